From an optimization exercise on the open Yosys and OpenROAD flow, aimed at small area; shortcuts taken in it are not production practice.
Only simulation tests tie the RTL to the original design; equivalence was not proved.
The runs stand in the order in which they began. Some may have run side by side, so a run need not build on the results above it, and the first need not be the original design.
Some runs may be left out. An edit can pass the tests and still lose a function that they never use.
Power and IR drop assume default switching activity.

==> flow/design.v <==
package ibex_pkg;
  typedef struct packed {
    logic [63:0] cycle;
    logic [31:0] hart;
    logic [63:0] order;
    logic [31:0] pc;
    logic [31:0] next_pc;
    logic [31:0] insn;
    logic [1:0]  mode;
    logic        trap;
    logic        halt;
    logic        intr;
    logic        compressed;
    logic [4:0]  rd_addr;
    logic [31:0] rd_wdata;
    logic [31:0] mem_addr;
    logic [3:0]  mem_rmask;
    logic [3:0]  mem_wmask;
    logic [31:0] mem_data;
  } trace_rec_t;
  localparam int unsigned TraceRecW = 371;   
  typedef enum logic [1:0] {
    MEM_NONE  = 2'd0,
    MEM_READ  = 2'd1,
    MEM_WRITE = 2'd2
  } mem_kind_e;
  function automatic logic [1:0] mem_kind_of(input logic [3:0] rmask,
                                             input logic [3:0] wmask);
    if (wmask != 4'b0000) begin
      mem_kind_of = 2'd2;   
    end else if (rmask != 4'b0000) begin
      mem_kind_of = 2'd1;    
    end else begin
      mem_kind_of = 2'd0;    
    end
  endfunction
  function automatic logic is_compressed(input logic [31:0] insn);
    is_compressed = insn[1:0] != 2'b11;
  endfunction
endpackage
module ibex_trace_fifo #(
  parameter int unsigned Width = 32,
  parameter int unsigned Depth = 4
) (
  input  logic             clk_i,
  input  logic             rst_ni,
  input  logic             push_i,
  input  logic [Width-1:0] wdata_i,
  output logic             full_o,
  input  logic             pop_i,
  output logic             empty_o,
  output logic [Width-1:0] rdata_o
);
  localparam int unsigned AddrW = $clog2(Depth);
  localparam int unsigned PtrW  = AddrW + 1;
  logic [PtrW-1:0]  wr_ptr_q, wr_ptr_d;
  logic [PtrW-1:0]  rd_ptr_q, rd_ptr_d;
  logic [AddrW-1:0] wr_idx, rd_idx;
  logic             push_acc, pop_acc;
  logic [Width-1:0] mem_q [Depth];
  assign wr_idx  = wr_ptr_q[AddrW-1:0];
  assign rd_idx  = rd_ptr_q[AddrW-1:0];
  assign empty_o = (wr_ptr_q == rd_ptr_q);
  assign full_o  = (wr_ptr_q[AddrW] != rd_ptr_q[AddrW]) && (wr_idx == rd_idx);
  assign pop_acc  = pop_i & ~empty_o;
  assign push_acc = push_i & (~full_o | pop_acc);
  assign wr_ptr_d = wr_ptr_q + PtrW'(push_acc);
  assign rd_ptr_d = rd_ptr_q + PtrW'(pop_acc);
  always_ff @(posedge clk_i or negedge rst_ni) begin
    if (!rst_ni) begin
      wr_ptr_q <= '0;
      rd_ptr_q <= '0;
    end else begin
      wr_ptr_q <= wr_ptr_d;
      rd_ptr_q <= rd_ptr_d;
    end
  end
  always_ff @(posedge clk_i) begin
    if (push_acc) begin
      mem_q[wr_idx] <= wdata_i;
    end
  end
  assign rdata_o = mem_q[rd_idx];
endmodule
module ibex_rvfi_tracer #(
  parameter int unsigned Depth    = 4,
  parameter int unsigned DropCntW = 16
) (
  input  logic                clk_i,
  input  logic                rst_ni,
  input  logic [31:0]         hart_id_i,
  input  logic                rvfi_valid,
  input  logic [63:0]         rvfi_order,
  input  logic [31:0]         rvfi_insn,
  input  logic                rvfi_trap,
  input  logic                rvfi_halt,
  input  logic                rvfi_intr,
  input  logic [1:0]          rvfi_mode,
  input  logic [31:0]         rvfi_pc_rdata,
  input  logic [31:0]         rvfi_pc_wdata,
  input  logic [4:0]          rvfi_rd_addr,
  input  logic [31:0]         rvfi_rd_wdata,
  input  logic [31:0]         rvfi_mem_addr,
  input  logic [3:0]          rvfi_mem_rmask,
  input  logic [3:0]          rvfi_mem_wmask,
  input  logic [31:0]         rvfi_mem_rdata,
  input  logic [31:0]         rvfi_mem_wdata,
  output logic                trace_valid_o,
  input  logic                trace_ready_i,
  output logic [ibex_pkg::TraceRecW-1:0] trace_rec_o,
  output logic                order_err_o,
  output logic                overflow_o,
  output logic [DropCntW-1:0] drop_cnt_o,
  output logic [63:0]         retired_cnt_o
  );
  logic [31:0] wmask_bits, rmask_bits;
  logic [1:0]  mem_kind;
  ibex_pkg::trace_rec_t  rec_d;
  ibex_pkg::trace_rec_t  fifo_head;
  logic        fifo_full, fifo_empty;
  logic        pop, drop;
  logic [63:0]         cycle_q;
  logic [63:0]         retired_q;
  logic [DropCntW-1:0] drop_cnt_q;
  logic                overflow_q;
  logic                order_first_q;
  logic [63:0]         order_exp_q;
  logic                order_err_q;
  for (genvar gi = 0; gi < 4; gi++) begin : g_byte_mask
    assign wmask_bits[gi*8 +: 8] = {8{rvfi_mem_wmask[gi]}};
    assign rmask_bits[gi*8 +: 8] = {8{rvfi_mem_rmask[gi]}};
  end
  assign mem_kind = ibex_pkg::mem_kind_of(rvfi_mem_rmask, rvfi_mem_wmask);
  always_comb begin
    rec_d            = '0;
    rec_d.cycle      = cycle_q;
    rec_d.hart       = hart_id_i;
    rec_d.order      = rvfi_order;
    rec_d.pc         = rvfi_pc_rdata;
    rec_d.next_pc    = rvfi_pc_wdata;
    rec_d.insn       = rvfi_insn;
    rec_d.mode       = rvfi_mode;
    rec_d.trap       = rvfi_trap;
    rec_d.halt       = rvfi_halt;
    rec_d.intr       = rvfi_intr;
    rec_d.compressed = ibex_pkg::is_compressed(rvfi_insn);
    rec_d.mem_rmask  = rvfi_mem_rmask;
    rec_d.mem_wmask  = rvfi_mem_wmask;
    if (rvfi_rd_addr != 5'd0) begin
      rec_d.rd_addr  = rvfi_rd_addr;
      rec_d.rd_wdata = rvfi_rd_wdata;
    end
    unique case (mem_kind)
      ibex_pkg::MEM_WRITE: begin
        rec_d.mem_addr = rvfi_mem_addr;
        rec_d.mem_data = rvfi_mem_wdata & wmask_bits;
      end
      ibex_pkg::MEM_READ: begin
        rec_d.mem_addr = rvfi_mem_addr;
        rec_d.mem_data = rvfi_mem_rdata & rmask_bits;
      end
      default: ;
    endcase
  end
  assign trace_valid_o = ~fifo_empty;
  assign pop           = trace_valid_o & trace_ready_i;
  assign drop          = rvfi_valid & fifo_full & ~pop;
  ibex_trace_fifo #(
    .Width (ibex_pkg::TraceRecW),
    .Depth (Depth)
  ) u_fifo (
    .clk_i   (clk_i),
    .rst_ni  (rst_ni),
    .push_i  (rvfi_valid),
    .wdata_i (rec_d),
    .full_o  (fifo_full),
    .pop_i   (pop),
    .empty_o (fifo_empty),
    .rdata_o (fifo_head)
  );
  assign trace_rec_o = trace_valid_o ? fifo_head : '0;
  always_ff @(posedge clk_i or negedge rst_ni) begin
    if (!rst_ni) begin
      cycle_q    <= '0;
      retired_q  <= '0;
      drop_cnt_q <= '0;
      overflow_q <= 1'b0;
    end else begin
      cycle_q <= cycle_q + 64'd1;
      if (rvfi_valid) begin
        retired_q <= retired_q + 64'd1;
      end
      if (drop) begin
        overflow_q <= 1'b1;
        if (drop_cnt_q != {DropCntW{1'b1}}) begin
          drop_cnt_q <= drop_cnt_q + DropCntW'(1);
        end
      end
    end
  end
  always_ff @(posedge clk_i or negedge rst_ni) begin
    if (!rst_ni) begin
      order_first_q <= 1'b1;
      order_exp_q   <= '0;
      order_err_q   <= 1'b0;
    end else if (rvfi_valid) begin
      order_first_q <= 1'b0;
      order_exp_q   <= rvfi_order + 64'd1;
      if (!order_first_q && (rvfi_order != order_exp_q)) begin
        order_err_q <= 1'b1;
      end
    end
  end
  assign retired_cnt_o = retired_q;
  assign drop_cnt_o    = drop_cnt_q;
  assign overflow_o    = overflow_q;
  assign order_err_o   = order_err_q;
endmodule
==> flow/run.sh <==
#!/bin/bash
# synth_recipe.tcl (not shown) runs the flow's synth.tcl, then flattens the netlist and writes it again
# the make line also repeats each setting of config.mk as NAME=value (left out here)
make -C /OpenROAD-flow-scripts/flow DESIGN_CONFIG=/design/flow/config.mk WORK_HOME=/design/flow/orfs CLKGATE_MAP_FILE= SYNTH_SCRIPT=/design/flow/synth_recipe.tcl finish
==> flow/config.mk <==
export PLATFORM = sky130hd
export DESIGN_NAME = ibex_rvfi_tracer
export DESIGN_NICKNAME = ibex_rvfi_tracer
export VERILOG_FILES = /design/flow/design.v
export SDC_FILE = /design/flow/constraint.sdc
export NUM_CORES = 4
export LEC_CHECK = 0
export CAP_MARGIN = 20
export CORE_MARGIN = 2
export CORE_UTILIZATION = 40
export SLEW_MARGIN = 20
==> flow/constraint.sdc <==
create_clock -name core_clock -period 5.0 [get_ports {clk_i}]
set_input_delay 1.0000 -clock core_clock [delete_from_list [all_inputs] [get_ports {clk_i}]]
set_output_delay 1.0000 -clock core_clock [all_outputs]
set_load 0.01 [all_outputs]
==> results of run 1 <==
## per-layer routing
layer | global-route usage [%] | vias up
li1 | - | 15900
met3 | 4.87 | 243
met4 | 5.85 | 28
met5 | 0 | -
met2 | 32.1 | 965
met1 | 24.7 | 18800
## metrics by stage
stage / setup WS [ps] / hold WS [ps]
2_1_floorplan: -8450 / 432
3_3_place_gp: 1200 / 446
3_5_place_dp: 1190 / 449
4_1_cts: 375 / 173
5_1_grt: 320 / 207
6_report: 528 / 168
## flip-flops by register name, indices dropped and copies added, names as in the netlist
signal	cells
retired_q	64
drop_cnt_q	16
u_fifo.rd_ptr_q	3
cycle_q	64
order_exp_q	64
order_err_q	1
u_fifo.mem_q	1484
overflow_q	1
u_fifo.wr_ptr_q	3
order_first_q	1
## worst max-delay path: stages (launching register included)
cell and delay (ps):
dfrtp_4 570, xor2_1 220, nor3b_2 400, buf_12 240, buf_12 420, nor2b_1 140
clkdlybuf4s50_1 540
## logic make-up (layout without fill, tap and decap cells)
group / count (synthesis) / in the layout / share of synthesized area (%)
AND/OR/NAND/NOR: 954 / 954 / 8.17
buffers and inverters: 205 / 1239 / 1.22
other: 0 / 4 / 0
flip-flops: 1701 / 1701 / 73.7
XOR/XNOR: 247 / 247 / 3.19
AO/OA/AOI/OAI: 121 / 121 / 1.14
adder cells (fa/ha/maj): 8 / 8 / 0.148
multiplexers: 374 / 374 / 12.4
## path summary, 6_finish.rpt
check | startpoint | slack (ps) | cells past startpoint | to
hold / removal | rst_ni | 170 | 1 | cycle_q[10]$_DFF_PN0_
max in group asynchronous | rst_ni | 3670 | 2 | u_fifo.rd_ptr_q[0]$_DFF_PN0_
min in group core_clock | order_first_q$_DFFE_PN1P_ | 450 | 2 | order_first_q$_DFFE_PN1P_
hold reg to reg | order_first_q$_DFFE_PN1P_ | 450 | 2 | order_first_q$_DFFE_PN1P_
setup / recovery | u_fifo.rd_ptr_q[0]$_DFF_PN0_ | 530 | 6 | trace_rec_o[121]
setup reg to reg | cycle_q[29]$_DFF_PN0_ | 2140 | 5 | cycle_q[61]$_DFF_PN0_
## power by group through the flow
stage                     clock network, uW  logic, uW  registers (uW)
after detailed placement                  0      21100           19400
final                                 13300      20600           19100
after CTS                             13600      21100           19100
after floorplan                           0      10100           20300
after global placement                    0      21100           19300
after global routing                  14100      21900           19300
## cells in the final DEF, fill, tap and decap left out, types with 6 or more instances in the layout
cell and n:
nor4_2 9, nor2b_1 406, nand4_1 96, buf_12 32, buf_4 57, a22o_1 32, inv_6 11, clkbuf_1 46
edfxtp_1 1484, a31oi_1 23, nor4_1 15, clkbuf_8 10, clkbuf_16 178, nor2_1 118, ha_1 8, o21ai_1 19
clkdlybuf4s50_1 793, dfrtp_1 214, and4_1 17, xnor2_1 166, a21oi_1 38, and3_1 20, xor2_1 81, or3_1 25
clkinvlp_4 6, inv_1 27, nand3_1 71, bufinv_16 21, and2_1 47, nor3_1 32, nor3_2 7, clkinv_2 24
nand2_1 71, clkinv_1 27, mux4_2 371
## final cells by class
class / instances / area [sq um]
clock buffers: 234 / 4760
flip-flops and latches: 1701 / 50000
clock inverters: 95 / 1080
diodes: 4 / 10.0
inverters: 27 / 101
multi-input cells: 1704 / 17000
repair buffers: 883 / 9020
fillers: 14000 / 84100
well taps: 2218 / 2780
==> impl_results.md, run 1 <==
- Share of layout cells above drive strength 1: 16.2%
- Top Layer Used: met5
- Avg WL per Cell: 24.5 um
- Nets: 4843
- Worst-path clk slew: 60 ps
- Critical Path Sink Type: output port
- Post-synth top cells: edfxtp_1 (1484), nor2b_1 (406), mux4_2 (371)
- Most frequent cell after synthesis: edfxtp_1
- Critical Path AT: 3470 ps
- Via count: 36000
- Setup TNS: 0 ps
- Synth Net Count: 3960
- Seq pwr share: 36.1%
- Setup Buffers After CTS: 0
- Syn Area/Cell: 18.8 sq um
- Max-slew headroom: 22.3%
- Met2 WL: 84200 um
- GRT overflow: 0
- Comb power frac: 38.9%
- Clock skew: 24.0 ps
- Switching power: 16300 uW
- Post-synth EDFFs: 1484
- Cell Count, Final, Fillers Out: 6866
- Seq cells post-synth: 1701
- Syn Std Cell Area: 67800 sq um
- Routed WL: 168000 um
- Largest buffer count on any clock path: 3
- HPWL after DPL: 108000 um
- DR DRC count: 0
- Largest area contributor in the netlist: edfxtp_1
- First-pass GRT wire length: 248000 um
- Metal3 WL: 10300 um
- 1st-iter DRT viols: 2370
- Fin crit share: 89.4%
- CP required: 4000 ps
- Die width: 416 um
- Synth unique cells: 45
- Final min period: 4470 ps
- Total power: 53000 uW
- Final Instance Area: 84800 sq um
- Drt first pass iters: 7
- CTS tree: done
- Via/cell ratio: 5.24
- Setup Viol. Count Final: 0
- Num CTS Buffers: 176
- Placed cell area: 78900 sq um
- M1 WL: 69100 um
- Pins Over Slew Limit: 0
- Number of I/O port buffers: 795
- Worst VDD drop: 0.505 mV
- Status: finished clean
- Setup repair after global routing missed its margin: false
- Clk latency of the worst-skew pair: 810 ps
- Die area: 173000 sq um
- Post-CTS Hold Buffers: 0
- Static leakage: 0.0281 uW
- Syn Inst Count: 3610
- Root Driver: clkbuf_16
- DP Cell Count: 6533
- CP startpoint kind: flip-flop
- Fmax: 224 MHz
- Ys flop type: edfxtp_1
- Async set-reset flop share out of synthesis: 12.8%
- Standard-cell rows: 151
- P_int: 36600 uW
- Initial antenna violation count: 27
- Post-route ant nets: 0
- GP Congestion: 0.837
- CTS H-tree depth: 4
- Fin util: 50.2%
- Tot GR Track Use: 19.2%
- Switching share of power: 30.9%
- Area grow syn2layout: 25.0%
- Sequential area share after synthesis: 73.7%
- Tightest Hold Check Type: in2async
- Vias in the first global route: 37300
- Crit Path Class: reg2out
- Total core area: 169000 sq um
- Hold Fails Final Rpt: 0
- Largest net degree at the start of global routing: 137
- Io pins: 796
- Max FO, Critical Path: 105
- Starting Density: 40.1%
- Synth top area share: 65.7%
- Synth warn: 2
- Clock Power Share: 25.0%
- Post-cts sizing count: 0
- Die Ht: 416 um
- Power Density: 625 nW/um^2
- Largest cells by area after synthesis: edfxtp_1 (66%), mux4_2 (12%), dfrtp_1 (8.0%), nor2b_1 (3.7%), xnor2_1 (2.1%)
- Sink Count: 1701
- Worst-Margin Slew: 1170 ps
- MaxCap Viol Count: 0
==> inputs of run 2 (changes only) <==
==> flow/design.v (replaced) <==
package ibex_pkg;
  typedef struct packed {
    logic [63:0] cycle;
    logic [31:0] hart;
    logic [63:0] order;
    logic [31:0] pc;
    logic [31:0] next_pc;
    logic [31:0] insn;
    logic [1:0]  mode;
    logic        trap;
    logic        halt;
    logic        intr;
    logic        compressed;
    logic [4:0]  rd_addr;
    logic [31:0] rd_wdata;
    logic [31:0] mem_addr;
    logic [3:0]  mem_rmask;
    logic [3:0]  mem_wmask;
    logic [31:0] mem_data;
  } trace_rec_t;
  localparam int unsigned TraceRecW = 371;   
  typedef struct packed {
    logic [63:0] cycle;
    logic [63:0] order;
    logic [31:0] pc;
    logic [31:0] next_pc;
    logic [31:0] insn;
    logic [1:0]  mode;
    logic        trap;
    logic        halt;
    logic        intr;
    logic [4:0]  rd_addr;
    logic [31:0] rd_wdata;
    logic [31:0] mem_addr;
    logic [3:0]  mem_rmask;
    logic [3:0]  mem_wmask;
    logic [31:0] mem_data;
  } slot_rec_t;
  localparam int unsigned SlotRecW = 338;   
  typedef enum logic [1:0] {
    MEM_NONE  = 2'd0,
    MEM_READ  = 2'd1,
    MEM_WRITE = 2'd2
  } mem_kind_e;
  function automatic logic [1:0] mem_kind_of(input logic [3:0] rmask,
                                             input logic [3:0] wmask);
    if (wmask != 4'b0000) begin
      mem_kind_of = 2'd2;   
    end else if (rmask != 4'b0000) begin
      mem_kind_of = 2'd1;    
    end else begin
      mem_kind_of = 2'd0;    
    end
  endfunction
  function automatic logic is_compressed(input logic [31:0] insn);
    is_compressed = insn[1:0] != 2'b11;
  endfunction
  function automatic logic is_succ(input logic [63:0] a, input logic [63:0] b);
    logic [63:0] t;
    logic        ok;
    t  = a ^ b;
    ok = t[0];
    for (int i = 0; i < 63; i++) begin
      ok = ok & (t[i+1] ? (t[i] & b[i]) : (~t[i] | a[i]));
    end
    is_succ = ok;
  endfunction
endpackage
module ibex_trace_fifo #(
  parameter int unsigned Width = 32,
  parameter int unsigned Depth = 4
) (
  input  logic                   clk_i,
  input  logic                   rst_ni,
  input  logic                   push_i,
  input  logic [Width-1:0]       wdata_i,
  output logic                   full_o,
  input  logic                   pop_i,
  output logic                   empty_o,
  output logic [Depth-1:0]       head_sel_o,
  output logic [Depth*Width-1:0] slots_o
);
  localparam int unsigned AddrW = $clog2(Depth);
  localparam int unsigned PtrW  = AddrW + 1;
  logic [PtrW-1:0]  wr_ptr_q, rd_ptr_q;
  logic [AddrW-1:0] wr_idx, rd_idx;
  logic             push_acc, pop_acc;
  logic [Width-1:0] mem_q [Depth];
  assign wr_idx  = wr_ptr_q[AddrW-1:0];
  assign rd_idx  = rd_ptr_q[AddrW-1:0];
  assign empty_o = (wr_ptr_q == rd_ptr_q);
  assign full_o  = (wr_ptr_q[AddrW] != rd_ptr_q[AddrW]) && (wr_idx == rd_idx);
  assign pop_acc  = pop_i & ~empty_o;
  assign push_acc = push_i & (~full_o | pop_acc);
  always_ff @(posedge clk_i or negedge rst_ni) begin
    if (!rst_ni) begin
      wr_ptr_q <= '0;
      rd_ptr_q <= '0;
    end else begin
      wr_ptr_q <= wr_ptr_q + PtrW'(push_acc);
      rd_ptr_q <= rd_ptr_q + PtrW'(pop_acc);
    end
  end
  for (genvar gi = 0; gi < Depth; gi++) begin : g_slot
    always_ff @(posedge clk_i) begin
      if (push_acc && (wr_idx == AddrW'(gi))) begin
        mem_q[gi] <= wdata_i;
      end
    end
    assign head_sel_o[gi]            = ~empty_o & (rd_idx == AddrW'(gi));
    assign slots_o[gi*Width +: Width] = mem_q[gi];
  end
endmodule
module ibex_rvfi_tracer #(
  parameter int unsigned Depth    = 4,
  parameter int unsigned DropCntW = 16
) (
  input  logic                clk_i,
  input  logic                rst_ni,
  input  logic [31:0]         hart_id_i,
  input  logic                rvfi_valid,
  input  logic [63:0]         rvfi_order,
  input  logic [31:0]         rvfi_insn,
  input  logic                rvfi_trap,
  input  logic                rvfi_halt,
  input  logic                rvfi_intr,
  input  logic [1:0]          rvfi_mode,
  input  logic [31:0]         rvfi_pc_rdata,
  input  logic [31:0]         rvfi_pc_wdata,
  input  logic [4:0]          rvfi_rd_addr,
  input  logic [31:0]         rvfi_rd_wdata,
  input  logic [31:0]         rvfi_mem_addr,
  input  logic [3:0]          rvfi_mem_rmask,
  input  logic [3:0]          rvfi_mem_wmask,
  input  logic [31:0]         rvfi_mem_rdata,
  input  logic [31:0]         rvfi_mem_wdata,
  output logic                trace_valid_o,
  input  logic                trace_ready_i,
  output logic [ibex_pkg::TraceRecW-1:0] trace_rec_o,
  output logic                order_err_o,
  output logic                overflow_o,
  output logic [DropCntW-1:0] drop_cnt_o,
  output logic [63:0]         retired_cnt_o
  );
  localparam int unsigned SlotW = ibex_pkg::SlotRecW;
  ibex_pkg::slot_rec_t   slot_d;
  ibex_pkg::trace_rec_t  rec_out;
  logic [Depth-1:0]       head_sel;
  logic [Depth*SlotW-1:0] slots;
  logic                   fifo_full, fifo_empty;
  logic                   pop, drop;
  logic                   wr_kind;
  logic [3:0]             wbyte, rbyte;
  logic [63:0]         cycle_q;
  logic [63:0]         retired_q;
  logic [DropCntW-1:0] drop_cnt_q;
  logic                overflow_q;
  logic                order_first_q;
  logic [63:0]         order_last_q;
  logic                order_err_q;
  assign wr_kind = rvfi_mem_wmask != 4'b0000;
  assign wbyte   = rvfi_mem_wmask & {4{wr_kind}};
  assign rbyte   = rvfi_mem_rmask & {4{~wr_kind}};
  always_comb begin
    slot_d           = '0;
    slot_d.cycle     = cycle_q;
    slot_d.order     = rvfi_order;
    slot_d.pc        = rvfi_pc_rdata;
    slot_d.next_pc   = rvfi_pc_wdata;
    slot_d.insn      = rvfi_insn;
    slot_d.mode      = rvfi_mode;
    slot_d.trap      = rvfi_trap;
    slot_d.halt      = rvfi_halt;
    slot_d.intr      = rvfi_intr;
    slot_d.rd_addr   = rvfi_rd_addr;
    slot_d.rd_wdata  = rvfi_rd_wdata;
    slot_d.mem_addr  = rvfi_mem_addr;
    slot_d.mem_rmask = rvfi_mem_rmask;
    slot_d.mem_wmask = rvfi_mem_wmask;
    for (int b = 0; b < 4; b++) begin
      slot_d.mem_data[b*8 +: 8] = (rvfi_mem_wdata[b*8 +: 8] & {8{wbyte[b]}}) |
                                  (rvfi_mem_rdata[b*8 +: 8] & {8{rbyte[b]}});
    end
  end
  assign trace_valid_o = ~fifo_empty;
  assign pop           = trace_valid_o & trace_ready_i;
  assign drop          = rvfi_valid & fifo_full & ~pop;
  ibex_trace_fifo #(
    .Width (SlotW),
    .Depth (Depth)
  ) u_fifo (
    .clk_i      (clk_i),
    .rst_ni     (rst_ni),
    .push_i     (rvfi_valid),
    .wdata_i    (slot_d),
    .full_o     (fifo_full),
    .pop_i      (pop),
    .empty_o    (fifo_empty),
    .head_sel_o (head_sel),
    .slots_o    (slots)
  );
  logic [ibex_pkg::TraceRecW-1:0] masked [Depth];
  for (genvar gi = 0; gi < Depth; gi++) begin : g_head
    ibex_pkg::slot_rec_t s;
    logic hs, hs_rd, hs_mem;
    assign s      = slots[gi*SlotW +: SlotW];
    assign hs     = head_sel[gi];
    assign hs_rd  = hs & (s.rd_addr != 5'd0);
    assign hs_mem = hs & ((s.mem_rmask != 4'b0000) | (s.mem_wmask != 4'b0000));
    assign masked[gi] = {s.cycle     & {64{hs}},
                         32'd0,
                         s.order     & {64{hs}},
                         s.pc        & {32{hs}},
                         s.next_pc   & {32{hs}},
                         s.insn      & {32{hs}},
                         s.mode      & {2{hs}},
                         s.trap      & hs,
                         s.halt      & hs,
                         s.intr      & hs,
                         1'b0,
                         s.rd_addr   & {5{hs}},
                         s.rd_wdata  & {32{hs_rd}},
                         s.mem_addr  & {32{hs_mem}},
                         s.mem_rmask & {4{hs}},
                         s.mem_wmask & {4{hs}},
                         s.mem_data  & {32{hs}}};
  end
  always_comb begin
    rec_out = '0;
    for (int i = 0; i < Depth; i++) begin
      rec_out = rec_out | masked[i];
    end
    rec_out.hart       = hart_id_i & {32{trace_valid_o}};
    rec_out.compressed = trace_valid_o & ibex_pkg::is_compressed(rec_out.insn);
  end
  assign trace_rec_o = rec_out;
  always_ff @(posedge clk_i or negedge rst_ni) begin
    if (!rst_ni) begin
      cycle_q    <= '0;
      retired_q  <= '0;
      drop_cnt_q <= '0;
      overflow_q <= 1'b0;
    end else begin
      cycle_q   <= cycle_q + 64'd1;
      retired_q <= retired_q + {63'd0, rvfi_valid};
      if (drop) begin
        overflow_q <= 1'b1;
        if (drop_cnt_q != {DropCntW{1'b1}}) begin
          drop_cnt_q <= drop_cnt_q + DropCntW'(1);
        end
      end
    end
  end
  always_ff @(posedge clk_i or negedge rst_ni) begin
    if (!rst_ni) begin
      order_first_q <= 1'b1;
      order_err_q   <= 1'b0;
    end else if (rvfi_valid) begin
      order_first_q <= 1'b0;
      if (!order_first_q && !ibex_pkg::is_succ(rvfi_order, order_last_q)) begin
        order_err_q <= 1'b1;
      end
    end
  end
  always_ff @(posedge clk_i) begin
    if (rvfi_valid) begin
      order_last_q <= rvfi_order;
    end
  end
  assign retired_cnt_o = retired_q;
  assign drop_cnt_o    = drop_cnt_q;
  assign overflow_o    = overflow_q;
  assign order_err_o   = order_err_q;
endmodule
==> flow/flow/run.sh (new file) <==
#!/bin/bash
# Standard ORFS layout (standard.sh, unchanged synthesis) with two
# layout-only changes: ports are buffered with the smallest buffer instead of
# clkdlybuf4s50_1, and CTS builds its tree from small clock buffers without
# dummy balancing loads.
set -euo pipefail
export BUFFER_PORTS_ARGS="-buffer_cell sky130_fd_sc_hd__buf_1"
export CTS_ARGS="-sink_clustering_enable -repair_clock_nets -dont_use_dummy_load -buf_list {sky130_fd_sc_hd__clkbuf_4 sky130_fd_sc_hd__clkbuf_8}"
bash standard.sh finish > standard_flow.log 2>&1
==> flow/standard.sh (new file) <==
#!/bin/bash
# synth_recipe.tcl (not shown) runs the flow's synth.tcl, then flattens the netlist and writes it again
# the make line also repeats each setting of config.mk as NAME=value (left out here)
make -C /OpenROAD-flow-scripts/flow DESIGN_CONFIG=/design/flow/config.mk WORK_HOME=/design/flow/orfs CLKGATE_MAP_FILE= SYNTH_SCRIPT=/design/flow/synth_recipe.tcl "${@:-finish}"
removed: flow/run.sh
==> run 2 against run 1 <==
  * Register-to-register slack lost 580 ps
  * Highest routed layer unchanged
  * Flip-flop and latch count shrank 132
  * Sequential power shrank 8%
  * Global-route usage grew 1.2 points
==> impl_results.md, run 2 <==
- Die Ht: 390 um (was 416 um)
- Via/cell ratio: 5.47 (was 5.24)
- Clk latency of the worst-skew pair: 930 ps (was 810 ps)
- R2r endpoint: u_fifo.mem_q[3][232]$_DFFE_PP_ (was cycle_q[61]$_DFF_PN0_)
- GRT overflow: 0 (unchanged)
- Routed WL: 160000 um (was 168000 um)
- Async set-reset flop share out of synthesis: 9.75% (was 12.8%)
- DR DRC count: 0 (unchanged)
- Io pins: 796 (unchanged)
- Num CTS Buffers: 278 (was 176)
- Fin crit share: 97.0% (was 89.4%)
- Setup Viol. Count Final: 0 (unchanged)
- Final min period: 4850 ps (was 4470 ps)
- GP Congestion: 0.811 (was 0.837)
- Avg WL per Cell: 24.6 um (was 24.5 um)
- First-pass GRT wire length: 232000 um (was 248000 um)
- Worst-path clk slew: 60 ps (about the same)
- Largest net degree at the start of global routing: 143 (was 137)
- Fmax: 206 MHz (was 224 MHz)
- Sequential area share after synthesis: 77.6% (was 73.7%)
- Max FO, Critical Path: 134 (was 105)
- Crit Path Class: reg2out (unchanged)
- Area grow syn2layout: 15.8% (was 25.0%)
- Tightest Hold Check Type: in2reg (was in2async)
- Standard-cell rows: 141 (was 151)
- Pins Over Slew Limit: 0 (unchanged)
- Starting Density: 40.4% (was 40.1%)
- Power Density: 582 nW/um^2 (was 625 nW/um^2)
- Post-synth EDFFs: 1416 (was 1484)
- Number of I/O port buffers: 795 (unchanged)
- CTS tree: done (unchanged)
- Die width: 390 um (was 416 um)
- Most flops, register: u_fifo.mem_q (unchanged)
- Syn Area/Cell: 16.6 sq um (was 18.8 sq um)
- Largest area contributor in the netlist: edfxtp_1 (unchanged)
- Status: finished clean (unchanged)
- CTS H-tree depth: 5 (was 4)
- Syn Inst Count: 3600 (was 3610)
- Hold Path Stages: 1
- Max reg flops: 1352 (was 1484)
- Vias in the first global route: 34800 (was 37300)
- Nets: 5044 (was 4843)
- Static leakage: 0.0244 uW (was 0.0281 uW)
- Initial antenna violation count: 44 (was 27)
- Most frequent cell after synthesis: edfxtp_1 (unchanged)
- Cells on worst reg2reg path: 6 (was 5)
- Setup Buffers After CTS: 0 (unchanged)
- Dpl ws: 1260 ps (was 1190 ps)
- CP required: 4000 ps (about the same)
- Hold Fails Final Rpt: 0 (unchanged)
- Die area: 152000 sq um (was 173000 sq um)
- Setup slack, reg-to-reg: 1560 ps (was 2140 ps)
- CP startpoint kind: flip-flop (unchanged)
- Share of layout cells above drive strength 1: 8.21% (was 16.2%)
- Tot GR Track Use: 20.4% (was 19.2%)
- MaxCap Viol Count: 0 (unchanged)
- Ys flop type: edfxtp_1 (unchanged)
- Worst VDD drop: 0.811 mV (was 0.505 mV)
- Max-slew headroom: 17.7% (was 22.3%)
- Largest cells by area after synthesis: edfxtp_1 (71%), a22oi_1 (8.6%), dfrtp_1 (6.4%), ha_1 (2.8%), nand2_1 (2.5%) (was edfxtp_1 (66%), mux4_2 (12%), dfrtp_1 (8.0%), nor2b_1 (3.7%), xnor2_1 (2.1%))
- Post-synth top cells: edfxtp_1 (1416), a22oi_1 (681), nand2_1 (398) (was edfxtp_1 (1484), nor2b_1 (406), mux4_2 (371))
- Drt first pass iters: 6 (was 7)
- Total core area: 148000 sq um (was 169000 sq um)
- Commonest non-fill, non-tap cell in the layout: edfxtp_1 (unchanged)
- Critical Path Sink Type: output port (unchanged)
- Synth Net Count: 4076 (was 3960)
- Largest buffer count on any clock path: 4 (was 3)
- Worst-Margin Slew: 1230 ps (was 1170 ps)
- Worst hold endpoint: u_fifo.mem_q[0][123]$_DFFE_PP_
- Sink Count: 1569 (was 1701)
- Critical Path AT: 3850 ps (was 3470 ps)
- Post-route ant nets: 0 (unchanged)
- Synth top area share: 71.2% (was 65.7%)
- HP Start: rvfi_insn[9]
- HPWL after DPL: 102000 um (was 108000 um)
- Reg2reg start: u_fifo.wr_ptr_q[0]$_DFF_PN0_ (was cycle_q[29]$_DFF_PN0_)
- Syn Std Cell Area: 59700 sq um (was 67800 sq um)
- 1st-iter DRT viols: 2543 (was 2370)
- Setup repair after global routing missed its margin: false (unchanged)
- Seq cells post-synth: 1569 (was 1701)
- Synth warn: 4 (was 2)
- Setup TNS: 0 ps (unchanged)
- Root Driver: clkbuf_8 (was clkbuf_16)
- Synth unique cells: 55 (was 45)
- Clock skew: 74.0 ps (was 24.0 ps)
- Most frequent cells in the layout: edfxtp_1 (1416), buf_1 (793), a22oi_1 (681) (was edfxtp_1 (1484), clkdlybuf4s50_1 (793), nor2b_1 (406))
- Final WS setup: 150 ps (was 528 ps)
- Via count: 35600 (was 36000)
## run 2: cells by family after synthesis
logic type      count (synthesis)  synth area share, %
flops                        1569                 77.6
fa+ha+maj                     134                 2.81
buf+inv                       255                 1.84
xor+xnor                      146                 2.15
mux                             2               0.0356
compound gates                787                 10.0
simple gates                  707                 5.55
## run 2: worst max-delay path, cell delays in order, from the launching register on
cell      delay [ps]
dfrtp_1          420
xnor2_2          710
a311oi_4         250
buf_12           250
a22oi_1          510
nand2_1          140
buf_1            190
## run 2: through the flow
stage | total power [uW] | cell area, sq um | util (%) | hold WS (ps) | instances
final | 40300 | 69100 | 46.7 | 299 | 6514
after global routing | 42300 | 69100 | 46.7 | 243 | 6505
after CTS | 40700 | 69100 | 46.7 | 184 | 6496
after detailed placement | 31200 | 65300 | 44.1 | 442 | 6217
after global placement | 31200 | 65300 | 44.1 | 442 | 6217
after floorplan | 25500 | 59700 | - | 431 | 3600
## run 2: final cells by class
class	instances	area, sq um
antenna	18	45.0
sequential	1569	46400
multi-input combinational	1776	12400
timing repair buffer	862	3850
clock buffer	278	3830
inverter	81	304
fill	12900	78900
tap	1930	2410
## run 2: metal layers
metal  part of all wire, %  global-route usage [%]  up-vias
met4                   2.7                    7.07       42
met2                    46                    30.7     1461
met3                   9.6                    6.93      319
met5                  0.17                       0        -
li1                      -                       -    15900
met1                    42                    27.7    17900
## run 2: worst max path at each step
stage	cells past startpoint	startpoint	to	slack, ps
2_1_floorplan	4	trace_ready_i	u_fifo.mem_q[1][0]$_DFFE_PP_	-1800
3_3_place_gp	6	u_fifo.wr_ptr_q[2]$_DFF_PN0_	trace_rec_o[105]	1230
3_5_place_dp	6	u_fifo.wr_ptr_q[2]$_DFF_PN0_	trace_rec_o[105]	1260
4_1_cts	6	u_fifo.wr_ptr_q[2]$_DFF_PN0_	trace_rec_o[105]	170
5_1_grt	6	u_fifo.rd_ptr_q[2]$_DFF_PN0_	trace_rec_o[370]	60
6_report	6	u_fifo.wr_ptr_q[2]$_DFF_PN0_	trace_rec_o[333]	150
## run 2: power breakdown
group / internal, uW / switching [uW] / leakage [uW]
sequential: 16900 / 597 / 0.0153
clock: 4900 / 4510 / 0.00200
combinational: 3610 / 9750 / 0.00709
total: 25400 / 14900 / 0.0244
## run 2: timing repair
action	in CTS	in global routing
endpoints found under the hold margin	21	0
gates resized for setup	0	0
hold buffers	1	0
==> inputs of run 3 (changes only) <==
==> flow/run.sh (new file) <==
#!/bin/bash
# synth_recipe.tcl (not shown) runs the flow's synth.tcl, then flattens the netlist and writes it again
# the make line also repeats each setting of config.mk as NAME=value (left out here)
make -C /OpenROAD-flow-scripts/flow DESIGN_CONFIG=/design/flow/config.mk WORK_HOME=/design/flow/orfs CLKGATE_MAP_FILE= SYNTH_SCRIPT=/design/flow/synth_recipe.tcl finish
removed: flow/flow/run.sh
removed: flow/standard.sh
==> run 3 against run 2 <==
  * Still clean on timing, DRC and antenna
  * Worst hold slack worse by 62 ps
  * Die area unchanged
  * Sequential share of layout area down 5.6 points
  * Final area up 9.2%
  * Synthesized area unchanged
  * Clock skew down 40 ps
  * Combinational power up 27%
  * First-iteration DRC count up 3.7%
  * Sequential power about the same
  * Non-clock buffer count unchanged
  * Global-route usage up 0.72 points
  * Count of clock-buffer cells in the layout down 74
  * Critical path type unchanged
  * Critical endpoint is now trace_rec_o[312]
==> impl_results.md, run 3 <==
- Status: finished clean (unchanged)
- Fin crit share: 95.4% (was 97.0%)
- Post-synth EDFFs: 1416 (unchanged)
- Num CTS Buffers: 162 (was 278)
- Synth top area share: 71.2% (unchanged)
- Top Layer Used: met5 (unchanged)
- CP startpoint kind: flip-flop (unchanged)
- Post-synth top cells: edfxtp_1 (1416), a22oi_1 (681), nand2_1 (398) (unchanged)
- Syn Area/Cell: 16.6 sq um (unchanged)
- Root Driver: clkbuf_16 (was clkbuf_8)
- Standard-cell rows: 141 (unchanged)
- Worst VDD drop: 0.615 mV (was 0.811 mV)
- Critical Path AT: 3770 ps (was 3850 ps)
- Met2 WL: 78100 um (was 73200 um)
- Max-slew headroom: 31.7% (was 17.7%)
- First-pass GRT wire length: 238000 um (was 232000 um)
- Async set-reset flop share out of synthesis: 9.75% (unchanged)
- Via/cell ratio: 5.39 (was 5.47)
- CP required: 4000 ps (about the same)
- Power Density: 611 nW/um^2 (was 582 nW/um^2)
- Synth unique cells: 55 (unchanged)
- Setup repair after global routing missed its margin: false (unchanged)
- HPWL after DPL: 105000 um (was 102000 um)
- Initial antenna violation count: 37 (was 44)
- CTS H-tree depth: 4 (was 5)
- Io pins: 796 (unchanged)
- Tightest Hold Check Type: in2async (was in2reg)
- Syn Inst Count: 3600 (unchanged)
- Die area: 152000 sq um (unchanged)
- Clk latency of the worst-skew pair: 790 ps (was 930 ps)
- M1 WL: 69600 um (was 67100 um)
- Drt first pass iters: 5 (was 6)
- Sequential area share after synthesis: 77.6% (unchanged)
- Total core area: 148000 sq um (unchanged)
- Vias in the first global route: 35000 (was 34800)
- Max reg flops: 1352 (unchanged)
- Seq cells post-synth: 1569 (unchanged)
- Hold Fails Final Rpt: 0 (unchanged)
- Ys flop type: edfxtp_1 (unchanged)
- 1st-iter DRT viols: 2638 (was 2543)
- Avg WL per Cell: 25.4 um (was 24.6 um)
- Max FO, Critical Path: 123 (was 134)
- Clock skew: 33.8 ps (was 74.0 ps)
- Fin util: 51.0% (was 46.7%)
- Crit Path Class: reg2out (unchanged)
- Die width: 390 um (unchanged)
- Metal3 WL: 15200 um (was 15500 um)
- Final min period: 4770 ps (was 4850 ps)
- Number of I/O port buffers: 795 (unchanged)
- CTS tree: done (unchanged)
- Synth warn: 4 (unchanged)
- DR DRC count: 0 (unchanged)
- Syn Std Cell Area: 59700 sq um (unchanged)
- Most frequent cells in the layout: edfxtp_1 (1416), clkdlybuf4s50_1 (793), a22oi_1 (681) (was edfxtp_1 (1416), buf_1 (793), a22oi_1 (681))
- Routed WL: 166000 um (was 160000 um)
- Tot GR Track Use: 21.2% (was 20.4%)
- Post-route ant nets: 0 (unchanged)
- Commonest non-fill, non-tap cell in the layout: edfxtp_1 (unchanged)
- Sink Count: 1569 (unchanged)
- Most frequent cell after synthesis: edfxtp_1 (unchanged)
- Largest buffer count on any clock path: 3 (was 4)
- Fmax: 210 MHz (was 206 MHz)
- Largest area contributor in the netlist: edfxtp_1 (unchanged)
- Critical Path Sink Type: output port (unchanged)
- Largest cells by area after synthesis: edfxtp_1 (71%), a22oi_1 (8.6%), dfrtp_1 (6.4%), ha_1 (2.8%), nand2_1 (2.5%) (unchanged)
- GRT overflow: 0 (unchanged)
- Via count: 35300 (was 35600)
- Largest net degree at the start of global routing: 142 (was 143)
- Pins Over Slew Limit: 0 (unchanged)
- Nets: 4928 (was 5044)
- Area grow syn2layout: 26.4% (was 15.8%)
- MaxCap Viol Count: 0 (unchanged)
- Setup Viol. Count Final: 0 (unchanged)
- Worst-Margin Slew: 1020 ps (was 1230 ps)
- Die Ht: 390 um (unchanged)
- Hold_ws: 237 ps (was 299 ps)
- GP Congestion: 0.817 (was 0.811)
- Worst-path clk slew: 60 ps (about the same)
- Static leakage: 0.0270 uW (was 0.0244 uW)
- Starting Density: 40.4% (unchanged)
- Most flops, register: u_fifo.mem_q (unchanged)
- Share of layout cells above drive strength 1: 7.15% (was 8.21%)
- Synth Net Count: 4076 (unchanged)
## run 3: changes by cell type in the layout (fill, tap and decap cells not counted), moves of 33 or more
cell	previous run	this run
clkbuf_8	278	4
clkbuf_16	0	166
buf_1	793	0
clkinv_2	0	33
clkbuf_1	0	36
clkdlybuf4s50_1	0	793
clkinv_1	0	35
## run 3: layout make-up
cell class	count	area [sq um]
Fill cell	12200	72500
Sequential cell	1569	46400
Multi-Input combinational cell	1776	12400
Timing Repair Buffer	862	8870
Clock buffer	204	4290
Tap cell	1930	2410
Clock inverter	97	855
Inverter	81	304
Antenna cell	25	62.6
## run 3: logic make-up after synthesis
group                    share of synthesized area (%)
XOR/XNOR                                          2.15
adder cells (fa/ha/maj)                           2.81
AO/OA/AOI/OAI                                     10.0
buffers and inverters                             1.84
AND/OR/NAND/NOR                                   5.55
multiplexers                                    0.0356
flip-flops                                        77.6
## run 3: what timing repair did
item                       4_1_cts  5_1_grt
hold buffers                     0        0
resized for setup                0        4
setup endpoints to repair        0       89
setup buffers                    0        5
## run 3: report_power, final
| part | total (uW) | internal, uW | switching, uW |
|---|---|---|---|
| clock network | 11700 | 6610 | 5060 |
| registers | 17500 | 16900 | 595 |
| logic | 17000 | 7030 | 9940 |
## run 3: critical path, stage by stage (launching register included)
cell and delay, ps:
dfrtp_1 530, inv_1 250, o311a_4 550, buf_12 240, a22oi_1 560, nand2_1 120
clkdlybuf4s50_1 490
## run 3: path summary, 6_finish.rpt
| kind | startpoint | endpoint | slack, ps | depth (start not counted) |
|---|---|---|---|---|
| max in group asynchronous | rst_ni | order_first_q$_DFFE_PN1P_ | 3760 | 2 |
| min reg2reg | order_first_q$_DFFE_PN1P_ | order_first_q$_DFFE_PN1P_ | 460 | 2 |
| min | rst_ni | retired_q[48]$_DFF_PN0_ | 240 | 1 |
| max reg2reg | u_fifo.wr_ptr_q[2]$_DFF_PN0_ | u_fifo.mem_q[2][275]$_DFFE_PP_ | 1650 | 5 |
| max | u_fifo.wr_ptr_q[1]$_DFF_PN0_ | trace_rec_o[312] | 230 | 6 |
| min in group core_clock | order_first_q$_DFFE_PN1P_ | order_first_q$_DFFE_PN1P_ | 460 | 2 |
## run 3: routing by layer
metal / up-vias / global-route usage, %
met5: - / 0
met4: 32 / 6.26
met3: 209 / 6.94
met2: 1229 / 32.8
met1: 17900 / 28.4
li1: 15900 / -
## run 3: per-stage QoR
stage / area [sq um] / setup TNS, ps / power, uW / cells / setup WS (ps)
after detailed placement: 70200 / 0 / 34800 / 6211 / 767
after CTS: 75400 / 0 / 46500 / 6512 / 4.14
after global placement: 70200 / 0 / 34800 / 6211 / 770
final: 75500 / 0 / 46100 / 6544 / 230
after floorplan: 59700 / -1746560 / 25500 / 3600 / -1800
after global routing: 75500 / 0 / 48300 / 6530 / 71.5
==> inputs of run 4 (changes only) <==
==> flow/flow/run.sh (new file) <==
#!/bin/bash
# Standard ORFS layout (standard.sh, unchanged synthesis) with two
# layout-only changes: ports are buffered with the smallest buffer instead of
# clkdlybuf4s50_1, and CTS builds its tree from clkbuf_8 leaves driving larger
# sink clusters, without dummy balancing loads.
set -euo pipefail
export BUFFER_PORTS_ARGS="-buffer_cell sky130_fd_sc_hd__buf_1"
export CTS_ARGS="-sink_clustering_enable -repair_clock_nets -dont_use_dummy_load -buf_list {sky130_fd_sc_hd__clkbuf_8} -sink_clustering_size 20 -sink_clustering_max_diameter 60"
bash standard.sh finish > standard_flow.log 2>&1
==> flow/standard.sh (new file) <==
#!/bin/bash
# synth_recipe.tcl (not shown) runs the flow's synth.tcl, then flattens the netlist and writes it again
# the make line also repeats each setting of config.mk as NAME=value (left out here)
make -C /OpenROAD-flow-scripts/flow DESIGN_CONFIG=/design/flow/config.mk WORK_HOME=/design/flow/orfs CLKGATE_MAP_FILE= SYNTH_SCRIPT=/design/flow/synth_recipe.tcl "${@:-finish}"
--- a/flow/config.mk
+++ b/flow/config.mk
@@ -7,5 +7,5 @@
 export LEC_CHECK = 0
 export CAP_MARGIN = 20
 export CORE_MARGIN = 2
-export CORE_UTILIZATION = 40
+export CORE_UTILIZATION = 65
 export SLEW_MARGIN = 20
removed: flow/run.sh
==> run 4 against run 3 <==
  * Clock skew rose by 45 ps
  * Flip-flop and latch count unchanged
  * Routed wire length decreased by 9.1%
  * Die area shrank 38%
  * Synthesized area did not move
  * Sequential share of layout area increased by 9.1 points
  * Non-clock buffer count down 12
  * Via count about the same
  * Cell count decreased by 14%
  * Maximum frequency grew 5.9%
  * Sequential power barely moved
  * Critical endpoint is now trace_rec_o[366]
  * Largest cell class unchanged
  * Largest power group unchanged
  * Highest routed layer unchanged
==> impl_results.md, run 4 <==
- Status: finished clean (unchanged)
- Max-slew headroom: 28.7% (was 31.7%)
- Avg WL per Cell: 27.0 um (was 25.4 um)
- Largest buffer count on any clock path: 3 (unchanged)
- Post-cts sizing count: 0 (unchanged)
- Power Density: 554 nW/um^2 (was 611 nW/um^2)
- Die area: 94300 sq um (was 152000 sq um)
- Most frequent cells in the layout: edfxtp_1 (1416), buf_1 (793), a22oi_1 (681) (was edfxtp_1 (1416), clkdlybuf4s50_1 (793), a22oi_1 (681))
- Synth top area share: 71.2% (unchanged)
- CP startpoint kind: flip-flop (unchanged)
- Initial antenna violation count: 43 (was 37)
- Standard-cell rows: 111 (was 141)
- Largest cells by area after synthesis: edfxtp_1 (71%), a22oi_1 (8.6%), dfrtp_1 (6.4%), ha_1 (2.8%), nand2_1 (2.5%) (unchanged)
- Total power: 36500 uW (was 46100 uW)
- CP required: 4000 ps (about the same)
- Crit Path Class: reg2out (unchanged)
- HPWL after DPL: 99300 um (was 105000 um)
- Tightest Hold Check Type: in2async (unchanged)
- Worst VDD drop: 0.625 mV (was 0.615 mV)
- Crit path max-delay family: buffers and inverters (was compound AO/OA/AOI/OAI gates)
- Io pins: 796 (unchanged)
- Share of layout cells above drive strength 1: 4.36% (was 7.15%)
- Tot GR Track Use: 31.4% (was 21.2%)
- MaxCap Viol Count: 0 (unchanged)
- Total core area: 91400 sq um (was 148000 sq um)
- GP Congestion: 0.884 (was 0.817)
- CTS tree: done (unchanged)
- Via/cell ratio: 6.31 (was 5.39)
- Static leakage: 0.0231 uW (was 0.0270 uW)
- Async set-reset flop share out of synthesis: 9.75% (unchanged)
- Critical Path AT: 3510 ps (was 3770 ps)
- Fmax: 222 MHz (was 210 MHz)
- Most flops, register: u_fifo.mem_q (unchanged)
- Number of I/O port buffers: 795 (unchanged)
- Drt first pass iters: 6 (was 5)
- Starting Density: 65.4% (was 40.4%)
- Setup repair after global routing missed its margin: false (unchanged)
- Synth unique cells: 55 (unchanged)
- Largest area contributor in the netlist: edfxtp_1 (unchanged)
- DR DRC count: 0 (unchanged)
- Routed WL: 151000 um (was 166000 um)
- Max reg flops: 1352 (unchanged)
- Most frequent cell after synthesis: edfxtp_1 (unchanged)
- Crit-path cells: inv_1 -> a311oi_4 -> buf_12 -> a22oi_1 -> nand2_1 -> buf_1 (was inv_1 -> o311a_4 -> buf_12 -> a22oi_1 -> nand2_1 -> clkdlybuf4s50_1)
- Reg2reg start: u_fifo.rd_ptr_q[1]$_DFF_PN0_ (was u_fifo.wr_ptr_q[2]$_DFF_PN0_)
- Commonest non-fill, non-tap cell in the layout: edfxtp_1 (unchanged)
- Die Ht: 307 um (was 390 um)
- Synth warn: 4 (unchanged)
- Critical path's slowest cell: buf_12 (was a22oi_1)
- Via count: 35300 (about the same)
- Num CTS Buffers: 106 (was 162)
- R2r endpoint: u_fifo.mem_q[3][123]$_DFFE_PP_ (was u_fifo.mem_q[2][275]$_DFFE_PP_)
- Ys flop type: edfxtp_1 (unchanged)
- Nets: 4860 (was 4928)
- Post-CTS Hold Buffers: 0 (unchanged)
- Worst-path clk slew: 110 ps (was 60 ps)
- CTS H-tree depth: 3 (was 4)
- Pins Over Slew Limit: 0 (unchanged)
- Synth Net Count: 4076 (unchanged)
- Worst-Margin Slew: 1070 ps (was 1020 ps)
- Syn Std Cell Area: 59700 sq um (unchanged)
- Slowest stage delay, CP: 570 ps (was 560 ps)
- Setup slack, reg-to-reg: 1880 ps (was 1650 ps)
- Cells on worst reg2reg path: 6 (was 5)
- Fin crit share: 90.1% (was 95.4%)
- GRT overflow: 0 (unchanged)
- Max FO, Critical Path: 157 (was 123)
- Area grow syn2layout: 10.2% (was 26.4%)
- Vias in the first global route: 33400 (was 35000)
- 1st-iter DRT viols: 3816 (was 2638)
- Setup Viol. Count Final: 0 (unchanged)
- Seq cells post-synth: 1569 (unchanged)
- Clk latency of the worst-skew pair: 790 ps (about the same)
- Hold Fails Final Rpt: 0 (unchanged)
- First-pass GRT wire length: 218000 um (was 238000 um)
- Syn Inst Count: 3600 (unchanged)
- Sink Count: 1569 (unchanged)
- Setup TNS: 0 ps (unchanged)
- Post-synth EDFFs: 1416 (unchanged)
- Crit path buffers/inverters: 3 (unchanged)
- Die width: 307 um (was 390 um)
- Clock skew: 78.6 ps (was 33.8 ps)
- Critical Path Sink Type: output port (unchanged)
- Setup Buffers After CTS: 0 (unchanged)
- Final min period: 4510 ps (was 4770 ps)
- Sequential area share after synthesis: 77.6% (unchanged)
- Root Driver: clkbuf_8 (was clkbuf_16)
- Post-route ant nets: 0 (unchanged)
- Largest net degree at the start of global routing: 158 (was 142)
- Syn Area/Cell: 16.6 sq um (unchanged)
- Post-synth top cells: edfxtp_1 (1416), a22oi_1 (681), nand2_1 (398) (unchanged)
==> run 4: worst max-delay path by stage <==
stage / start / endpoint / slack, ps / cells past startpoint
after floorplan: trace_ready_i / u_fifo.mem_q[1][0]$_DFFE_PP_ / -1800 / 4
after global placement: u_fifo.wr_ptr_q[1]$_DFF_PN0_ / trace_rec_o[366] / 1420 / 6
after detailed placement: u_fifo.wr_ptr_q[1]$_DFF_PN0_ / trace_rec_o[92] / 1340 / 7
after CTS: u_fifo.wr_ptr_q[1]$_DFF_PN0_ / trace_rec_o[92] / 450 / 7
after global routing: u_fifo.wr_ptr_q[1]$_DFF_PN0_ / trace_rec_o[366] / 240 / 6
final: u_fifo.wr_ptr_q[1]$_DFF_PN0_ / trace_rec_o[366] / 490 / 6
==> run 4: cell families after synthesis <==
family | Yosys count | synth area share, %
adders and majority gates | 134 | 2.81
buffers and inverters | 255 | 1.84
xor gates and xnor gates | 146 | 2.15
DFF | 1569 | 77.6
and+or+nand+nor | 707 | 5.55
muxes | 2 | 0.0356
AOI/OAI and AO/OA | 787 | 10.0
==> run 4: through the flow <==
stage	instances	setup slack, ps	instance area, sq um	hold WS [ps]	utilization [%]
3_5_place_dp	5462	1340	64300	454	70.3
2_1_floorplan	3600	-1800	59700	431	-
6_report	5599	494	65800	293	72.0
3_3_place_gp	5462	1420	64300	446	70.3
4_1_cts	5568	453	65700	219	71.9
5_1_grt	5583	239	65800	262	72.0
==> run 4: cell type report <==
| cell class | count | area [sq um] |
|---|---|---|
| sequential | 1569 | 46400 |
| fill | 5999 | 25600 |
| multi-input combinational | 1776 | 12400 |
| timing repair buffer | 850 | 3770 |
| tap | 1186 | 1480 |
| clock buffer | 106 | 1460 |
| inverter | 81 | 304 |
| antenna | 31 | 77.6 |
==> run 4: power by group <==
| part | internal [uW] | switching, uW |
|---|---|---|
| Clock | 1900 | 3660 |
| Sequential | 16900 | 614 |
| Combinational | 3570 | 9870 |
| Total | 22300 | 14100 |
==> run 4: metal layers <==
metal  global-route usage, %  share of wire (%)
met3                    9.70                 11
met1                    43.3                 39
met2                    48.0                 47
met5                       0               0.15
met4                    11.4                3.7
==> inputs of run 5 (changes only) <==
--- a/flow/config.mk
+++ b/flow/config.mk
@@ -7,5 +7,5 @@
 export LEC_CHECK = 0
 export CAP_MARGIN = 20
 export CORE_MARGIN = 2
-export CORE_UTILIZATION = 65
+export CORE_UTILIZATION = 40
 export SLEW_MARGIN = 20
==> run 5 against run 4 <==
  * Still clean on timing, DRC and antenna
  * Via count is 1.5% lower
  * Global-route usage shrank 11 points
  * Worst setup slack got worse by 93 ps
  * Combinational power is essentially flat
  * Cell count increased by 13%
  * Clock power grew 4.0%
  * Worst hold slack worse by 140 ps
  * Maximum frequency is 2.0% lower
  * Non-clock buffer count up 11
  * Clock skew is 70 ps higher
  * Synthesized area did not move
==> impl_results.md, run 5 <==
- Status: finished clean (unchanged)
- Fin crit share: 92.0% (was 90.1%)
- Dpl ws: 1260 ps (was 1340 ps)
- Largest net degree at the start of global routing: 143 (was 158)
- Sink Count: 1569 (unchanged)
- Max reg flops: 1352 (unchanged)
- Critical Path AT: 3600 ps (was 3510 ps)
- Initial antenna violation count: 47 (was 43)
- Drt first pass iters: 5 (was 6)
- Number of I/O port buffers: 795 (unchanged)
- Syn Std Cell Area: 59700 sq um (unchanged)
- Setup Buffers After CTS: 0 (unchanged)
- CP required: 4000 ps (about the same)
- Io pins: 796 (unchanged)
- Post-synth top cells: edfxtp_1 (1416), a22oi_1 (681), nand2_1 (398) (unchanged)
- Post-CTS Hold Buffers: 0 (unchanged)
- Standard-cell rows: 141 (was 111)
- Syn Area/Cell: 16.6 sq um (unchanged)
- Placed cell area: 65300 sq um (was 64300 sq um)
- Largest buffer count on any clock path: 3 (unchanged)
- Root Driver: clkbuf_8 (unchanged)
- Final WS setup: 400 ps (was 494 ps)
- Hold Fails Final Rpt: 0 (unchanged)
- Commonest non-fill, non-tap cell in the layout: edfxtp_1 (unchanged)
- Crit Path Class: reg2out (unchanged)
- Most frequent cell after synthesis: edfxtp_1 (unchanged)
- Nets: 4877 (was 4860)
- Setup slack, reg-to-reg: 1640 ps (was 1880 ps)
- Post-cts sizing count: 0 (unchanged)
- Post-synth EDFFs: 1416 (unchanged)
- Sequential area share after synthesis: 77.6% (unchanged)
- Power Density: 547 nW/um^2 (was 554 nW/um^2)
- Clk latency of the worst-skew pair: 880 ps (was 790 ps)
- GP Congestion: 0.811 (was 0.884)
- Via count: 34800 (was 35300)
- Worst-Margin Slew: 1190 ps (was 1070 ps)
- Worst-path clk slew: 120 ps (was 110 ps)
- Most frequent cells in the layout: edfxtp_1 (1416), buf_1 (793), a22oi_1 (681) (unchanged)
- Die area: 152000 sq um (was 94300 sq um)
- Synth warn: 4 (unchanged)
- Worst VDD drop: 0.831 mV (was 0.625 mV)
- Synth unique cells: 55 (unchanged)
- Most flops, register: u_fifo.mem_q (unchanged)
- Seq cells post-synth: 1569 (unchanged)
- Ys flop type: edfxtp_1 (unchanged)
- Critical Path Sink Type: output port (unchanged)
- Setup TNS: 0 ps (unchanged)
- Die width: 390 um (was 307 um)
- MaxCap Viol Count: 0 (unchanged)
- Tightest Hold Check Type: in2async (unchanged)
- Share of layout cells above drive strength 1: 4.75% (was 4.36%)
- CTS tree: done (unchanged)
- 1st-iter DRT viols: 2796 (was 3816)
- Footprint of the multi-input gates: 12400 sq um (about the same)
- HPWL after DPL: 102000 um (was 99300 um)
- Hold_ws: 155 ps (was 293 ps)
- Reg area: 46400 sq um (unchanged)
- Tot GR Track Use: 20.0% (was 31.4%)
- Largest area contributor in the netlist: edfxtp_1 (unchanged)
- Critical path's slowest cell: a311oi_4 (was buf_12)
- Final min period: 4600 ps (was 4510 ps)
- Static leakage: 0.0232 uW (was 0.0231 uW)
- Setup Viol. Count Final: 0 (unchanged)
- Fmax: 217 MHz (was 222 MHz)
- Final Instance Area: 66800 sq um (was 65800 sq um)
- Crit-path cells: xnor2_2 -> a311oi_4 -> buf_12 -> a22oi_1 -> nand2_1 -> buf_1 (was inv_1 -> a311oi_4 -> buf_12 -> a22oi_1 -> nand2_1 -> buf_1)
- Die Ht: 390 um (was 307 um)
- Setup repair after global routing missed its margin: false (unchanged)
- Pins Over Slew Limit: 0 (unchanged)
- CP startpoint kind: flip-flop (unchanged)
- DR DRC count: 0 (unchanged)
- Vias in the first global route: 33300 (was 33400)
- Async set-reset flop share out of synthesis: 9.75% (unchanged)
- Layout filler cell count: 13000 (was 5999)
- Max FO, Critical Path: 142 (was 157)
- Slowest stage delay, CP: 540 ps (was 570 ps)
- Post-route ant nets: 0 (unchanged)
- Total core area: 148000 sq um (was 91400 sq um)
- Num CTS Buffers: 112 (was 106)
- Clock skew: 149 ps (was 78.6 ps)
- Synth top area share: 71.2% (unchanged)
- Max-slew headroom: 20.5% (was 28.7%)
- CTS H-tree depth: 3 (unchanged)
- Via/cell ratio: 5.48 (was 6.31)
- Area grow syn2layout: 11.9% (was 10.2%)
- Largest cells by area after synthesis: edfxtp_1 (71%), a22oi_1 (8.6%), dfrtp_1 (6.4%), ha_1 (2.8%), nand2_1 (2.5%) (unchanged)
- Fin util: 45.2% (was 72.0%)
- Syn Inst Count: 3600 (unchanged)
- Avg WL per Cell: 24.8 um (was 27.0 um)
- Starting Density: 40.4% (was 65.4%)
- Synth Net Count: 4076 (unchanged)
- First-pass GRT wire length: 228000 um (was 218000 um)
- GRT overflow: 0 (unchanged)
- Routed WL: 158000 um (was 151000 um)
[run 5: cell counts after synthesis]
No cell type changed its count.
[run 5: report_power, final]
group	internal, uW	switching [uW]	leakage, uW	total, uW
clock	1990	3770	0.000805	5770
sequential	16900	597	0.0153	17500
combinational	3610	9750	0.00709	13400
total	22500	14100	0.0232	36600
[run 5: final timing paths]
check,startpoint,endpoint,cells after the start
worst min register to register,order_first_q$_DFFE_PN1P_,order_first_q$_DFFE_PN1P_,2
max in group asynchronous,rst_ni,order_err_q$_DFFE_PN0P_,2
min in group core_clock,rvfi_mem_addr[21],u_fifo.mem_q[2][61]$_DFFE_PP_,1
worst max-delay path,u_fifo.rd_ptr_q[2]$_DFF_PN0_,trace_rec_o[370],6
worst max register to register,u_fifo.wr_ptr_q[0]$_DFF_PN0_,u_fifo.mem_q[3][244]$_DFFE_PP_,6
worst min-delay path,rst_ni,retired_q[7]$_DFF_PN0_,1
[run 5: through the flow]
stage               std cells  total power (uW)
detailed placement       6217             31200
CTS                      6329             37000
global placement         6217             31200
global route             6341             38500
floorplan                3600             25500
finish                   6348             36600
[run 5: cell families (layout without fill, tap and decap cells)]
family	count (synthesis)	count (layout)	share of synthesized area (%)
AO/OA/AOI/OAI	787	787	10.0
XOR/XNOR	146	146	2.15
adder cells (fa/ha/maj)	134	134	2.81
buffers and inverters	255	1054	1.84
flip-flops	1569	1569	77.6
multiplexers	2	2	0.0356
other	0	19	0
AND/OR/NAND/NOR	707	707	5.55
[run 5: cell type report]
type                       instances  area share [%]
timing repair buffer             861            5.74
tap                             1930            3.61
antenna                           19          0.0711
clock buffer                     112            2.31
sequential                      1569            69.3
multi-input combinational       1776            18.5
inverter                          81           0.455
[run 5: metal layers]
metal  share of wire, %  vias up  track usage [%]
li1                   -    15600                -
met1                 43    17700             27.9
met2                 46     1223             30.7
met3                9.2      211             6.25
met4                2.0       42             4.63
met5               0.18        -                0
[run 5: critical path, delay by kind of cell, from the launching register on]
family / cells / cell delay, ps
AO/OA/AOI/OAI: 2 / 690
XOR/XNOR: 1 / 340
buffers and inverters: 2 / 820
flip-flops: 1 / 430
AND/OR/NAND/NOR: 1 / 140
==> inputs of run 6 (changes only) <==
--- a/flow/design.v
+++ b/flow/design.v
@@ -56,14 +56,9 @@
     is_compressed = insn[1:0] != 2'b11;
   endfunction
   function automatic logic is_succ(input logic [63:0] a, input logic [63:0] b);
-    logic [63:0] t;
-    logic        ok;
-    t  = a ^ b;
-    ok = t[0];
-    for (int i = 0; i < 63; i++) begin
-      ok = ok & (t[i+1] ? (t[i] & b[i]) : (~t[i] | a[i]));
-    end
-    is_succ = ok;
+    logic [63:0] g;
+    g = ~a & b;
+    is_succ = ((a ^ b ^ {g[62:0], 1'b1}) == 64'd0);
   endfunction
 endpackage
 module ibex_trace_fifo #(
==> flow/flow/run.sh (replaced) <==
#!/bin/bash
# Standard ORFS layout (standard.sh, unchanged synthesis) with two
# layout-only changes: ports are buffered with the smallest buffer instead of
# clkdlybuf4s50_1, and CTS builds its tree from clkbuf_8 leaves driving larger
# sink clusters, without dummy balancing loads. The make output goes to
# standard_flow.log; each ORFS step keeps its own log under orfs/logs.
set -euo pipefail
export BUFFER_PORTS_ARGS="-buffer_cell sky130_fd_sc_hd__buf_1"
export CTS_ARGS="-sink_clustering_enable -repair_clock_nets -dont_use_dummy_load -buf_list {sky130_fd_sc_hd__clkbuf_8} -sink_clustering_size 16 -sink_clustering_max_diameter 50"
bash standard.sh finish > standard_flow.log 2>&1
--- a/flow/config.mk
+++ b/flow/config.mk
@@ -7,5 +7,5 @@
 export LEC_CHECK = 0
 export CAP_MARGIN = 20
 export CORE_MARGIN = 2
-export CORE_UTILIZATION = 40
+export CORE_UTILIZATION = 50
 export SLEW_MARGIN = 20
==> run 6 against run 5 <==
  * Still clean on timing, DRC and antenna
  * Register-to-register slack better by 250 ps
  * Via count decreased by 1.9%
  * Utilization up 11 points
  * Clock skew decreased by 59 ps
  * Critical path type unchanged
  * Critical endpoint is now trace_rec_o[41]
  * Largest cell class unchanged
  * Largest power group unchanged
  * Highest routed layer unchanged
==> impl_results.md, run 6 <==
- Crit path buffers/inverters: 3 (was 2)
- Post-synth top cells: edfxtp_1 (1416), a22oi_1 (678), nand2_1 (391) (was edfxtp_1 (1416), a22oi_1 (681), nand2_1 (398))
- Setup slack, reg-to-reg: 1890 ps (was 1640 ps)
- MaxCap Viol Count: 0 (unchanged)
- Seq cells post-synth: 1569 (unchanged)
- Root Driver: clkbuf_8 (unchanged)
- Syn Std Cell Area: 59000 sq um (was 59700 sq um)
- Post-cts sizing count: 0 (unchanged)
- CTS tree: done (unchanged)
- Commonest non-fill, non-tap cell in the layout: edfxtp_1 (unchanged)
- Largest net degree at the start of global routing: 132 (was 143)
- CP required: 4000 ps (about the same)
- Via count: 34100 (was 34800)
- Post-route ant nets: 0 (unchanged)
- Slowest stage delay, CP: 720 ps (was 540 ps)
- Via/cell ratio: 5.75 (was 5.48)
- Post-synth EDFFs: 1416 (unchanged)
- Num CTS Buffers: 143 (was 112)
- Worst-Margin Slew: 1050 ps (was 1190 ps)
- Clock skew: 89.6 ps (was 149 ps)
- Sink Count: 1569 (unchanged)
- Tot GR Track Use: 24.2% (was 20.0%)
- Pins Over Slew Limit: 0 (unchanged)
- Synth unique cells: 51 (was 55)
- Setup repair after global routing missed its margin: false (unchanged)
- Worst-path clk slew: 80 ps (was 120 ps)
- Critical path's slowest cell: a311oi_4 (unchanged)
- Synth Net Count: 3960 (was 4076)
- Status: finished clean (unchanged)
- Share of layout cells above drive strength 1: 5.68% (was 4.75%)
- Total power: 37300 uW (was 36600 uW)
- Max-slew headroom: 30.2% (was 20.5%)
- Hold Fails Final Rpt: 0 (unchanged)
- Standard-cell rows: 126 (was 141)
- Syn Inst Count: 3547 (was 3600)
- Footprint of the multi-input gates: 11700 sq um (was 12400 sq um)
- Fin crit share: 90.6% (was 92.0%)
- Die area: 121000 sq um (was 152000 sq um)
- Reg area: 46400 sq um (unchanged)
- HPWL after DPL: 95200 um (was 102000 um)
- GRT overflow: 0 (unchanged)
- Avg WL per Cell: 25.1 um (was 24.8 um)
- Worst VDD drop: 0.401 mV (was 0.831 mV)
- Synth top area share: 72.1% (was 71.2%)
- Number of I/O port buffers: 795 (unchanged)
- Die width: 347 um (was 390 um)
- Fmax: 221 MHz (was 217 MHz)
- Initial antenna violation count: 23 (was 47)
- Most frequent cell after synthesis: edfxtp_1 (unchanged)
- GP Congestion: 0.810 (was 0.811)
- Post-CTS Hold Buffers: 0 (unchanged)
- CTS H-tree depth: 4 (was 3)
- Largest area contributor in the netlist: edfxtp_1 (unchanged)
- Final Instance Area: 66200 sq um (was 66800 sq um)
- Nets: 4799 (was 4877)
- Setup Buffers After CTS: 0 (unchanged)
- DR DRC count: 0 (unchanged)
- Vias in the first global route: 32800 (was 33300)
- Total core area: 118000 sq um (was 148000 sq um)
- Static leakage: 0.0230 uW (was 0.0232 uW)
- Max reg flops: 1352 (unchanged)
- Layout filler cell count: 9321 (was 13000)
- First-pass GRT wire length: 217000 um (was 228000 um)
- Critical Path AT: 3530 ps (was 3600 ps)
- CP startpoint kind: flip-flop (unchanged)
- Io pins: 796 (unchanged)
- Max FO, Critical Path: 32 (was 142)
- 1st-iter DRT viols: 3068 (was 2796)
- Placed cell area: 64200 sq um (was 65300 sq um)
- Power Density: 564 nW/um^2 (was 547 nW/um^2)
- Most flops, register: u_fifo.mem_q (unchanged)
- Cells on worst reg2reg path: 7 (was 6)
- Most frequent cells in the layout: edfxtp_1 (1416), buf_1 (793), a22oi_1 (678) (was edfxtp_1 (1416), buf_1 (793), a22oi_1 (681))
- Routed WL: 149000 um (was 158000 um)
- Clk latency of the worst-skew pair: 860 ps (was 880 ps)
- DP Cell Count: 5777 (was 6217)
- Cell Count, Final, Fillers Out: 5936 (was 6348)
- Setup Viol. Count Final: 0 (unchanged)
- Crit Path Class: reg2out (unchanged)
- Final WS setup: 472 ps (was 400 ps)
- Final min period: 4530 ps (was 4600 ps)
- Crit path max-delay family: compound AO/OA/AOI/OAI gates (was buffers and inverters)
- Syn Area/Cell: 16.6 sq um (about the same)
- Starting Density: 50.2% (was 40.4%)
- Largest buffer count on any clock path: 3 (unchanged)
- R2r endpoint: u_fifo.mem_q[1][67]$_DFFE_PP_ (was u_fifo.mem_q[3][244]$_DFFE_PP_)
- Ys flop type: edfxtp_1 (unchanged)
- Drt first pass iters: 5 (unchanged)
- Dpl ws: 1260 ps (about the same)
- Tightest Hold Check Type: in2async (unchanged)
- Crit-path cells: inv_1 -> a311oi_4 -> a21boi_2 -> buf_4 -> a22oi_1 -> nand2_1 -> buf_1 (was xnor2_2 -> a311oi_4 -> buf_12 -> a22oi_1 -> nand2_1 -> buf_1)
- Async set-reset flop share out of synthesis: 9.75% (unchanged)
- Die Ht: 347 um (was 390 um)
- Sequential area share after synthesis: 78.6% (was 77.6%)
- Reg2reg start: u_fifo.rd_ptr_q[2]$_DFF_PN0_ (was u_fifo.wr_ptr_q[0]$_DFF_PN0_)
- Critical Path Sink Type: output port (unchanged)
- Largest cells by area after synthesis: edfxtp_1 (72%), a22oi_1 (8.6%), dfrtp_1 (6.4%), nand2_1 (2.5%), ha_1 (1.5%) (was edfxtp_1 (71%), a22oi_1 (8.6%), dfrtp_1 (6.4%), ha_1 (2.8%), nand2_1 (2.5%))
- Area grow syn2layout: 12.2% (was 11.9%)
- Synth warn: 4 (unchanged)
==> run 6: per-stage QoR <==
| stage | hold WS [ps] | util (%) | TNS, ps |
|---|---|---|---|
| after floorplan | 431 | - | -4436830 |
| after global placement | 444 | 54.6 | 0 |
| after detailed placement | 452 | 54.6 | 0 |
| after CTS | 245 | 56.2 | 0 |
| after global routing | 327 | 56.3 | 0 |
| final | 304 | 56.3 | 0 |
==> run 6: worst register-to-register path, cell delays in order, from the launching register on <==
cell and delay (ps):
dfrtp_1 420, xnor2_1 580, nor4_4 150, nand2b_4 220, inv_1 80, nand2_1 130
nor2_4 500, buf_4 610
==> run 6: cell type report <==
class | instances | area share [%]
Timing Repair Buffer | 857 | 5.79
Antenna cell | 16 | 0.0605
Sequential cell | 1569 | 70.0
Inverter | 94 | 0.533
Tap cell | 1536 | 2.90
Multi-Input combinational cell | 1721 | 17.7
Clock buffer | 143 | 2.97
==> run 6: how the worst max path moves through the flow <==
stage | from | end | cells after the start
after global routing | u_fifo.wr_ptr_q[1]$_DFF_PN0_ | trace_rec_o[44] | 7
final | u_fifo.wr_ptr_q[1]$_DFF_PN0_ | trace_rec_o[41] | 7
after detailed placement | u_fifo.wr_ptr_q[1]$_DFF_PN0_ | trace_rec_o[41] | 7
after CTS | u_fifo.wr_ptr_q[1]$_DFF_PN0_ | trace_rec_o[41] | 7
after global placement | u_fifo.wr_ptr_q[1]$_DFF_PN0_ | trace_rec_o[41] | 7
after floorplan | trace_ready_i | u_fifo.mem_q[0][0]$_DFFE_PP_ | 3
==> run 6: routing by layer <==
metal / wire length (um) / vias up / GRT usage (%)
met2: 70200 / 1281 / 37.5
met5: 101 / - / 0
li1: - / 15400 / -
met4: 4100 / 14 / 8.15
met3: 12700 / 213 / 6.48
met1: 62100 / 17200 / 33.4
==> run 6: power by group <==
part           total (uW)  switching, uW  internal (uW)
clock                6410           3860           2550
sequential          17500            604          16900
combinational       13400           9710           3690
==> run 6: cell families (layout without fill, tap and decap cells) <==
group,after synthesis,count (layout),share of synthesized area (%)
buf+inv,257,1094,1.75
xor+xnor,190,190,2.82
fa+ha+maj,71,71,1.51
other cells,0,16,0
compound gates,743,743,9.55
simple gates,716,716,5.79
flops,1569,1569,78.6
mux,1,1,0.0191
==> inputs of run 7 (changes only) <==
--- a/flow/design.v
+++ b/flow/design.v
@@ -56,9 +56,9 @@
     is_compressed = insn[1:0] != 2'b11;
   endfunction
   function automatic logic is_succ(input logic [63:0] a, input logic [63:0] b);
-    logic [63:0] g;
-    g = ~a & b;
-    is_succ = ((a ^ b ^ {g[62:0], 1'b1}) == 64'd0);
+    logic [63:0] t;
+    t = a ^ b;
+    is_succ = ((t ^ {t[62:0] & b[62:0], 1'b1}) == 64'd0);
   endfunction
 endpackage
 module ibex_trace_fifo #(
@@ -229,6 +229,17 @@
     rec_out.compressed = trace_valid_o & ibex_pkg::is_compressed(rec_out.insn);
   end
   assign trace_rec_o = rec_out;
+  logic [63:0] cycle_inc;
+  logic [64:0] cycle_cy;
+  logic        drop_inc;
+  always_comb begin
+    cycle_cy[0] = 1'b1;
+    for (int i = 0; i < 64; i++) begin
+      cycle_inc[i]  = cycle_q[i] ^ cycle_cy[i];
+      cycle_cy[i+1] = cycle_q[i] & cycle_cy[i];
+    end
+  end
+  assign drop_inc = drop & (drop_cnt_q != {DropCntW{1'b1}});
   always_ff @(posedge clk_i or negedge rst_ni) begin
     if (!rst_ni) begin
       cycle_q    <= '0;
@@ -236,13 +247,11 @@
       drop_cnt_q <= '0;
       overflow_q <= 1'b0;
     end else begin
-      cycle_q   <= cycle_q + 64'd1;
-      retired_q <= retired_q + {63'd0, rvfi_valid};
+      cycle_q    <= cycle_inc;
+      retired_q  <= retired_q + {63'd0, rvfi_valid};
+      drop_cnt_q <= drop_cnt_q + {{(DropCntW-1){1'b0}}, drop_inc};
       if (drop) begin
         overflow_q <= 1'b1;
-        if (drop_cnt_q != {DropCntW{1'b1}}) begin
-          drop_cnt_q <= drop_cnt_q + DropCntW'(1);
-        end
       end
     end
   end
==> run 7 against run 6 <==
  * Now fails the layout checks on negative setup slack
  * Routed wire length down 3.8%
  * Count of clock-buffer cells in the layout up 1
  * Worst setup slack worse by 5800 ps
  * Cell count down 7.6%
  * Maximum frequency down 56%
  * Global-route usage down 0.62 points
  * Synthesized area down 1.3%
  * Clock power about the same
  * Combinational power up 9%
  * First-iteration DRC count down 20%
  * Die area down 1.3%
==> impl_results.md, run 7 <==
- Status: finished with violations (was finished clean)
- Violated checks: negative setup slack
- GRT overflow: 0 (unchanged)
- Post-synth EDFFs: 1416 (unchanged)
- 1st-iter DRT viols: 2448 (was 3068)
- Switching power: 14100 uW (was 14200 uW)
- Worst VDD drop: 0.345 mV (was 0.401 mV)
- R2r endpoint: cycle_q[63]$_DFF_PN0_ (was u_fifo.mem_q[1][67]$_DFFE_PP_)
- Commonest non-fill, non-tap cell in the layout: edfxtp_1 (unchanged)
- Crit Path Class: reg2reg (was reg2out)
- Io pins: 796 (unchanged)
- Fin util: 57.5% (was 56.3%)
- Final min period: 10310 ps (was 4530 ps)
- Standard-cell rows: 125 (was 126)
- Setup TNS: -94480 ps (was 0 ps)
- Synth Net Count: 3521 (was 3960)
- Via count: 32100 (was 34100)
- GP Congestion: 0.957 (was 0.810)
- P_int: 24600 uW (was 23100 uW)
- Starting Density: 50.2% (about the same)
- Share of layout cells above drive strength 1: 9.02% (was 5.68%)
- Vias in the first global route: 31700 (was 32800)
- HPWL after DPL: 92900 um (was 95200 um)
- Drt first pass iters: 5 (unchanged)
- Comb power frac: 37.7% (was 35.9%)
- DR DRC count: 0 (unchanged)
- Critical Path AT: 10930 ps (was 3530 ps)
- Syn Std Cell Area: 58200 sq um (was 59000 sq um)
- Seq cells post-synth: 1569 (unchanged)
- Largest area contributor in the netlist: edfxtp_1 (unchanged)
- Post-synth top cells: edfxtp_1 (1416), a22o_1 (370), a221o_1 (338) (was edfxtp_1 (1416), a22oi_1 (678), nand2_1 (391))
- Sink Count: 1569 (unchanged)
- Tightest Hold Check Type: in2async (unchanged)
- Crit path max-delay family: adder cells (was compound AO/OA/AOI/OAI gates)
- Initial antenna violation count: 20 (was 23)
- Worst-path clk slew: 100 ps (was 80 ps)
- Synth warn: 4 (unchanged)
- CP startpoint kind: flip-flop (unchanged)
- Nets: 4424 (was 4799)
- Seq pwr share: 45.6% (was 46.9%)
- Fmax: 97.0 MHz (was 221 MHz)
- Via/cell ratio: 5.85 (was 5.75)
- Sequential area share after synthesis: 79.6% (was 78.6%)
- Reg area: 46400 sq um (unchanged)
- Ys flop type: edfxtp_1 (unchanged)
- Critical path's slowest cell: dfrtp_1 (was a311oi_4)
- CP required: 5620 ps (was 4000 ps)
- Largest cells by area after synthesis: edfxtp_1 (73%), dfrtp_1 (6.5%), a221o_1 (5.8%), a22o_1 (5.6%), ha_1 (2.9%) (was edfxtp_1 (72%), a22oi_1 (8.6%), dfrtp_1 (6.4%), nand2_1 (2.5%), ha_1 (1.5%))
- Top cell by count, worst path: ha_4
- Die area: 119000 sq um (was 121000 sq um)
- Switching share of power: 36.3% (was 38.0%)
- Area grow syn2layout: 14.5% (was 12.2%)
- Post-route ant nets: 0 (unchanged)
- Cells on worst reg2reg path: 63 (was 7)
- Footprint of the multi-input gates: 11900 sq um (was 11700 sq um)
- Hold Fails Final Rpt: 0 (unchanged)
- Dpl ws: -5230 ps (was 1260 ps)
- Async set-reset flop share out of synthesis: 9.75% (unchanged)
- CTS tree: done (unchanged)
- Syn Area/Cell: 19.1 sq um (was 16.6 sq um)
- Max reg flops: 1352 (unchanged)
- Most frequent cell after synthesis: edfxtp_1 (unchanged)
- Most frequent cells in the layout: edfxtp_1 (1416), buf_1 (793), a22o_1 (370) (was edfxtp_1 (1416), buf_1 (793), a22oi_1 (678))
- Largest buffer count on any clock path: 3 (unchanged)
- Power Density: 580 nW/um^2 (was 564 nW/um^2)
- Layout filler cell count: 9030 (was 9321)
- Crit path buffers/inverters: 0 (was 3)
- Most flops, register: u_fifo.mem_q (unchanged)
- Synth unique cells: 44 (was 51)
- Pins Over Slew Limit: 0 (unchanged)
- Synth top area share: 73.0% (was 72.1%)
- Clock Power Share: 16.6% (was 17.2%)
- Slowest stage delay, CP: 400 ps (was 720 ps)
- Setup repair after global routing missed its margin: true (was false)
- Die width: 345 um (was 347 um)
- Clock skew: 104 ps (was 89.6 ps)
- MaxCap Viol Count: 0 (unchanged)
- First-pass GRT wire length: 209000 um (was 217000 um)
- Syn Inst Count: 3046 (was 3547)
- Max-slew headroom: 37.0% (was 30.2%)
- Static leakage: 0.0226 uW (was 0.0230 uW)
- Final WS setup: -5310 ps (was 472 ps)
- Routed WL: 144000 um (was 149000 um)
- Reg2reg start: cycle_q[0]$_DFF_PN0_ (was u_fifo.rd_ptr_q[2]$_DFF_PN0_)
- Setup Viol. Count Final: 35 (was 0)
- Die Ht: 345 um (was 347 um)
- Number of I/O port buffers: 795 (unchanged)
- Largest net degree at the start of global routing: 154 (was 132)
- CTS H-tree depth: 4 (unchanged)
- Fin crit share: 206% (was 90.6%)
- Critical Path Sink Type: flip-flop (was output port)
- Root Driver: clkbuf_8 (unchanged)
- Total core area: 116000 sq um (was 118000 sq um)
- Tot GR Track Use: 23.6% (was 24.2%)
- Setup slack, reg-to-reg: -5310 ps (was 1890 ps)
- Clk latency of the worst-skew pair: 850 ps (was 860 ps)
- Avg WL per Cell: 26.2 um (was 25.1 um)
- Num CTS Buffers: 144 (was 143)
- Post-CTS Hold Buffers: 0 (unchanged)
- Max FO, Critical Path: 2 (was 32)
- Worst-Margin Slew: 945 ps (was 1050 ps)
-- run 7: changes by cell type after synthesis, moves of 20 or more --
cell,delta
nand2_1,-354
buf_2,-48
a22o_1,+337
a221o_1,+338
clkbuf_1,+37
nor2_1,-28
a22oi_1,-678
nand3_1,-25
xor2_1,-43
ha_1,+62
nor3_1,-35
inv_1,-20
-- run 7: power groups by stage --
stage | Combinational, uW | Clock, uW | Sequential, uW
after floorplan | 8470 | 0 | 18200
after global placement | 14800 | 0 | 17900
after detailed placement | 14800 | 0 | 18000
after CTS | 14900 | 6630 | 17700
after global routing | 15600 | 7100 | 17900
final | 14600 | 6430 | 17700
-- run 7: timing repair --
item | in CTS | in global routing
setup endpoints to repair | 43 | 36
pin swaps | 1 | 1
resized for setup | 1 | 1
setup buffers | 1 | 0
-- run 7: worst max-delay path by stage --
stage / startpoint / endpoint / slack, ps / depth (start not counted)
2_1_floorplan: cycle_q[0]$_DFF_PN0_ / cycle_q[63]$_DFF_PN0_ / -5020 / 63
3_3_place_gp: cycle_q[1]$_DFF_PN0_ / cycle_q[63]$_DFF_PN0_ / -5180 / 63
3_5_place_dp: cycle_q[1]$_DFF_PN0_ / cycle_q[63]$_DFF_PN0_ / -5230 / 63
4_1_cts: cycle_q[1]$_DFF_PN0_ / cycle_q[63]$_DFF_PN0_ / -5340 / 63
5_1_grt: cycle_q[0]$_DFF_PN0_ / cycle_q[63]$_DFF_PN0_ / -5540 / 63
6_report: cycle_q[0]$_DFF_PN0_ / cycle_q[63]$_DFF_PN0_ / -5310 / 63
-- run 7: through the flow --
stage	total power, uW	area, sq um	hold WS (ps)	cells
after CTS	39200	66600	306	5471
after global routing	40600	66700	360	5479
after detailed placement	32800	64600	448	5326
after floorplan	26600	59000	431	3046
final	38700	66700	334	5486
after global placement	32700	64600	451	5326
-- run 7: layout make-up --
class	count	area share, %
sequential	1569	69.5
multi-input combinational	1242	17.8
timing repair buffer	918	6.38
clock buffer	144	2.97
tap	1524	2.86
inverter	74	0.417
antenna	15	0.0563
-- run 7: cell families after synthesis --
logic type | Yosys count | synth area share, %
buf+inv | 235 | 1.53
fa+ha+maj | 133 | 2.86
compound gates | 741 | 11.8
simple gates | 240 | 2.33
flops | 1569 | 79.6
xor+xnor | 128 | 1.93
-- run 7: routing by layer --
layer  GRT usage (%)  wire (um)  share of wire (%)  vias to the layer above
met4            8.20       4510                3.1                       10
met3            5.66       9810                6.8                      207
met2            38.7      70300                 49                     1059
li1                -          -                  -                    14300
met5               0         76              0.053                        -
met1            30.9      58900                 41                    16500
==> inputs of run 8 (changes only) <==
--- a/flow/config.mk
+++ b/flow/config.mk
@@ -7,5 +7,5 @@
 export LEC_CHECK = 0
 export CAP_MARGIN = 20
 export CORE_MARGIN = 2
-export CORE_UTILIZATION = 50
+export CORE_UTILIZATION = 65
 export SLEW_MARGIN = 20
==> run 8 against run 7 <==
  * The layout still fails its checks (negative setup slack)
  * Critical path depth did not move
  * Routed wire length fell by 1.4%
  * Synthesized area did not move
  * Register-to-register slack barely moved
  * Worst setup slack improved by 14 ps
  * Maximum frequency rose by 0.14%
  * Flip-flop and latch count did not move
  * Sequential share of layout area rose by 0.71 points
  * First-iteration DRC count rose by 10%
  * Utilization rose by 17 points
  * Cell count fell by 6.9%
  * Largest cell class unchanged
  * Largest power group unchanged
  * Highest routed layer unchanged
==> impl_results.md, run 8 <==
- Pins Over Slew Limit: 0 (unchanged)
- DR DRC count: 0 (unchanged)
- Syn Std Cell Area: 58200 sq um (unchanged)
- Top cell by count, worst path: ha_4 (unchanged)
- Die area: 92000 sq um (was 119000 sq um)
- Largest area contributor in the netlist: edfxtp_1 (unchanged)
- CTS tree: done (unchanged)
- Met3 GRT Util: 7.47% (was 5.66%)
- Max reg flops: 1352 (unchanged)
- Clock skew: 51.8 ps (was 104 ps)
- Total core area: 88600 sq um (was 116000 sq um)
- Worst VDD drop: 0.550 mV (was 0.345 mV)
- Switching power: 14100 uW (about the same)
- Most frequent cell after synthesis: edfxtp_1 (unchanged)
- Seq pwr share: 46.0% (was 45.6%)
- Initial antenna violation count: 25 (was 20)
- Worst-path clk slew: 90 ps (was 100 ps)
- Max-slew headroom: 37.7% (was 37.0%)
- Footprint of the multi-input gates: 11900 sq um (about the same)
- Seq cells post-synth: 1569 (unchanged)
- Sink Count: 1569 (unchanged)
- Syn Area/Cell: 19.1 sq um (unchanged)
- Via count: 33000 (was 32100)
- Syn Inst Count: 3046 (unchanged)
- Global-route layer with the greatest usage: met2 (unchanged)
- Tot GR Track Use: 30.2% (was 23.6%)
- HPWL after DPL: 91600 um (was 92900 um)
- Avg WL per Cell: 27.7 um (was 26.2 um)
- Sequential area share after synthesis: 79.6% (unchanged)
- Switching share of power: 36.5% (was 36.3%)
- Synth warn: 4 (unchanged)
- Via/cell ratio: 6.45 (was 5.85)
- Worst-Margin Slew: 934 ps (was 945 ps)
- CP startpoint kind: flip-flop (unchanged)
- Met2 Use GR: 48.8% (was 38.7%)
- Final WS setup: -5290 ps (was -5310 ps)
- Clk latency of the worst-skew pair: 840 ps (was 850 ps)
- Synth Net Count: 3521 (unchanged)
- Largest buffer count on any clock path: 3 (unchanged)
- Async set-reset flop share out of synthesis: 9.75% (unchanged)
- Die width: 303 um (was 345 um)
- Reg area: 46400 sq um (unchanged)
- Static leakage: 0.0224 uW (was 0.0226 uW)
- CP required: 5710 ps (was 5620 ps)
- Status: finished with violations (unchanged)
- Fmax: 97.2 MHz (was 97.0 MHz)
- Critical Path AT: 11000 ps (was 10930 ps)
- Critical path's slowest cell: dfrtp_1 (unchanged)
- MaxCap Viol Count: 0 (unchanged)
- Slowest stage delay, CP: 420 ps (was 400 ps)
- Fin crit share: 206% (about the same)
- Final min period: 10290 ps (was 10310 ps)
- Starting Density: 65.7% (was 50.2%)
- Number of I/O port buffers: 795 (unchanged)
- Standard-cell rows: 109 (was 125)
- Vias in the first global route: 32700 (was 31700)
- Violated checks: negative setup slack (unchanged)
- Post-CTS Hold Buffers: 0 (unchanged)
- Area grow syn2layout: 13.4% (was 14.5%)
- Nets: 4392 (was 4424)
- GRT overflow: 0 (unchanged)
- Die Ht: 303 um (was 345 um)
- 1st-iter DRT viols: 2704 (was 2448)
- Power Density: 585 nW/um^2 (was 580 nW/um^2)
- Clock Power Share: 16.2% (was 16.6%)
- Routed WL: 142000 um (was 144000 um)
- Layout filler cell count: 5279 (was 9030)
- Post-route ant nets: 0 (unchanged)
- P_int: 24500 uW (was 24600 uW)
- Fin util: 74.5% (was 57.5%)
- R2r endpoint: cycle_q[63]$_DFF_PN0_ (unchanged)
- Synth unique cells: 44 (unchanged)
- Cells on worst reg2reg path: 63 (unchanged)
- GP Congestion: 0.908 (was 0.957)
- Commonest non-fill, non-tap cell in the layout: edfxtp_1 (unchanged)
- Drt first pass iters: 5 (unchanged)
- Largest net degree at the start of global routing: 137 (was 154)
- Post-synth EDFFs: 1416 (unchanged)
- Setup repair after global routing missed its margin: true (unchanged)
- Comb power frac: 37.8% (was 37.7%)
- Reg2reg start: cycle_q[1]$_DFF_PN0_ (was cycle_q[0]$_DFF_PN0_)
- Grt met1 use: 39.6% (was 30.9%)
- Root Driver: clkbuf_8 (unchanged)
- Crit Path Class: reg2reg (unchanged)
- Setup Viol. Count Final: 35 (unchanged)
- Most flops, register: u_fifo.mem_q (unchanged)
- Critical Path Sink Type: flip-flop (unchanged)
- Io pins: 796 (unchanged)
- CTS H-tree depth: 4 (unchanged)
- Setup slack, reg-to-reg: -5290 ps (was -5310 ps)
- Share of layout cells above drive strength 1: 8.28% (was 9.02%)
- Ys flop type: edfxtp_1 (unchanged)
- Hold Fails Final Rpt: 0 (unchanged)
- Most frequent cells in the layout: edfxtp_1 (1416), buf_1 (793), a22o_1 (370) (unchanged)
- Setup TNS: -95550 ps (was -94480 ps)
- Post-synth top cells: edfxtp_1 (1416), a22o_1 (370), a221o_1 (338) (unchanged)
- First-pass GRT wire length: 204000 um (was 209000 um)
- Synth top area share: 73.0% (unchanged)
- Tightest Hold Check Type: in2async (unchanged)
- Largest cells by area after synthesis: edfxtp_1 (73%), dfrtp_1 (6.5%), a221o_1 (5.8%), a22o_1 (5.6%), ha_1 (2.9%) (unchanged)
- Num CTS Buffers: 141 (was 144)
- Max FO, Critical Path: 2 (unchanged)
-- run 8: cell counts after synthesis --
No cell type changed its count.
-- run 8: what timing repair did --
item | 4_1_cts | 5_1_grt
setup buffers | 1 | 1
endpoints found under the setup margin | 37 | 36
gates resized for setup | 1 | 1
endpoints found under the hold margin | 0 | 0
pin swaps | 0 | 1
-- run 8: power groups by stage --
stage	registers, uW	logic (uW)	clock network (uW)
2_1_floorplan	18200	8470	0
3_3_place_gp	17900	14500	0
6_report	17700	14600	6260
3_5_place_dp	18000	14600	0
5_1_grt	17900	15400	6860
4_1_cts	17800	14700	6410
-- run 8: how the worst max path moves through the flow --
stage                                     from                    end  slack (ps)  depth (start not counted)
final                     cycle_q[1]$_DFF_PN0_  cycle_q[63]$_DFF_PN0_       -5290                         63
after global routing      cycle_q[1]$_DFF_PN0_  cycle_q[63]$_DFF_PN0_       -5470                         63
after CTS                 cycle_q[1]$_DFF_PN0_  cycle_q[63]$_DFF_PN0_       -5330                         63
after detailed placement  cycle_q[1]$_DFF_PN0_  cycle_q[63]$_DFF_PN0_       -5330                         63
after global placement    cycle_q[1]$_DFF_PN0_  cycle_q[63]$_DFF_PN0_       -5160                         63
after floorplan           cycle_q[0]$_DFF_PN0_  cycle_q[63]$_DFF_PN0_       -5020                         63
-- run 8: final cells by class --
type | count | area share, %
diodes | 28 | 0.106
clock buffers | 141 | 2.94
inverters | 74 | 0.421
multi-input cells | 1242 | 18.0
flip-flops and latches | 1569 | 70.2
well taps | 1165 | 2.21
repair buffers | 889 | 6.11
-- run 8: logic make-up after synthesis --
kind of cell    after synthesis  share of synthesized area, %
simple gates                240                          2.33
flops                      1569                          79.6
fa+ha+maj                   133                          2.86
xor+xnor                    128                          1.93
compound gates              741                          11.8
buf+inv                     235                          1.53
-- run 8: routing by layer --
layer	wire length [um]	share of wire [%]
met3	12700	9.0
met2	70000	49
met4	6060	4.3
met1	52700	37
met5	73	0.052
-- run 8: stage by stage --
stage	instance area (sq um)	hold WS [ps]	std cells	power, uW	worst slack, ps
2_1_floorplan	59000	431	3046	26600	-5020
3_3_place_gp	64000	448	4937	32400	-5160
3_5_place_dp	64000	450	4937	32700	-5330
4_1_cts	65900	294	5079	38800	-5330
5_1_grt	66000	350	5098	40200	-5470
6_report	66000	325	5108	38600	-5290
-- run 8: critical path: cells and delay by family (launching register included) --
kind	cells	cell delay [ps]
adders and majority gates	62	9550
DFF	1	420
xor gates and xnor gates	1	130
==> inputs of run 9 (changes only) <==
--- a/flow/design.v
+++ b/flow/design.v
@@ -229,17 +229,19 @@
     rec_out.compressed = trace_valid_o & ibex_pkg::is_compressed(rec_out.insn);
   end
   assign trace_rec_o = rec_out;
-  logic [63:0] cycle_inc;
-  logic [64:0] cycle_cy;
-  logic        drop_inc;
-  always_comb begin
-    cycle_cy[0] = 1'b1;
-    for (int i = 0; i < 64; i++) begin
-      cycle_inc[i]  = cycle_q[i] ^ cycle_cy[i];
-      cycle_cy[i+1] = cycle_q[i] & cycle_cy[i];
-    end
-  end
+  logic [63:0]         cycle_inc, retired_inc;
+  logic [DropCntW-1:0] drop_cnt_inc;
+  logic                drop_inc;
   assign drop_inc = drop & (drop_cnt_q != {DropCntW{1'b1}});
+  ibex_blk_inc #(.W(64)) u_cycle_inc (
+    .a_i (cycle_q),   .cin_i (1'b1),       .y_o (cycle_inc)
+  );
+  ibex_blk_inc #(.W(64)) u_retired_inc (
+    .a_i (retired_q), .cin_i (rvfi_valid), .y_o (retired_inc)
+  );
+  ibex_blk_inc #(.W(DropCntW)) u_drop_inc (
+    .a_i (drop_cnt_q), .cin_i (drop_inc),  .y_o (drop_cnt_inc)
+  );
   always_ff @(posedge clk_i or negedge rst_ni) begin
     if (!rst_ni) begin
       cycle_q    <= '0;
@@ -248,8 +250,8 @@
       overflow_q <= 1'b0;
     end else begin
       cycle_q    <= cycle_inc;
-      retired_q  <= retired_q + {63'd0, rvfi_valid};
-      drop_cnt_q <= drop_cnt_q + {{(DropCntW-1){1'b0}}, drop_inc};
+      retired_q  <= retired_inc;
+      drop_cnt_q <= drop_cnt_inc;
       if (drop) begin
         overflow_q <= 1'b1;
       end
@@ -276,3 +278,26 @@
   assign overflow_o    = overflow_q;
   assign order_err_o   = order_err_q;
 endmodule
+module ibex_blk_inc #(
+  parameter int unsigned W = 64,
+  parameter int unsigned B = 8
+) (
+  input  logic [W-1:0] a_i,
+  input  logic         cin_i,
+  output logic [W-1:0] y_o
+);
+  localparam int unsigned NB = W / B;
+  logic [NB:0]   blk_cy;
+  logic [NB-1:0] blk_ones;
+  assign blk_cy[0] = cin_i;
+  for (genvar k = 0; k < NB; k++) begin : g_blk
+    logic [B:0] cy;
+    assign blk_ones[k] = &a_i[k*B +: B];
+    assign blk_cy[k+1] = blk_cy[k] & blk_ones[k];
+    assign cy[0]       = blk_cy[k];
+    for (genvar i = 0; i < B; i++) begin : g_bit
+      assign y_o[k*B+i] = a_i[k*B+i] ^ cy[i];
+      assign cy[i+1]    = a_i[k*B+i] & cy[i];
+    end
+  end
+endmodule
--- a/flow/config.mk
+++ b/flow/config.mk
@@ -7,5 +7,5 @@
 export LEC_CHECK = 0
 export CAP_MARGIN = 20
 export CORE_MARGIN = 2
-export CORE_UTILIZATION = 65
+export CORE_UTILIZATION = 50
 export SLEW_MARGIN = 20
==> run 9 against run 8 <==
  * The run now finishes clean
  * Flip-flop and latch count is the same
  * Synthesized area down 0.35%
  * Clock skew rose by 41 ps
  * Maximum frequency up 120%
  * Sequential share of layout area up 0.84 points
  * Non-clock buffer count is 26 lower
  * Cell count increased by 11%
  * Via count increased by 0.10%
  * Largest power group unchanged
==> impl_results.md, run 9 <==
- Crit path buffers/inverters: 3 (was 0)
- Number of I/O port buffers: 795 (unchanged)
- HPWL after DPL: 94700 um (was 91600 um)
- Hold_ws: 112 ps (was 325 ps)
- P_int: 23100 uW (was 24500 uW)
- Ys flop type: edfxtp_1 (unchanged)
- Sink Count: 1569 (unchanged)
- Syn Inst Count: 3287 (was 3046)
- Post-synth top cells: edfxtp_1 (1416), a22oi_1 (677), nand2_1 (348) (was edfxtp_1 (1416), a22o_1 (370), a221o_1 (338))
- Root Driver: clkbuf_8 (unchanged)
- First-pass GRT wire length: 212000 um (was 204000 um)
- Sequential area share after synthesis: 79.9% (was 79.6%)
- Pins Over Slew Limit: 0 (unchanged)
- Clock skew: 92.6 ps (was 51.8 ps)
- Most frequent cell after synthesis: edfxtp_1 (unchanged)
- CP required: 4000 ps (was 5710 ps)
- Drt first pass iters: 7 (was 5)
- Critical Path AT: 3630 ps (was 11000 ps)
- Largest buffer count on any clock path: 3 (unchanged)
- Die width: 345 um (was 303 um)
- Die Ht: 345 um (was 303 um)
- Largest family of logic cells by synthesized area: compound AO/OA/AOI/OAI gates (unchanged)
- Syn Area/Cell: 17.7 sq um (was 19.1 sq um)
- Slowest stage delay, CP: 420 ps (about the same)
- Synth top area share: 73.3% (was 73.0%)
- Post-synth EDFFs: 1416 (unchanged)
- Avg WL per Cell: 26.0 um (was 27.7 um)
- CP startpoint kind: flip-flop (unchanged)
- Most flops, register: u_fifo.mem_q (unchanged)
- Mux contribution to synthesized area: 0% (unchanged)
- Routed WL: 147000 um (was 142000 um)
- Post-cts sizing count: 0 (was 1)
- Die area: 119000 sq um (was 92000 sq um)
- Standard-cell rows: 124 (was 109)
- Synth warn: 4 (unchanged)
- Met3 GRT Util: 6.04% (was 7.47%)
- Xor and xnor area share after synthesis: 0.906% (was 1.93%)
- Crit-path cells: xnor2_1 -> a311oi_4 -> buf_4 -> a21boi_4 -> buf_4 -> a22oi_1 -> nand2_1 -> buf_1
- Synth unique cells: 37 (was 44)
- Async set-reset flop share out of synthesis: 9.75% (unchanged)
- Max-slew headroom: 30.2% (was 37.7%)
- Total power: 37300 uW (was 38600 uW)
- Nets: 4670 (was 4392)
- Power Density: 571 nW/um^2 (was 585 nW/um^2)
- Seq pwr share: 46.8% (was 46.0%)
- Setup Buffers After CTS: 0 (was 1)
- Starting Density: 50.6% (was 65.7%)
- Tot GR Track Use: 24.2% (was 30.2%)
- Critical Path Sink Type: output port (was flip-flop)
- GRT overflow: 0 (unchanged)
- Post-synthesis simple-gate area fraction: 3.62% (was 2.33%)
- Initial antenna violation count: 23 (was 25)
- Reg area: 46400 sq um (unchanged)
- Hold Fails Final Rpt: 0 (unchanged)
- DR DRC count: 0 (unchanged)
- Synth Net Count: 3821 (was 3521)
- Global-route layer with the greatest usage: met2 (unchanged)
- Commonest non-fill, non-tap cell in the layout: edfxtp_1 (unchanged)
- Most frequent cells in the layout: edfxtp_1 (1416), buf_1 (793), a22oi_1 (677) (was edfxtp_1 (1416), buf_1 (793), a22o_1 (370))
- Syn Std Cell Area: 58000 sq um (was 58200 sq um)
- Largest cells by area after synthesis: edfxtp_1 (73%), a22oi_1 (8.8%), dfrtp_1 (6.6%), ha_1 (4.1%), nand2_1 (2.3%) (was edfxtp_1 (73%), dfrtp_1 (6.5%), a221o_1 (5.8%), a22o_1 (5.6%), ha_1 (2.9%))
- Switching power: 14200 uW (was 14100 uW)
- GP Congestion: 0.863 (was 0.908)
- Worst-path clk slew: 100 ps (was 90 ps)
- 1st-iter DRT viols: 2721 (was 2704)
- Worst VDD drop: 0.556 mV (was 0.550 mV)
- Largest net degree at the start of global routing: 112 (was 137)
- Via count: 33000 (about the same)
- MaxCap Viol Count: 0 (unchanged)
- Setup Viol. Count Final: 0 (was 35)
- Share of layout cells above drive strength 1: 5.52% (was 8.28%)
- Top cell by count, worst path: buf_4 (was ha_4)
- Setup repair after global routing missed its margin: false (was true)
- Critical path's slowest cell: dfrtp_1 (unchanged)
- Adder-Cell Fraction of Synth Area: 4.14% (was 2.86%)
- Status: finished clean (was finished with violations)
- Seq cells post-synth: 1569 (unchanged)
- Clk latency of the worst-skew pair: 850 ps (was 840 ps)
- Tightest Hold Check Type: in2async (unchanged)
- Max FO, Critical Path: 32 (was 2)
- Met2 Use GR: 38.9% (was 48.8%)
- Num CTS Buffers: 142 (was 141)
- Post-CTS Hold Buffers: 0 (unchanged)
- Switching share of power: 38.1% (was 36.5%)
- Via/cell ratio: 5.83 (was 6.45)
- Post-route ant nets: 0 (unchanged)
- CTS tree: done (unchanged)
- Footprint of the multi-input gates: 10900 sq um (was 11900 sq um)
- Clock Power Share: 17.2% (was 16.2%)
- Area grow syn2layout: 12.4% (was 13.4%)
- Worst-Margin Slew: 1050 ps (was 934 ps)
- Layout filler cell count: 9085 (was 5279)
- Final min period: 4630 ps (was 10290 ps)
- Compound-Gate Fraction of Synth Area: 9.85% (was 11.8%)
- Comb power frac: 36.0% (was 37.8%)
- Total core area: 115000 sq um (was 88600 sq um)
- Max reg flops: 1352 (unchanged)
- Fmax: 216 MHz (was 97.2 MHz)
- Vias in the first global route: 32300 (was 32700)
- Crit Path Class: reg2out (was reg2reg)
- Static leakage: 0.0235 uW (was 0.0224 uW)
- Grt met1 use: 32.9% (was 39.6%)
- Crit path max-delay family: buffers and inverters (was adder cells)
- Io pins: 796 (unchanged)
- Fin util: 56.9% (was 74.5%)
- Largest area contributor in the netlist: edfxtp_1 (unchanged)
- CTS H-tree depth: 4 (unchanged)
- Fin crit share: 92.6% (was 206%)
==> run 9: cell count changes in the layout (fill, tap and decap cells not counted), sizes merged, moves of 13 or more <==
cell,change
buf,-27
xnor2,-47
a22o,-338
a221o,-338
nand2,+311
diode,-13
ha,+59
xor2,-21
a22oi,+677
nor2,-13
nand3,-31
and3,-13
==> run 9: metal layers <==
layer | part of all wire [%] | up-vias
li1 | - | 14600
met2 | 49 | 1229
met4 | 2.4 | 24
met3 | 8.5 | 218
met1 | 40 | 16900
met5 | 0.11 | -
==> run 9: worst paths after layout <==
path	slack (ps)	cells after the start	startpoint	to
min in group core_clock	410	1	rvfi_pc_rdata[1]	u_fifo.mem_q[1][179]$_DFFE_PP_
max reg2reg	1510	15	cycle_q[0]$_DFF_PN0_	cycle_q[63]$_DFF_PN0_
min reg2reg	470	1	retired_q[63]$_DFF_PN0_	retired_q[63]$_DFF_PN0_
max in group asynchronous	3840	2	rst_ni	drop_cnt_q[7]$_DFF_PN0_
max	370	8	u_fifo.rd_ptr_q[2]$_DFF_PN0_	trace_rec_o[67]
min	110	1	rst_ni	retired_q[39]$_DFF_PN0_
==> run 9: area by class of cell <==
class / count / share of cell area, %
clock buffer: 142 / 3.00
tap: 1512 / 2.90
timing repair buffer: 863 / 5.92
inverter: 72 / 0.414
antenna: 15 / 0.0575
sequential: 1569 / 71.0
multi-input combinational: 1488 / 16.7
==> run 9: stage by stage <==
stage	setup slack (ps)	area, sq um	setup TNS (ps)	std cells
final	368	65200	0	5661
after global routing	136	65200	0	5654
after CTS	283	65200	0	5645
after detailed placement	1170	63200	0	5503
after global placement	1170	63200	0	5503
after floorplan	-1790	58100	-1735070	3287
==> run 9: power by group through the flow <==
| stage | registers [uW] | clock network, uW | logic, uW |
|---|---|---|---|
| finish | 17400 | 6410 | 13400 |
| global route | 17600 | 7050 | 14500 |
| CTS | 17400 | 6580 | 13600 |
| detailed placement | 17700 | 0 | 13500 |
| global placement | 17700 | 0 | 13500 |
| floorplan | 18000 | 0 | 7300 |
==> run 9: kinds of logic (layout without fill, tap and decap cells) <==
family          count (synthesis)  count (layout)
compound gates                752             752
fa+ha+maj                     192             192
other cells                     0              15
xor+xnor                       60              60
flops                        1569            1569
simple gates                  484             484
buf+inv                       230            1077
==> inputs of run 10 (changes only) <==
--- a/flow/config.mk
+++ b/flow/config.mk
@@ -7,5 +7,5 @@
 export LEC_CHECK = 0
 export CAP_MARGIN = 20
 export CORE_MARGIN = 2
-export CORE_UTILIZATION = 50
+export CORE_UTILIZATION = 65
 export SLEW_MARGIN = 20
==> run 10 against run 9 <==
  * Synthesized area stayed put
  * Worst hold slack better by 220 ps
  * Critical path depth is 1 lower
  * Non-clock buffer count is 4 lower
  * Total power is 0.97% lower
  * Routed wire length is 2.3% lower
  * Clock power is 3.7% lower
  * Clock skew is 43 ps lower
  * Sequential power hardly changed
  * Die area is 23% lower
  * Final area is 0.79% lower
  * Via count is 1.7% higher
  * Critical endpoint is now trace_rec_o[45]
  * Largest cell class unchanged
  * Highest routed layer unchanged
==> impl_results.md, run 10 <==
- Status: finished clean (unchanged)
- Sequential area share after synthesis: 79.9% (unchanged)
- Via/cell ratio: 6.31 (was 5.83)
- Largest area contributor in the netlist: edfxtp_1 (unchanged)
- Xor and xnor area share after synthesis: 0.906% (unchanged)
- Post-synth EDFFs: 1416 (unchanged)
- Setup repair after global routing missed its margin: false (unchanged)
- Share of layout cells above drive strength 1: 5.36% (was 5.52%)
- GP Congestion: 0.929 (was 0.863)
- Nets: 4661 (was 4670)
- Clock skew: 50.0 ps (was 92.6 ps)
- Largest cells by area after synthesis: edfxtp_1 (73%), a22oi_1 (8.8%), dfrtp_1 (6.6%), ha_1 (4.1%), nand2_1 (2.3%) (unchanged)
- Worst-Margin Slew: 989 ps (was 1050 ps)
- Clock Power Share: 16.7% (was 17.2%)
- Syn Area/Cell: 17.7 sq um (unchanged)
- Setup Buffers After CTS: 0 (unchanged)
- Max-slew headroom: 34.0% (was 30.2%)
- Routed WL: 144000 um (was 147000 um)
- Global-route layer with the greatest usage: met2 (unchanged)
- Worst-path clk slew: 80 ps (was 100 ps)
- Fin crit share: 95.8% (was 92.6%)
- Standard-cell rows: 109 (was 124)
- Post-synth top cells: edfxtp_1 (1416), a22oi_1 (677), nand2_1 (348) (unchanged)
- Cell Count, Final, Fillers Out: 5317 (was 5661)
- Clk latency of the worst-skew pair: 820 ps (was 850 ps)
- HPWL after DPL: 94200 um (was 94700 um)
- Switching share of power: 37.9% (was 38.1%)
- Avg WL per Cell: 27.0 um (was 26.0 um)
- Ys flop type: edfxtp_1 (unchanged)
- Post-synthesis simple-gate area fraction: 3.62% (unchanged)
- Synth Net Count: 3821 (unchanged)
- Drt first pass iters: 5 (was 7)
- Largest net degree at the start of global routing: 127 (was 112)
- Switching power: 14000 uW (was 14200 uW)
- Max FO, Critical Path: 50 (was 32)
- Seq pwr share: 47.3% (was 46.8%)
- Worst VDD drop: 0.656 mV (was 0.556 mV)
- Commonest non-fill, non-tap cell in the layout: edfxtp_1 (unchanged)
- Setup Viol. Count Final: 0 (unchanged)
- Syn Std Cell Area: 58000 sq um (unchanged)
- Root Driver: clkbuf_8 (unchanged)
- Placed cell area: 62800 sq um (was 63200 sq um)
- Met2 Use GR: 50.3% (was 38.9%)
- Layout filler cell count: 5520 (was 9085)
- 1st-iter DRT viols: 3735 (was 2721)
- Critical Path Sink Type: output port (unchanged)
- CP required: 4000 ps (about the same)
- Post-cts sizing count: 0 (unchanged)
- Final Instance Area: 64700 sq um (was 65200 sq um)
- Tot GR Track Use: 31.0% (was 24.2%)
- Synth top area share: 73.3% (unchanged)
- Die area: 91700 sq um (was 119000 sq um)
- Hold Fails Final Rpt: 0 (unchanged)
- Met3 GRT Util: 6.87% (was 6.04%)
- Most flops, register: u_fifo.mem_q (unchanged)
- Power Density: 570 nW/um^2 (was 571 nW/um^2)
- MaxCap Viol Count: 0 (unchanged)
- Max reg flops: 1352 (unchanged)
- Synth unique cells: 37 (unchanged)
- Compound-Gate Fraction of Synth Area: 9.85% (unchanged)
- Largest buffer count on any clock path: 3 (unchanged)
- Synth warn: 4 (unchanged)
- Num CTS Buffers: 137 (was 142)
- Io pins: 796 (unchanged)
- Pins Over Slew Limit: 0 (unchanged)
- First-pass GRT wire length: 207000 um (was 212000 um)
- GRT overflow: 0 (unchanged)
- Most frequent cell after synthesis: edfxtp_1 (unchanged)
- Async set-reset flop share out of synthesis: 9.75% (unchanged)
- Crit Path Class: reg2out (unchanged)
- Via count: 33500 (was 33000)
- Seq cells post-synth: 1569 (unchanged)
- Grt met1 use: 41.3% (was 32.9%)
- Static leakage: 0.0234 uW (was 0.0235 uW)
- CTS H-tree depth: 4 (unchanged)
- Area grow syn2layout: 11.5% (was 12.4%)
- Critical Path AT: 3790 ps (was 3630 ps)
- Post-CTS Hold Buffers: 0 (unchanged)
- Die width: 303 um (was 345 um)
- CTS tree: done (unchanged)
- Vias in the first global route: 33000 (was 32300)
- P_int: 22900 uW (was 23100 uW)
- Mux contribution to synthesized area: 0% (unchanged)
- Initial antenna violation count: 31 (was 23)
- Comb power frac: 36.0% (about the same)
- Number of I/O port buffers: 795 (unchanged)
- CP startpoint kind: flip-flop (unchanged)
- Die Ht: 303 um (was 345 um)
- Hold_ws: 328 ps (was 112 ps)
- DP Cell Count: 5153 (was 5503)
- Total core area: 88400 sq um (was 115000 sq um)
- Final min period: 4790 ps (was 4630 ps)
- Largest family of logic cells by synthesized area: compound AO/OA/AOI/OAI gates (unchanged)
- Most frequent cells in the layout: edfxtp_1 (1416), buf_1 (793), a22oi_1 (677) (unchanged)
- DR DRC count: 0 (unchanged)
- Post-route ant nets: 0 (unchanged)
- Starting Density: 65.7% (was 50.6%)
- Adder-Cell Fraction of Synth Area: 4.14% (unchanged)
- Sink Count: 1569 (unchanged)
- Syn Inst Count: 3287 (unchanged)
- Tightest Hold Check Type: in2async (unchanged)
- Fmax: 209 MHz (was 216 MHz)
run 10: layer usage:
metal	up-vias	part of all wire [%]	wire (um)
li1	14700	-	-
met1	17100	37	53300
met2	1529	50	71600
met3	275	9.0	12900
met4	18	3.9	5590
met5	-	0.098	140
run 10: layout make-up:
cell class / count / area, sq um / share of cell area [%]
Tap cell: 1165 / 1460 / 2.25
Timing Repair Buffer: 859 / 3850 / 5.94
Clock buffer: 137 / 1890 / 2.91
Antenna cell: 27 / 67.6 / 0.104
Sequential cell: 1569 / 46400 / 71.6
Inverter: 72 / 270 / 0.418
Multi-Input combinational cell: 1488 / 10800 / 16.8
run 10: cells by family (layout without fill, tap and decap cells):
group / after synthesis / after routing
AO/OA/AOI/OAI: 752 / 752
adder cells (fa/ha/maj): 192 / 192
XOR/XNOR: 60 / 60
AND/OR/NAND/NOR: 484 / 484
buffers and inverters: 230 / 1068
flip-flops: 1569 / 1569
other: 0 / 27
run 10: through the flow:
stage | TNS (ps) | util, % | worst slack [ps] | power [uW]
floorplan | -1735070 | - | -1790 | 25300
global placement | 0 | 71.0 | 1030 | 30800
detailed placement | 0 | 71.0 | 922 | 31000
CTS | 0 | 73.2 | 40.8 | 37100
global route | 0 | 73.2 | 0.830 | 38600
finish | 0 | 73.2 | 212 | 36900
run 10: power by group through the flow:
| stage | logic (uW) | clock network, uW | registers, uW |
|---|---|---|---|
| 3_3_place_gp | 13200 | 0 | 17600 |
| 6_report | 13300 | 6170 | 17500 |
| 4_1_cts | 13300 | 6280 | 17500 |
| 2_1_floorplan | 7300 | 0 | 18000 |
| 3_5_place_dp | 13300 | 0 | 17800 |
| 5_1_grt | 14200 | 6760 | 17600 |
run 10: path summary, 6_finish.rpt:
path / start / end / slack (ps) / cells after the start
max: u_fifo.wr_ptr_q[1]$_DFF_PN0_ / trace_rec_o[45] / 210 / 7
max in group asynchronous: rst_ni / cycle_q[14]$_DFF_PN0_ / 3590 / 2
min reg2reg: order_first_q$_DFFE_PN1P_ / order_first_q$_DFFE_PN1P_ / 450 / 2
min in group core_clock: rvfi_trap / u_fifo.mem_q[0][111]$_DFFE_PP_ / 430 / 1
max reg2reg: cycle_q[0]$_DFF_PN0_ / cycle_q[63]$_DFF_PN0_ / 1370 / 15
min: rst_ni / retired_q[21]$_DFF_PN0_ / 330 / 1
run 10: worst max-delay path, cell delays in order (launching register included):
cell and delay (ps):
dfrtp_1 500, inv_1 330, o311a_4 730, a21boi_2 740, buf_12 260, a22oi_1 110, nand2_1 150, buf_1 160
==> inputs of run 11 (changes only) <==
--- a/flow/design.v
+++ b/flow/design.v
@@ -55,11 +55,6 @@
   function automatic logic is_compressed(input logic [31:0] insn);
     is_compressed = insn[1:0] != 2'b11;
   endfunction
-  function automatic logic is_succ(input logic [63:0] a, input logic [63:0] b);
-    logic [63:0] t;
-    t = a ^ b;
-    is_succ = ((t ^ {t[62:0] & b[62:0], 1'b1}) == 64'd0);
-  endfunction
 endpackage
 module ibex_trace_fifo #(
   parameter int unsigned Width = 32,
@@ -151,7 +146,7 @@
   logic [DropCntW-1:0] drop_cnt_q;
   logic                overflow_q;
   logic                order_first_q;
-  logic [63:0]         order_last_q;
+  logic [63:0]         order_exp_q, order_next;
   logic                order_err_q;
   assign wr_kind = rvfi_mem_wmask != 4'b0000;
   assign wbyte   = rvfi_mem_wmask & {4{wr_kind}};
@@ -239,6 +234,9 @@
   ibex_blk_inc #(.W(64)) u_retired_inc (
     .a_i (retired_q), .cin_i (rvfi_valid), .y_o (retired_inc)
   );
+  ibex_blk_inc #(.W(64)) u_order_inc (
+    .a_i (rvfi_order), .cin_i (1'b1),       .y_o (order_next)
+  );
   ibex_blk_inc #(.W(DropCntW)) u_drop_inc (
     .a_i (drop_cnt_q), .cin_i (drop_inc),  .y_o (drop_cnt_inc)
   );
@@ -263,14 +261,14 @@
       order_err_q   <= 1'b0;
     end else if (rvfi_valid) begin
       order_first_q <= 1'b0;
-      if (!order_first_q && !ibex_pkg::is_succ(rvfi_order, order_last_q)) begin
+      if (!order_first_q && (rvfi_order != order_exp_q)) begin
         order_err_q <= 1'b1;
       end
     end
   end
   always_ff @(posedge clk_i) begin
     if (rvfi_valid) begin
-      order_last_q <= rvfi_order;
+      order_exp_q <= order_next;
     end
   end
   assign retired_cnt_o = retired_q;
--- a/flow/config.mk
+++ b/flow/config.mk
@@ -7,5 +7,5 @@
 export LEC_CHECK = 0
 export CAP_MARGIN = 20
 export CORE_MARGIN = 2
-export CORE_UTILIZATION = 65
+export CORE_UTILIZATION = 75
 export SLEW_MARGIN = 20
==> run 11 against run 10 <==
  * First-iteration DRC count rose by 0.78%
  * Sequential share of layout area rose by 0.60 points
  * Synthesized area fell by 0.15%
  * Combinational power barely moved
  * Non-clock buffer count fell by 7
  * Critical endpoint is now trace_rec_o[65]
  * Largest power group unchanged
==> impl_results.md, run 11 <==
- Sink Count: 1569 (unchanged)
- Metal3 WL: 16800 um (was 12900 um)
- Worst-Margin Slew: 1160 ps (was 989 ps)
- Max FO, Critical Path: 32 (was 50)
- Final Instance Area: 64200 sq um (was 64700 sq um)
- Vias in the first global route: 33900 (was 33000)
- Synth unique cells: 33 (was 37)
- Via/cell ratio: 6.63 (was 6.31)
- Clock skew: 38.6 ps (was 50.0 ps)
- Area grow syn2layout: 10.8% (was 11.5%)
- Worst VDD drop: 0.794 mV (was 0.656 mV)
- Static leakage: 0.0230 uW (was 0.0234 uW)
- Starting Density: 76.0% (was 65.7%)
- Drt first pass iters: 6 (was 5)
- Setup Buffers After CTS: 0 (unchanged)
- 1st-iter DRT viols: 3764 (was 3735)
- Reg area: 46400 sq um (unchanged)
- Nets: 4590 (was 4661)
- Root Driver: clkbuf_8 (unchanged)
- Io pins: 796 (unchanged)
- Standard-cell rows: 101 (was 109)
- Largest cells by area after synthesis: edfxtp_1 (73%), a22oi_1 (8.8%), dfrtp_1 (6.6%), ha_1 (4.0%), nand2_1 (2.2%) (was edfxtp_1 (73%), a22oi_1 (8.8%), dfrtp_1 (6.6%), ha_1 (4.1%), nand2_1 (2.3%))
- First-pass GRT wire length: 208000 um (was 207000 um)
- Ys flop type: edfxtp_1 (unchanged)
- Synth Net Count: 3773 (was 3821)
- Most flops, register: u_fifo.mem_q (unchanged)
- Largest buffer count on any clock path: 3 (unchanged)
- Total power: 36800 uW (was 36900 uW)
- Die width: 282 um (was 303 um)
- Setup repair after global routing missed its margin: false (unchanged)
- Share of layout cells above drive strength 1: 4.85% (was 5.36%)
- Hold Fails Final Rpt: 0 (unchanged)
- Setup Viol. Count Final: 0 (unchanged)
- Placed cell area: 62400 sq um (was 62800 sq um)
- Die area: 79500 sq um (was 91700 sq um)
- Tot GR Track Use: 36.0% (was 31.0%)
- Die Ht: 282 um (was 303 um)
- HPWL after DPL: 94600 um (was 94200 um)
- Top Layer Used: met5 (unchanged)
- CP startpoint kind: flip-flop (unchanged)
- Critical Path AT: 3800 ps (was 3790 ps)
- Commonest non-fill, non-tap cell in the layout: edfxtp_1 (unchanged)
- Pins Over Slew Limit: 0 (unchanged)
- Final min period: 4800 ps (was 4790 ps)
- Total core area: 76200 sq um (was 88400 sq um)
- Layout filler cell count: 3593 (was 5520)
- MaxCap Viol Count: 0 (unchanged)
- Syn Area/Cell: 17.8 sq um (was 17.7 sq um)
- Avg WL per Cell: 28.3 um (was 27.0 um)
- GRT overflow: 0 (unchanged)
- Number of I/O port buffers: 795 (unchanged)
- Clk latency of the worst-skew pair: 750 ps (was 820 ps)
- Post-route ant nets: 0 (unchanged)
- Post-synth top cells: edfxtp_1 (1416), a22oi_1 (676), nand2_1 (345) (was edfxtp_1 (1416), a22oi_1 (677), nand2_1 (348))
- Post-CTS Hold Buffers: 0 (unchanged)
- Critical Path Sink Type: output port (unchanged)
- Sequential area share after synthesis: 80.0% (was 79.9%)
- Post-synth EDFFs: 1416 (unchanged)
- Largest net degree at the start of global routing: 131 (was 127)
- Fmax: 208 MHz (was 209 MHz)
- Worst-path clk slew: 90 ps (was 80 ps)
- GP Congestion: 0.868 (was 0.929)
- Seq cells post-synth: 1569 (unchanged)
- Synth warn: 4 (unchanged)
- Synth top area share: 73.4% (was 73.3%)
- Post-cts sizing count: 0 (unchanged)
- M1 WL: 48300 um (was 53300 um)
- Routed WL: 145000 um (was 144000 um)
- CP required: 4000 ps (about the same)
- Fin crit share: 96.1% (was 95.8%)
- Fin util: 84.2% (was 73.2%)
- DR DRC count: 0 (unchanged)
- Met2 WL: 71400 um (was 71600 um)
- Syn Inst Count: 3247 (was 3287)
- Crit Path Class: reg2out (unchanged)
- Max reg flops: 1352 (unchanged)
- Via count: 34000 (was 33500)
- Max-slew headroom: 22.4% (was 34.0%)
- Syn Std Cell Area: 57900 sq um (was 58000 sq um)
- Async set-reset flop share out of synthesis: 9.75% (unchanged)
- Footprint of the multi-input gates: 11000 sq um (was 10800 sq um)
- CTS tree: done (unchanged)
- Num CTS Buffers: 121 (was 137)
- Most frequent cell after synthesis: edfxtp_1 (unchanged)
- Tightest Hold Check Type: in2async (unchanged)
- Largest area contributor in the netlist: edfxtp_1 (unchanged)
- CTS H-tree depth: 3 (was 4)
- Power Density: 573 nW/um^2 (was 570 nW/um^2)
- Initial antenna violation count: 38 (was 31)
- Most frequent cells in the layout: edfxtp_1 (1416), buf_1 (793), a22oi_1 (676) (was edfxtp_1 (1416), buf_1 (793), a22oi_1 (677))
- Status: finished clean (unchanged)
-- run 11: logic make-up (layout without fill, tap and decap cells) --
family                     Yosys count  count (layout)  share of synthesized area [%]
other                                0              37                              0
and+or+nand+nor                    505             505                           3.86
AOI/OAI and AO/OA                  723             723                           9.48
buffers and inverters              170             985                           1.24
xor gates and xnor gates            96              96                           1.45
DFF                               1569            1569                           80.0
adders and majority gates          184             184                           3.97
-- run 11: per-layer routing --
metal | vias to the layer above | track usage, %
met5 | - | 0
met3 | 412 | 9.60
li1 | 14500 | -
met2 | 2065 | 57.6
met1 | 17000 | 45.3
met4 | 24 | 20.3
-- run 11: area by class of cell --
type                    count  share of cell area [%]
flip-flops and latches   1569                    72.2
diodes                     37                   0.144
inverters                  12                  0.0702
repair buffers            852                    5.87
well taps                1030                    2.01
clock buffers             121                    2.59
multi-input cells        1508                    17.1
-- run 11: final timing paths --
kind | start | end | slack (ps) | depth (start not counted)
worst max-delay path | u_fifo.wr_ptr_q[2]$_DFF_PN0_ | trace_rec_o[65] | 200 | 7
worst max register to register | cycle_q[0]$_DFF_PN0_ | cycle_q[63]$_DFF_PN0_ | 1080 | 15
min in group core_clock | retired_q[63]$_DFF_PN0_ | retired_q[63]$_DFF_PN0_ | 470 | 1
worst min-delay path | rst_ni | retired_q[7]$_DFF_PN0_ | 180 | 1
max in group asynchronous | rst_ni | u_fifo.rd_ptr_q[2]$_DFF_PN0_ | 3710 | 2
worst min register to register | retired_q[63]$_DFF_PN0_ | retired_q[63]$_DFF_PN0_ | 470 | 1
-- run 11: critical path, cell delays in order, from the launching register on --
cell	delay, ps
dfrtp_1	420
xnor2_1	320
a311oi_4	1070
a21boi_2	300
buf_4	390
a22oi_1	140
nand2_1	110
buf_1	300
-- run 11: where the power goes --
part,internal [uW],switching (uW)
registers,16900,636
logic,3540,9950
clock network,2150,3650
total,22600,14200
-- run 11: through the flow --
step	std cells	TNS (ps)	hold slack [ps]	worst slack, ps
3_5_place_dp	4971	0	453	883
3_3_place_gp	4971	0	448	874
2_1_floorplan	3247	-1735770	432	-1790
4_1_cts	5092	0	133	167
6_report	5129	0	183	196
5_1_grt	5116	0	156	32.7
==> inputs of run 12 (changes only) <==
--- a/flow/config.mk
+++ b/flow/config.mk
@@ -7,5 +7,5 @@
 export LEC_CHECK = 0
 export CAP_MARGIN = 20
 export CORE_MARGIN = 2
-export CORE_UTILIZATION = 75
+export CORE_UTILIZATION = 85
 export SLEW_MARGIN = 20
==> run 12 against run 11 <==
  * The flow now stops in 5_1_grt
  * Synthesized area is the same
  * Synthesized cell count stayed put
==> impl_results.md, run 12 <==
- Status: stopped before the end (was finished clean)
- Halt Stage: 5_1_grt
- First error: [ERROR GRT-0232] Routing congestion too high. Check the congestion heatmap in the GUI.
- Die Ht: 265 um (was 282 um)
- Die width: 265 um (was 282 um)
- Synth Net Count: 3773 (unchanged)
- Largest area contributor in the netlist: edfxtp_1 (unchanged)
- Initial antenna violation count: 69
- Syn Inst Count: 3247 (unchanged)
- Sequential area share after synthesis: 80.0% (unchanged)
- Worst_ep kind: top-level output
- Post-synth top cells: edfxtp_1 (1416), a22oi_1 (676), nand2_1 (345) (unchanged)
- GP Congestion: 0.910 (was 0.868)
- Dpl ws: 434 ps (was 883 ps)
- Seq cells post-synth: 1569 (unchanged)
- Post-cts sizing count: 0 (unchanged)
- Standard-cell rows: 95 (was 101)
- Worst_ep grt: trace_rec_o[109]
- Ys flop type: edfxtp_1 (unchanged)
- Post-CTS Hold Buffers: 0 (unchanged)
- Syn Std Cell Area: 57900 sq um (unchanged)
- Sink Count: 1569 (unchanged)
- Setup Buffers After CTS: 0 (unchanged)
- Root Driver: clkbuf_8 (unchanged)
- HPWL after DPL: 104000 um (was 94600 um)
- CTS H-tree depth: 4 (was 3)
- Async set-reset flop share out of synthesis: 9.75% (unchanged)
- Most frequent cell after synthesis: edfxtp_1 (unchanged)
- Tot GR Track Use: 78.8%
- Syn Area/Cell: 17.8 sq um (unchanged)
- Num CTS Buffers: 130 (was 121)
- Largest net degree at the start of global routing: 153
- Post-synth EDFFs: 1416 (unchanged)
- Largest cells by area after synthesis: edfxtp_1 (73%), a22oi_1 (8.8%), dfrtp_1 (6.6%), ha_1 (4.0%), nand2_1 (2.2%) (unchanged)
- Synth top area share: 73.4% (unchanged)
- Number of I/O port buffers: 795 (unchanged)
- Synth warn: 4 (unchanged)
- Synth unique cells: 33 (unchanged)
- Io pins: 796 (unchanged)
- Largest buffer count on any clock path: 3 (unchanged)
- Starting Density: 86.1% (was 76.0%)
- GRT overflow: 19
-- run 12: cell counts after synthesis --
No cell type changed its count.
-- run 12: cell families after synthesis --
| group | after synthesis | share of synthesized area [%] |
|---|---|---|
| flip-flops | 1569 | 80.0 |
| AO/OA/AOI/OAI | 723 | 9.48 |
| AND/OR/NAND/NOR | 505 | 3.86 |
| adder cells (fa/ha/maj) | 184 | 3.97 |
| buffers and inverters | 170 | 1.24 |
| XOR/XNOR | 96 | 1.45 |
-- run 12: worst min path at each step --
stage	startpoint	end	slack (ps)
4_1_cts	rst_ni	retired_q[16]$_DFF_PN0_	370
3_5_place_dp	order_first_q$_DFFE_PN1P_	order_first_q$_DFFE_PN1P_	450
2_1_floorplan	order_first_q$_DFFE_PN1P_	order_first_q$_DFFE_PN1P_	430
3_3_place_gp	order_first_q$_DFFE_PN1P_	order_first_q$_DFFE_PN1P_	450
-- run 12: through the flow --
| step | hold slack [ps] | power, uW | instances | instance area (sq um) |
|---|---|---|---|---|
| global placement | 445 | 30400 | 4822 | 62300 |
| CTS | 371 | 37700 | 4952 | 64100 |
| floorplan | 432 | 25300 | 3247 | 58000 |
| detailed placement | 446 | 31100 | 4822 | 62300 |
-- run 12: power by group through the flow --
stage / Clock, uW / Sequential (uW) / Combinational (uW)
after CTS: 6180 / 17700 / 13800
after detailed placement: 0 / 17900 / 13300
after global placement: 0 / 17600 / 12700
after floorplan: 0 / 18000 / 7240
-- run 12: layer usage --
layer | overflow | track usage, %
met4 | 10 | 80.1
met5 | 0 | 26.6
met2 | 7 | 94.2
met3 | 2 | 65.0
met1 | 0 | 78.6
==> inputs of run 13 (changes only) <==
--- a/flow/config.mk
+++ b/flow/config.mk
@@ -7,5 +7,5 @@
 export LEC_CHECK = 0
 export CAP_MARGIN = 20
 export CORE_MARGIN = 2
-export CORE_UTILIZATION = 85
+export CORE_UTILIZATION = 80
 export SLEW_MARGIN = 20
==> run 13 against run 12 <==
  * Now clean on timing, DRC and antenna
  * Synthesized cell count unchanged
  * Synthesized area did not move
==> impl_results.md, run 13 <==
- Post-route ant nets: 0
- Standard-cell rows: 98 (was 95)
- Die area: 74600 sq um
- Comb power frac: 37.3%
- Setup Viol. Count Final: 0
- Final min period: 4880 ps
- CTS tree: done
- GRT overflow: 0
- Post-synth EDFFs: 1416 (unchanged)
- Async set-reset flop share out of synthesis: 9.75% (unchanged)
- Syn Area/Cell: 17.8 sq um (unchanged)
- Initial antenna violation count: 48
- Power Density: 581 nW/um^2
- Static leakage: 0.0231 uW
- Num CTS Buffers: 119 (was 130)
- Die width: 273 um (was 265 um)
- Switching power: 14700 uW
- Hold Fails Final Rpt: 0
- Via/cell ratio: 7.08
- First-pass GRT wire length: 223000 um
- Commonest non-fill, non-tap cell in the layout: edfxtp_1
- Die Ht: 273 um (was 265 um)
- Starting Density: 80.9% (was 86.1%)
- Seq cells post-synth: 1569 (unchanged)
- Largest area contributor in the netlist: edfxtp_1 (unchanged)
- Fmax: 205 MHz
- DP Cell Count: 4916 (was 4822)
- Most frequent cell after synthesis: edfxtp_1 (unchanged)
- Pins Over Slew Limit: 0
- Avg WL per Cell: 31.2 um
- Via count: 36100
- Sequential area share after synthesis: 80.0% (unchanged)
- Share of layout cells above drive strength 1: 5.39%
- Most flops, register: u_fifo.mem_q
- CP required: 4000 ps
- P_int: 22600 uW
- Post-CTS Hold Buffers: 0 (unchanged)
- Total core area: 71600 sq um
- Worst-Margin Slew: 1440 ps
- Worst-path clk slew: 90 ps
- Largest cells by area after synthesis: edfxtp_1 (73%), a22oi_1 (8.8%), dfrtp_1 (6.6%), ha_1 (4.0%), nand2_1 (2.2%) (unchanged)
- 1st-iter DRT viols: 5916
- Max FO, Critical Path: 60
- Layout filler cell count: 2581
- Tot GR Track Use: 41.3%
- Critical Path AT: 3880 ps
- Most frequent cells in the layout: edfxtp_1 (1416), buf_1 (793), a22oi_1 (676)
- Drt first pass iters: 10
- Number of I/O port buffers: 795 (unchanged)
- Crit Path Class: reg2out
- Syn Inst Count: 3247 (unchanged)
- Cell Count, Final, Fillers Out: 5092
- Max-slew headroom: 2.95%
- Synth warn: 4 (unchanged)
- Tightest Hold Check Type: in2async
- Critical Path Sink Type: output port
- Synth unique cells: 33 (unchanged)
- Vias in the first global route: 35300
- DR DRC count: 0
- GP Congestion: 0.917 (was 0.910)
- Fin util: 89.9%
- Largest buffer count on any clock path: 3 (unchanged)
- Ys flop type: edfxtp_1 (unchanged)
- Largest net degree at the start of global routing: 120
- Worst VDD drop: 0.523 mV
- Status: finished clean (was stopped before the end)
- Synth Net Count: 3773 (unchanged)
- Post-synth top cells: edfxtp_1 (1416), a22oi_1 (676), nand2_1 (345) (unchanged)
- Fin crit share: 97.7%
- Routed WL: 159000 um
- Synth top area share: 73.4% (unchanged)
- Max reg flops: 1352
- Clock skew: 50.8 ps
- CTS H-tree depth: 3 (was 4)
- Root Driver: clkbuf_8 (unchanged)
- Clock Power Share: 15.6%
- HPWL after DPL: 102000 um (was 104000 um)
- Nets: 4613
- Switching share of power: 39.4%
- Io pins: 796 (unchanged)
- Clk latency of the worst-skew pair: 770 ps
- MaxCap Viol Count: 0
- Syn Std Cell Area: 57900 sq um (unchanged)
- Seq pwr share: 47.1%
- Sink Count: 1569 (unchanged)
- Area grow syn2layout: 11.1%
- CP startpoint kind: flip-flop
[run 13: cell counts after synthesis]
Identical to the previous run, type by type.
[run 13: logic make-up after synthesis]
| family | Yosys count | share of synthesized area [%] |
|---|---|---|
| simple gates | 505 | 3.86 |
| buf+inv | 170 | 1.24 |
| flops | 1569 | 80.0 |
| xor+xnor | 96 | 1.45 |
| fa+ha+maj | 184 | 3.97 |
| compound gates | 723 | 9.48 |
[run 13: layout make-up]
type	count	area (sq um)	area share [%]
Sequential cell	1569	46400	72.0
Multi-Input combinational cell	1508	11000	17.1
Timing Repair Buffer	877	4010	6.23
Clock buffer	119	1640	2.55
Tap cell	950	1190	1.85
Antenna cell	57	143	0.222
Inverter	12	45.0	0.0700
[run 13: final timing paths]
| check | cells after the start | to | slack (ps) | startpoint |
|---|---|---|---|---|
| worst max-delay path | 7 | trace_rec_o[163] | 120 | u_fifo.wr_ptr_q[2]$_DFF_PN0_ |
| worst min-delay path | 1 | retired_q[9]$_DFF_PN0_ | 360 | rst_ni |
| worst max register to register | 15 | cycle_q[63]$_DFF_PN0_ | 1110 | cycle_q[0]$_DFF_PN0_ |
| worst min register to register | 1 | retired_q[23]$_DFF_PN0_ | 500 | retired_q[23]$_DFF_PN0_ |
| max in group asynchronous | 2 | u_fifo.rd_ptr_q[0]$_DFF_PN0_ | 3610 | rst_ni |
| min in group core_clock | 1 | u_fifo.mem_q[0][188]$_DFFE_PP_ | 500 | rvfi_pc_rdata[10] |
[run 13: layer usage]
layer  wire, um  track usage, %  part of all wire, %
met1      49400            52.6                   31
met2      77200            65.7                   48
met3      21300            11.4                   13
met4      11200            23.0                  7.0
met5         97               0                0.061
[run 13: critical path, stage by stage, from the launching register on]
cell	delay [ps]
dfrtp_1	430
xnor2_1	320
a311oi_4	960
buf_12	400
buf_4	440
a22oi_1	190
nand2_1	140
buf_1	200
[run 13: through the flow]
| step | setup TNS [ps] | hold WS (ps) | power [uW] | setup slack (ps) | cell area, sq um |
|---|---|---|---|---|---|
| floorplan | -1735770 | 432 | 25300 | -1790 | 58000 |
| global placement | 0 | 453 | 30600 | 980 | 62600 |
| detailed placement | 0 | 485 | 31100 | 857 | 62600 |
| CTS | 0 | 413 | 36800 | 133 | 64200 |
| global route | -46.3 | 411 | 38500 | -19.2 | 64300 |
| finish | 0 | 364 | 37400 | 116 | 64300 |
[run 13: repair_timing]
item | 4_1_cts | 5_1_grt
resized for setup | 0 | 1
setup buffers | 0 | 0
endpoints found under the setup margin | 0 | 3
endpoints found under the hold margin | 0 | 0
[run 13: power by group through the flow]
stage | sequential, uW | combinational [uW] | clock (uW)
6_report | 17600 | 14000 | 5820
5_1_grt | 17700 | 14500 | 6200
4_1_cts | 17600 | 13500 | 5770
3_5_place_dp | 17800 | 13300 | 0
3_3_place_gp | 17600 | 13000 | 0
2_1_floorplan | 18000 | 7240 | 0

[static timing again, ports no longer ideal]
Ports are ideal in the flow. The routed layouts listed here were re-timed in OpenROAD. Step 1, drivers: a clkbuf_16 drives clk_i and a buf_2 each remaining input, both assumed. Step 2 adds t to the input delays and takes it off the output delays; t is the mean of the earliest and latest rising clock arrival at the registers after step 1. Input paths then give back, and output paths get back, about the clock's delay inside the block. a / b / c = ideal ports / drivers / drivers and shift; a / b = the first two.
run	t (ns)	setup WS [ns]	pins driven straight from the clock port
run 1	0.874	0.528 / 0.452 / 1.121	1
run 2	0.982	0.150 / 0.074 / 1.056	1
run 3	0.851	0.230 / 0.151 / 0.871	1
run 4	0.825	0.494 / 0.424 / 1.248	1
run 5	0.877	0.400 / 0.325 / 1.203	1
run 6	0.873	0.472 / 0.397 / 1.270	1
run 7	0.856	-5.306 / -5.306 / -5.306	1
run 8	0.875	-5.292 / -5.292 / -5.292	1
run 9	0.869	0.368 / 0.294 / 1.153	1
run 10	0.863	0.212 / 0.143 / 1.006	1
run 11	0.792	0.196 / 0.131 / 0.876	1
run 13	0.808	0.116 / 0.050 / 0.756	1
